From an optimization exercise on the open Yosys and OpenROAD flow, aimed at small area, a short achievable clock period and few clock cycles; shortcuts taken in it are not production practice. At most, simulation tests tie the RTL to the original design; equivalence was not proved. Order is by start time. A run may have started before the one above it ended, and the first run may already hold edits. Some runs may be left out. An edit can pass the tests and still lose a function that they never use. Only the layout flow was run in run 2; the RTL was not checked for function there.

<file path="design/flow/config.mk">
export PLATFORM = sky130hd
export DESIGN_NAME = sequence_hamming_window_matcher_top
export DESIGN_NICKNAME = sequence_hamming_window_matcher_top
export VERILOG_FILES = /design/flow/design.v
export SDC_FILE = /design/flow/constraint.sdc
export NUM_CORES = 4
export LEC_CHECK = 0
export CAP_MARGIN = 20
export CELL_PAD_IN_SITES_DETAIL_PLACEMENT = 1
export CELL_PAD_IN_SITES_GLOBAL_PLACEMENT = 2
export CORE_MARGIN = 2
export CORE_UTILIZATION = 30
export PLACE_DENSITY = 0.45
export SLEW_MARGIN = 20
</file>
<file path="design/flow/constraint.sdc">
create_clock -name core_clock -period 10.0 [get_ports {i_clk}]
set_input_delay 2.0000 -clock core_clock [delete_from_list [all_inputs] [get_ports {i_clk}]]
set_output_delay 2.0000 -clock core_clock [all_outputs]
set_load 0.01 [all_outputs]
</file>
<file path="design/flow/design.v">
package shwm_pkg;
    localparam int MAP_DEPTH_DEF  = 64;
    localparam int WINDOW_MAX_DEF = 16;
    localparam int DESC_BITS_DEF  = 64;
    localparam int ACTION_W = 2;
    localparam int INDEX_W  = 6;
    localparam int DESC_W   = 64;
    localparam int SHIFT_W  = 6;
    localparam int DIST_W   = 11;
    localparam int DIST_MAX = 2047;
    localparam int CFG_IDX_W  = 2;
    localparam int CFG_DATA_W = 11;
    localparam int WLEN_W     = 5;
    localparam int MLEN_W     = 7;
    localparam int THR_W      = 11;
    localparam logic [CFG_IDX_W-1:0] CFG_WINDOW_LENGTH   = 2'd0;
    localparam logic [CFG_IDX_W-1:0] CFG_MAP_LENGTH      = 2'd1;
    localparam logic [CFG_IDX_W-1:0] CFG_MATCH_THRESHOLD = 2'd2;
    localparam logic [WLEN_W-1:0] WLEN_RESET = 5'd8;
    localparam logic [MLEN_W-1:0] MLEN_RESET = 7'd64;
    localparam logic [THR_W-1:0]  THR_RESET  = 11'd0;
    localparam logic [ACTION_W-1:0] ACT_LOAD  = 2'd0;
    localparam logic [ACTION_W-1:0] ACT_TEST  = 2'd1;
    localparam logic [ACTION_W-1:0] ACT_CLEAR = 2'd2;
    typedef struct packed {
        logic [ACTION_W-1:0] action;
        logic [INDEX_W-1:0]  map_index;
        logic [DESC_W-1:0]   descriptor;
    } t_in_beat;
    typedef struct packed {
        logic [SHIFT_W-1:0] shift;
        logic [DIST_W-1:0]  distance;
        logic               is_match;
        logic               last;
    } t_out_beat;
    typedef struct packed {
        logic map_wr;         
        logic win_push;       
        logic op_valid;       
        logic op_incr;        
        logic op_first;       
        logic op_last;        
        logic op_item_last;   
    } t_cmd;
    typedef struct packed {
        logic pipe_busy;      
        logic room;           
    } t_status;
endpackage
import shwm_pkg::*;
module shwm_ctrl #(
    parameter int MAP_DEPTH  = shwm_pkg::MAP_DEPTH_DEF,
    parameter int WINDOW_MAX = shwm_pkg::WINDOW_MAX_DEF
) (
    input  logic                              i_clk,
    input  logic                              i_rst_n,
    input  logic                              i_in_valid,
    output logic                              o_in_stall,
    input  logic [shwm_pkg::ACTION_W-1:0]     i_action,
    input  logic [shwm_pkg::INDEX_W-1:0]      i_map_index,
    input  logic                              i_cfg_we,
    input  logic [shwm_pkg::CFG_IDX_W-1:0]    i_cfg_idx,
    input  logic [shwm_pkg::CFG_DATA_W-1:0]   i_cfg_wdata,
    input  shwm_pkg::t_status                 i_status,
    output shwm_pkg::t_cmd                    o_cmd,
    output logic [$clog2(MAP_DEPTH)-1:0]      o_map_a,
    output logic [$clog2(MAP_DEPTH)-1:0]      o_map_b,
    output logic [$clog2(WINDOW_MAX+1)-1:0]   o_win_sel,
    output logic [$clog2(MAP_DEPTH)-1:0]      o_shift,
    output logic [shwm_pkg::THR_W-1:0]        o_threshold
);
    localparam int AW  = $clog2(MAP_DEPTH);
    localparam int WSW = $clog2(WINDOW_MAX + 1);
    localparam int MW  = $clog2(MAP_DEPTH + 1);
    localparam int KW  = (WINDOW_MAX > 1) ? $clog2(WINDOW_MAX) : 1;
    typedef enum logic {ST_IDLE, ST_RUN} t_state;
    t_state              r_state;
    logic [WLEN_W-1:0]   r_wlen;
    logic [MLEN_W-1:0]   r_mlen;
    logic [THR_W-1:0]    r_thr;
    logic [WSW-1:0]      r_fill;
    logic                r_sums_valid;
    logic                r_incr;
    logic [WSW-1:0]      r_len;
    logic [AW-1:0]       r_s;
    logic [AW-1:0]       r_last_s;
    logic [KW-1:0]       r_k;
    logic [WSW-1:0]      elen;
    logic [MW-1:0]       emap;
    logic [WSW-1:0]      n_fill;
    logic                accept;
    logic                direct;
    logic                issue;
    always_comb begin
        if (r_wlen == '0) begin
            elen = WSW'(1);
        end else if (int'(r_wlen) > WINDOW_MAX) begin
            elen = WSW'(WINDOW_MAX);
        end else begin
            elen = WSW'(r_wlen);
        end
        if (r_mlen == '0) begin
            emap = MW'(1);
        end else if (int'(r_mlen) > MAP_DEPTH) begin
            emap = MW'(MAP_DEPTH);
        end else begin
            emap = MW'(r_mlen);
        end
        n_fill = (r_fill >= elen) ? elen : WSW'(int'(r_fill) + 1);
    end
    assign o_in_stall = (r_state != ST_IDLE) || i_status.pipe_busy;
    assign accept     = i_in_valid && !o_in_stall;
    always_comb begin
        direct = !r_incr || (r_s == '0);
        o_cmd  = '0;
        o_cmd.map_wr   = accept && (i_action == ACT_LOAD) && (int'(i_map_index) < MAP_DEPTH);
        o_cmd.win_push = accept && (i_action == ACT_TEST);
        o_map_b   = AW'(int'(r_s) - 1);
        o_shift   = r_s;
        if (direct) begin
            o_map_a        = AW'(int'(r_s) + int'(r_k));
            o_win_sel      = WSW'(int'(r_len) - 1 - int'(r_k));
            o_cmd.op_incr  = 1'b0;
            o_cmd.op_first = (r_k == '0);
            o_cmd.op_last  = (int'(r_k) == int'(r_len) - 1);
        end else begin
            o_map_a        = AW'(int'(r_s) + int'(r_len) - 1);
            o_win_sel      = r_len;
            o_cmd.op_incr  = 1'b1;
            o_cmd.op_first = 1'b1;
            o_cmd.op_last  = 1'b1;
        end
        o_cmd.op_item_last = o_cmd.op_last && (r_s == r_last_s);
        issue              = (r_state == ST_RUN) && (!o_cmd.op_last || i_status.room);
        o_cmd.op_valid     = issue;
        o_threshold        = r_thr;
    end
    always_ff @(posedge i_clk) begin
        if (!i_rst_n) begin
            r_state      <= ST_IDLE;
            r_wlen       <= WLEN_RESET;
            r_mlen       <= MLEN_RESET;
            r_thr        <= THR_RESET;
            r_fill       <= '0;
            r_sums_valid <= 1'b0;
            r_incr       <= 1'b0;
            r_len        <= '0;
            r_s          <= '0;
            r_last_s     <= '0;
            r_k          <= '0;
        end else begin
            unique case (r_state)
                ST_IDLE: begin
                    if (accept) begin
                        unique case (i_action)
                            ACT_LOAD: begin
                                if (int'(i_map_index) < MAP_DEPTH) begin
                                    r_sums_valid <= 1'b0;
                                end
                            end
                            ACT_TEST: begin
                                r_fill <= n_fill;
                                if (n_fill == elen) begin
                                    if (int'(emap) < int'(elen)) begin
                                        r_sums_valid <= 1'b0;
                                    end else begin
                                        r_state  <= ST_RUN;
                                        r_s      <= '0;
                                        r_k      <= '0;
                                        r_len    <= elen;
                                        r_last_s <= AW'(int'(emap) - int'(elen));
                                        r_incr   <= r_sums_valid;
                                    end
                                end
                            end
                            ACT_CLEAR: begin
                                r_fill       <= '0;
                                r_sums_valid <= 1'b0;
                            end
                            default: ;
                        endcase
                    end
                end
                ST_RUN: begin
                    if (issue) begin
                        if (o_cmd.op_last) begin
                            r_k <= '0;
                            if (o_cmd.op_item_last) begin
                                r_state      <= ST_IDLE;
                                r_sums_valid <= 1'b1;
                            end else begin
                                r_s <= AW'(int'(r_s) + 1);
                            end
                        end else begin
                            r_k <= KW'(int'(r_k) + 1);
                        end
                    end
                end
                default: r_state <= ST_IDLE;
            endcase
            if (i_cfg_we) begin
                unique case (i_cfg_idx)
                    CFG_WINDOW_LENGTH: begin
                        r_wlen       <= i_cfg_wdata[WLEN_W-1:0];
                        r_fill       <= '0;
                        r_sums_valid <= 1'b0;
                    end
                    CFG_MAP_LENGTH: begin
                        r_mlen       <= i_cfg_wdata[MLEN_W-1:0];
                        r_sums_valid <= 1'b0;
                    end
                    CFG_MATCH_THRESHOLD: begin
                        r_thr <= i_cfg_wdata[THR_W-1:0];
                    end
                    default: ;
                endcase
            end
        end
    end
endmodule
import shwm_pkg::*;
module shwm_datapath #(
    parameter int MAP_DEPTH  = shwm_pkg::MAP_DEPTH_DEF,
    parameter int WINDOW_MAX = shwm_pkg::WINDOW_MAX_DEF,
    parameter int DESC_BITS  = shwm_pkg::DESC_BITS_DEF
) (
    input  logic                              i_clk,
    input  logic                              i_rst_n,
    input  shwm_pkg::t_cmd                    i_cmd,
    input  logic [$clog2(MAP_DEPTH)-1:0]      i_map_a,
    input  logic [$clog2(MAP_DEPTH)-1:0]      i_map_b,
    input  logic [$clog2(WINDOW_MAX+1)-1:0]   i_win_sel,
    input  logic [$clog2(MAP_DEPTH)-1:0]      i_shift,
    input  logic [shwm_pkg::THR_W-1:0]        i_threshold,
    input  logic [shwm_pkg::INDEX_W-1:0]      i_map_index,
    input  logic [shwm_pkg::DESC_W-1:0]       i_descriptor,
    output shwm_pkg::t_status                 o_status,
    output logic                              o_out_valid,
    input  logic                              i_out_stall,
    output shwm_pkg::t_out_beat               o_out
);
    localparam int AW         = $clog2(MAP_DEPTH);
    localparam int SUM_W      = $clog2(WINDOW_MAX * DESC_BITS + 1);
    localparam int SW1        = SUM_W + 1;
    localparam int PW         = $clog2(DESC_BITS + 1);
    localparam int FIFO_DEPTH = 4;
    localparam int FPW        = $clog2(FIFO_DEPTH);
    localparam int FCW        = $clog2(FIFO_DEPTH + 1);
    function automatic logic [PW-1:0] f_popcount(input logic [DESC_BITS-1:0] v);
        logic [PW-1:0] n;
        n = '0;
        for (int i = 0; i < DESC_BITS; i++) begin
            n = n + PW'(v[i]);
        end
        f_popcount = n;
    endfunction
    logic [DESC_BITS-1:0] r_map  [0:MAP_DEPTH-1];
    logic [DESC_BITS-1:0] r_win  [0:WINDOW_MAX];
    logic [SUM_W-1:0]     r_prev [0:2*MAP_DEPTH-1];
    logic                 r_bank;
    logic                 r_p1_valid;
    logic                 r_p1_incr;
    logic                 r_p1_first;
    logic                 r_p1_last;
    logic                 r_p1_item_last;
    logic [AW-1:0]        r_p1_shift;
    logic [DESC_BITS-1:0] r_rd_a;
    logic [DESC_BITS-1:0] r_rd_b;
    logic [DESC_BITS-1:0] r_w_var;
    logic [DESC_BITS-1:0] r_w_new;
    logic [SUM_W-1:0]     r_prev_q;
    logic                 r_p2_valid;
    logic                 r_p2_incr;
    logic                 r_p2_first;
    logic                 r_p2_last;
    logic                 r_p2_item_last;
    logic [AW-1:0]        r_p2_shift;
    logic [PW-1:0]        r_pop_a;
    logic [PW-1:0]        r_pop_b;
    logic [SUM_W-1:0]     r_prev2;
    logic [SUM_W-1:0]     r_acc;
    logic [SUM_W-1:0]     n_sum;
    shwm_pkg::t_out_beat            n_beat;
    logic [SHIFT_W+DIST_W+1:0]      r_fifo [0:FIFO_DEPTH-1];
    logic [FPW-1:0]       r_wr_ptr;
    logic [FPW-1:0]       r_rd_ptr;
    logic [FCW-1:0]       r_cnt;
    logic                 push;
    logic                 pop;
    always_ff @(posedge i_clk) begin
        if (i_cmd.map_wr) begin
            r_map[i_map_index[AW-1:0]] <= i_descriptor[DESC_BITS-1:0];
        end
        r_rd_a <= r_map[i_map_a];
        r_rd_b <= r_map[i_map_b];
    end
    always_ff @(posedge i_clk) begin
        if (i_cmd.win_push) begin
            r_win[0] <= i_descriptor[DESC_BITS-1:0];
            for (int i = 1; i <= WINDOW_MAX; i++) begin
                r_win[i] <= r_win[i-1];
            end
        end
        r_w_var <= r_win[i_win_sel];
        r_w_new <= r_win[0];
    end
    always_ff @(posedge i_clk) begin
        if (r_p2_valid && r_p2_last) begin
            r_prev[{~r_bank, r_p2_shift}] <= n_sum;
        end
        r_prev_q <= r_prev[{r_bank, i_map_b}];
    end
    always_ff @(posedge i_clk) begin
        r_pop_a <= f_popcount((r_p1_incr ? r_w_new : r_w_var) ^ r_rd_a);
        r_pop_b <= f_popcount(r_w_var ^ r_rd_b);
        r_prev2 <= r_prev_q;
        if (r_p2_valid) begin
            r_acc <= n_sum;
        end
    end
    always_comb begin
        if (r_p2_incr) begin
            n_sum = SUM_W'(({1'b0, r_prev2} + SW1'(r_pop_a)) - SW1'(r_pop_b));
        end else begin
            n_sum = (r_p2_first ? '0 : r_acc) + SUM_W'(r_pop_a);
        end
        n_beat.shift    = SHIFT_W'(r_p2_shift);
        n_beat.distance = (int'(n_sum) > DIST_MAX) ? DIST_W'(DIST_MAX) : DIST_W'(n_sum);
        n_beat.is_match = int'(n_sum) < int'(i_threshold);
        n_beat.last     = r_p2_item_last;
    end
    always_ff @(posedge i_clk) begin
        if (!i_rst_n) begin
            r_p1_valid <= 1'b0;
            r_p2_valid <= 1'b0;
            r_bank     <= 1'b0;
        end else begin
            r_p1_valid <= i_cmd.op_valid;
            r_p2_valid <= r_p1_valid;
            if (r_p2_valid && r_p2_item_last) begin
                r_bank <= ~r_bank;
            end
        end
    end
    always_ff @(posedge i_clk) begin
        r_p1_incr      <= i_cmd.op_incr;
        r_p1_first     <= i_cmd.op_first;
        r_p1_last      <= i_cmd.op_last;
        r_p1_item_last <= i_cmd.op_item_last;
        r_p1_shift     <= i_shift;
        r_p2_incr      <= r_p1_incr;
        r_p2_first     <= r_p1_first;
        r_p2_last      <= r_p1_last;
        r_p2_item_last <= r_p1_item_last;
        r_p2_shift     <= r_p1_shift;
    end
    assign push        = r_p2_valid && r_p2_last;
    assign o_out_valid = (r_cnt != '0);
    assign pop         = o_out_valid && !i_out_stall;
    assign o_out       = r_fifo[r_rd_ptr];
    always_ff @(posedge i_clk) begin
        if (push) begin
            r_fifo[r_wr_ptr] <= n_beat;
        end
    end
    always_ff @(posedge i_clk) begin
        if (!i_rst_n) begin
            r_wr_ptr <= '0;
            r_rd_ptr <= '0;
            r_cnt    <= '0;
        end else begin
            if (push) begin
                r_wr_ptr <= FPW'(int'(r_wr_ptr) + 1);
            end
            if (pop) begin
                r_rd_ptr <= FPW'(int'(r_rd_ptr) + 1);
            end
            r_cnt <= FCW'(int'(r_cnt) + int'(push) - int'(pop));
        end
    end
    always_comb begin
        o_status.pipe_busy = r_p1_valid || r_p2_valid;
        o_status.room      = (int'(r_cnt) + int'(r_p1_valid && r_p1_last)
                              + int'(r_p2_valid && r_p2_last)) < FIFO_DEPTH;
    end
endmodule
import shwm_pkg::*;
module sequence_hamming_window_matcher_top #(
    parameter int MAP_DEPTH  = shwm_pkg::MAP_DEPTH_DEF,
    parameter int WINDOW_MAX = shwm_pkg::WINDOW_MAX_DEF,
    parameter int DESC_BITS  = shwm_pkg::DESC_BITS_DEF
) (
    input  logic                              i_clk,
    input  logic                              i_rst_n,
    input  logic                              i_in_valid,
    output logic                              o_in_stall,
    input  shwm_pkg::t_in_beat                i_in,
    output logic                              o_out_valid,
    input  logic                              i_out_stall,
    output shwm_pkg::t_out_beat               o_out,
    input  logic                              i_cfg_we,
    input  logic [shwm_pkg::CFG_IDX_W-1:0]    i_cfg_idx,
    input  logic [shwm_pkg::CFG_DATA_W-1:0]   i_cfg_wdata
);
    localparam int AW  = $clog2(MAP_DEPTH);
    localparam int WSW = $clog2(WINDOW_MAX + 1);
    shwm_pkg::t_cmd              cmd;
    shwm_pkg::t_status           status;
    logic [AW-1:0]     map_a;
    logic [AW-1:0]     map_b;
    logic [WSW-1:0]    win_sel;
    logic [AW-1:0]     shift;
    logic [THR_W-1:0]  threshold;
    shwm_ctrl #(
        .MAP_DEPTH  (MAP_DEPTH),
        .WINDOW_MAX (WINDOW_MAX)
    ) u_ctrl (
        .i_clk       (i_clk),
        .i_rst_n     (i_rst_n),
        .i_in_valid  (i_in_valid),
        .o_in_stall  (o_in_stall),
        .i_action    (i_in.action),
        .i_map_index (i_in.map_index),
        .i_cfg_we    (i_cfg_we),
        .i_cfg_idx   (i_cfg_idx),
        .i_cfg_wdata (i_cfg_wdata),
        .i_status    (status),
        .o_cmd       (cmd),
        .o_map_a     (map_a),
        .o_map_b     (map_b),
        .o_win_sel   (win_sel),
        .o_shift     (shift),
        .o_threshold (threshold)
    );
    shwm_datapath #(
        .MAP_DEPTH  (MAP_DEPTH),
        .WINDOW_MAX (WINDOW_MAX),
        .DESC_BITS  (DESC_BITS)
    ) u_datapath (
        .i_clk        (i_clk),
        .i_rst_n      (i_rst_n),
        .i_cmd        (cmd),
        .i_map_a      (map_a),
        .i_map_b      (map_b),
        .i_win_sel    (win_sel),
        .i_shift      (shift),
        .i_threshold  (threshold),
        .i_map_index  (i_in.map_index),
        .i_descriptor (i_in.descriptor),
        .o_status     (status),
        .o_out_valid  (o_out_valid),
        .i_out_stall  (i_out_stall),
        .o_out        (o_out)
    );
endmodule
</file>
<file path="design/flow/run.sh">
#!/bin/bash
# synth_recipe.tcl (not shown) runs the flow's synth.tcl, then flattens the netlist and writes it again
# the make line also repeats each setting of config.mk as NAME=value (left out here)
make -C /OpenROAD-flow-scripts/flow DESIGN_CONFIG=/design/flow/config.mk WORK_HOME=/design/flow/orfs CLKGATE_MAP_FILE= SYNTH_SCRIPT=/design/flow/synth_recipe.tcl finish
</file>
==> PnR_summary.wiki, run 1 <==
{| class="wikitable"
! Metric !! Value
|-
| Final RePlAce weighted congestion || 0.7941
|-
| Clock tree from TritonCTS || built
|-
| Number of cells on the worst reg-to-reg path || 23
|-
| Number of remaining DRC errors || 0
|-
| Antenna violations before repair || 173
|-
| Placeable core region || 1.003 mm²
|-
| Post-synthesis cell count || 14810
|-
| Crit Path Class || reg -> reg
|-
| Nature of the critical path endpoint || register
|-
| Pin count of the biggest net entering global routing || 215
|-
| Via count || 169112
|-
| Std-Cell Rows || 368
|-
| Number of ports placed on the die boundary || 111
|-
| Post-synthesis register bit count || 7055
|-
| Layout fillers || 97247
|-
| Initial DRT Pass Iterations || 8
|-
| Category of the worst setup path launch point || register
|-
| Clock buffer count from CTS || 839
|-
| Worst-path clk slew || 0.06 ns
|-
| Wire length after detailed routing || 1254000 µm
|-
| Async S/R FF share, synth || 0
|-
| Most used cells in the layout excluding fill and tap cells || edfxtp_1, mux4_2, nand2_1
|-
| Setup TNS Final || 0 ns
|-
| Maximum buffer depth of the clock tree || 5
|-
| IO Port Bufs || 110
|-
| Endpoints failing hold || 0
|-
| Die W || 1007 µm
|-
| Reg-to-reg setup timing slack || 2.31 ns
|-
| Final period utilization || 0.7687
|-
| Fraction of synthesized cell area taken by the top area cell type || 0.6649
|-
| Area growth from synthesis to layout || 16.13%
|-
| Final critical-path required period || 7.687 ns
|-
| Post-layout net count || 15724
|-
| First-pass GRT wire length || 1673000 µm
|-
| HPWL after DPL || 743000 µm
|-
| Pre-CTS worst setup slack || 2.257 ns
|-
| Hold Startpoint || u_datapath.r_p1_first$_SDFF_PP1_
|-
| Largest fanout on the critical path || 38
|-
| Worst hold path class || reg -> reg
|-
| Largest area contributor in the netlist || edfxtp_1
|-
| Vertical die dimension || 1007 µm
|-
| Max frequency || 0.1301 GHz
|-
| Number of buffers added to fix hold violations after cts || 0
|-
| Die area || 1.014 mm²
|-
| Starting utilization of the core area || 0.3007
|-
| Net count of the mapped netlist || 15127
|-
| Outcome || timing/DRC/antenna clean
|-
| Summed instance area of the synthesized netlist || 0.3016 mm²
|-
| Worst Hold End || u_datapath.r_p2_first$_DFF_P_
|-
| 1st-iter DRT viols || 19600
|-
| RSZ-0062 raised after global routing || no
|-
| Main flop type after synthesis || edfxtp_1
|-
| Drt via density || 5.727
|-
| Hold depth || 0
|-
| Average instance area after synthesis || 20.37 µm²
|-
| Total GRT Usage || 0.2429
|-
| Worst-skew pair later-pin latency || 1.15 ns
|-
| Slew at the pin with the worst max-slew slack || 1.407 ns
|-
| Commonest non-fill, non-tap cell in the layout || edfxtp_1
|-
| Endpoint arrival time on the critical path || 8.71 ns
|-
| Data required time of the critical path || 11.02 ns
|-
| Layout cell share with drive strength beyond 1 || 0.3070
|-
| Worst Setup Slack, final || 2.313 ns
|-
| EDFF count, synth || 6679
|-
| Worst reg2reg startpoint || u_datapath.r_p1_incr$_DFF_P_
|-
| Sequential-to-total area share from yosys stat || 0.6898
|-
| Total gr overflow || 0
|-
| Cells taking the most area after synthesis || edfxtp_1, mux4_2, dfxtp_1
|-
| Total number of clock tree sinks || 7055
|-
| Max Clock Skew || 0.07681 ns
|-
| Destination of the worst register-to-register timing path || u_datapath.r_pop_a[6]$_DFF_P_
|-
| Number of setup buffers added after CTS || 0
|-
| H-Tree Level Count || 6
|-
| Synth warnings || 3
|-
| # setup viols final || 0
|-
| Cell at the root of the clock tree || clkbuf_16
|-
| Routed WL per cell || 42.48 µm
|-
| Final number of max-transition violations || 0
|-
| Count of cell types in the netlist || 87
|-
| Number of max-capacitance violations reported || 0
|-
| Number of gates given a new drive strength after cts || 0
|-
| Remaining number of nets flagged by the antenna check after routing || 0
|-
| Number of global-route vias before repair || 175906
|-
| Headroom to the max-slew limit || 0.06205
|}
-- area by class of cell --
class,count,area (µm²),share of cell area
sequential,7055,208100,0.5941
multi-input combinational,6537,89760,0.2562
clock buffer,1089,22640,0.06463
tap,13320,16670,0.04757
timing repair buffer,772,7627,0.02177
clock inverter,449,4487,0.01281
inverter,202,762.0,0.002175
antenna,106,265.3,0.0007572
-- through the flow --
stage                     area, µm²  cells  hold slack (ns)  utilization
final                        350300  29530           0.3260       0.3492
after floorplan              301700  14810           0.3096            -
after detailed placement     322600  27877           0.3153       0.3216
after global placement       322200  27863           0.3176       0.3211
after CTS                    349700  29415           0.3299       0.3486
after global routing         350200  29470           0.3381       0.3490
-- synthesized netlist by cell type (121+ instances only) --
| library cell | number |
|---|---|
| edfxtp_1 | 6679 |
| buf_2 | 159 |
| nand2_1 | 1113 |
| a22oi_1 | 453 |
| dfxtp_1 | 376 |
| a21oi_1 | 133 |
| mux4_2 | 2785 |
| mux2i_1 | 230 |
| clkbuf_1 | 624 |
| fa_1 | 121 |
| nor2_1 | 283 |
| a22o_1 | 148 |
| inv_1 | 198 |
| buf_1 | 160 |
-- cells by family after synthesis --
group | Yosys count | share of synthesized area
DFF | 7055 | 0.6898
muxes | 3035 | 0.2163
and+or+nand+nor | 1784 | 0.02565
AOI/OAI and AO/OA | 1299 | 0.03336
buffers and inverters | 1218 | 0.01680
adders and majority gates | 227 | 0.01243
xor gates and xnor gates | 192 | 0.005620
-- registers in the layout, summed over array words and instances (netlist names), 64 cells and up, named ones only --
register,cells
u_datapath.r_prev,1408
u_datapath.r_w_new,64
u_datapath.r_win,1088
u_datapath.r_w_var,64
u_datapath.r_map,4096
u_datapath.r_rd_a,64
u_datapath.r_fifo,76
u_datapath.r_rd_b,64
-- how the worst max path moves through the flow --
stage,from,end,slack (ns),cells after the start
2_1_floorplan,i_in[71],u_datapath.r_win[0][0]$_DFFE_PP_,-9.12,4
3_3_place_gp,u_datapath.r_p1_incr$_DFF_P_,u_datapath.r_pop_a[6]$_DFF_P_,1.86,23
3_5_place_dp,u_datapath.r_p1_incr$_DFF_P_,u_datapath.r_pop_a[6]$_DFF_P_,2.26,23
4_1_cts,u_datapath.r_p1_incr$_DFF_P_,u_datapath.r_pop_a[6]$_DFF_P_,2.26,23
5_1_grt,u_datapath.r_p1_incr$_DFF_P_,u_datapath.r_pop_a[6]$_DFF_P_,1.99,23
6_report,u_datapath.r_p1_incr$_DFF_P_,u_datapath.r_pop_a[6]$_DFF_P_,2.31,23
-- critical path, stage by stage, from the launching register on --
cell	delay, ns
dfxtp_4	0.85
buf_12	0.33
mux2i_1	0.29
xnor2_1	0.18
fa_1	0.51
fa_1	0.54
inv_1	0.08
fa_1	0.50
fa_1	0.52
inv_1	0.06
fa_1	0.52
fa_1	0.51
inv_1	0.06
fa_1	0.47
inv_1	0.05
fa_1	0.47
inv_1	0.05
fa_1	0.42
fa_1	0.49
nor2b_1	0.12
o21ai_0	0.11
nand2b_1	0.13
a21o_1	0.13
a21o_1	0.11
-- per-layer routing --
metal	share of wire	GRT usage	up-vias
met1	0.43	0.3342	95854
met2	0.48	0.3952	7414
li1	-	-	64242
met5	0.00025	0	-
met3	0.068	0.04535	1556
met4	0.031	0.06866	46
Testbench counts, summed over its fixed seeds: cycles 72,982.
Power of run 1 is not shown: the default activity estimate is doubtful for this run.
## Run 2: large edit since run 1, in outline
design/flow/design.v: 455 -> 5260 lines; modules unchanged: 0
  shwm_ctrl: edited, 170 -> 144 lines
  shwm_datapath: edited, 165 -> 132 lines
  shwm_tree: new, 4880 lines, shown in part
  sequence_hamming_window_matcher_top: edited, 68 -> 66 lines
  code outside the modules changed too, not shown
==> module shwm_ctrl as of run 2 <==
module shwm_ctrl #(
    parameter int RQ_DEPTH = 5      
) (
    input  logic                              i_clk,
    input  logic                              i_rst_n,
    input  logic                              i_in_valid,
    output logic                              o_in_stall,
    input  shwm_pkg::t_in_beat                i_in,
    input  logic                              i_cfg_we,
    input  logic [shwm_pkg::CFG_IDX_W-1:0]    i_cfg_idx,
    input  logic [shwm_pkg::CFG_DATA_W-1:0]   i_cfg_wdata,
    input  logic                              i_pop,
    output shwm_pkg::t_in_beat                o_beat,
    output logic                              o_load,
    output logic                              o_push,
    output logic                              o_start,
    output logic                              o_issue,
    output logic                              o_issue_last,
    output logic [15:0]                       o_win_sel,
    output logic [15:0]                       o_en,
    output logic [THR_W-1:0]                  o_thr
);
    logic [4:0]          r_len;       
    logic [6:0]          r_mlen;      
    logic [THR_W-1:0]    r_thr;
    logic                r_ib_full;
    shwm_pkg::t_in_beat  r_ib;
    logic [4:0]          r_fill;
    logic                r_act;
    logic [5:0]          r_rem;       
    logic [15:0]         r_en;
    logic [THR_W-1:0]    r_bthr;
    logic [2:0]          r_used;      
    logic                r_room;      
    logic                r_at_last;   
    logic                r_stall;     
    logic                act_n;
    logic [5:0]          rem_n;
    logic [2:0]          used_n;
    logic                ib_full_n;
    logic                room;
    logic                at_last;
    logic                free;
    logic                consume;
    logic                c_test;
    logic                c_clear;
    logic [4:0]          fill_n;
    logic                produce;
    logic                cfg_ok;
    logic [4:0]          wlen_n;
    logic [6:0]          mlen_n;
    assign room       = r_room;
    assign at_last    = r_at_last;
    assign o_issue    = r_act && room;
    assign free       = !r_act || (at_last && room);
    assign consume    = r_ib_full && !r_stall;
    assign o_in_stall = r_stall;
    assign o_load  = consume && (r_ib.action == ACT_LOAD);
    assign c_test  = consume && (r_ib.action == ACT_TEST);
    assign c_clear = consume && (r_ib.action == ACT_CLEAR);
    assign fill_n  = (r_fill >= r_len) ? r_len : r_fill + 5'd1;
    assign produce = c_test && (fill_n == r_len) && ({2'b00, r_len} <= r_mlen);
    assign o_beat       = r_ib;
    assign o_push       = c_test;
    assign o_start      = c_test;
    assign o_issue_last = at_last;
    assign o_en         = r_en;
    assign o_thr        = r_bthr;
    always_comb begin
        for (int k = 0; k < 16; k++) begin
            o_win_sel[k] = (r_len == 5'(k + 1));
        end
    end
    assign cfg_ok = i_cfg_we && !i_in_valid && !o_in_stall;
    assign wlen_n = (i_cfg_wdata[4:0] == '0) ? 5'd1 :
                    (i_cfg_wdata[4:0] > 5'd16) ? 5'd16 : i_cfg_wdata[4:0];
    assign mlen_n = (i_cfg_wdata[6:0] == '0) ? 7'd1 :
                    (i_cfg_wdata[6:0] > 7'd64) ? 7'd64 : i_cfg_wdata[6:0];
    always_comb begin
        act_n = r_act;
        rem_n = r_rem;
        if (produce) begin
            act_n = 1'b1;
            rem_n = 6'(r_mlen - {2'b00, r_len});
        end else if (o_issue) begin
            rem_n = r_rem - 6'd1;
            if (at_last) begin
                act_n = 1'b0;
            end
        end
        used_n    = r_used + 3'(o_issue) - 3'(i_pop);
        ib_full_n = r_stall || i_in_valid;
    end
    always_ff @(posedge i_clk) begin
        if (!o_in_stall) begin
            r_ib <= i_in;
        end
        if (produce) begin
            r_en   <= 16'((17'd1 << r_len) - 17'd1);
            r_bthr <= r_thr;
        end
        r_rem     <= rem_n;
        r_at_last <= (rem_n == '0);
    end
    always_ff @(posedge i_clk) begin
        if (!i_rst_n) begin
            r_len     <= WLEN_RESET;
            r_mlen    <= MLEN_RESET;
            r_thr     <= THR_RESET;
            r_ib_full <= 1'b0;
            r_fill    <= '0;
            r_act     <= 1'b0;
            r_used    <= '0;
            r_room    <= 1'b1;
            r_stall   <= 1'b0;
        end else begin
            r_ib_full <= ib_full_n;
            r_act     <= act_n;
            r_used    <= used_n;
            r_room    <= (used_n < 3'(RQ_DEPTH));
            r_stall   <= ib_full_n && !(!act_n || ((rem_n == '0) && (used_n < 3'(RQ_DEPTH))));
            if (c_test) begin
                r_fill <= fill_n;
            end else if (c_clear) begin
                r_fill <= '0;
            end
            if (cfg_ok) begin
                unique case (i_cfg_idx)
                    CFG_WINDOW_LENGTH: begin
                        r_len  <= wlen_n;
                        r_fill <= '0;
                    end
                    CFG_MAP_LENGTH: begin
                        r_mlen <= mlen_n;
                    end
                    CFG_MATCH_THRESHOLD: begin
                        r_thr <= i_cfg_wdata;
                    end
                    default: ;
                endcase
            end
        end
    end
endmodule
==> module shwm_datapath as of run 2 <==
module shwm_datapath #(
    parameter int RQ_DEPTH = 5
) (
    input  logic                              i_clk,
    input  logic                              i_rst_n,
    input  shwm_pkg::t_in_beat                i_beat,
    input  logic                              i_load,
    input  logic                              i_push,
    input  logic                              i_start,
    input  logic                              i_issue,
    input  logic                              i_issue_last,
    input  logic [15:0]                       i_win_sel,
    input  logic [15:0]                       i_en,
    input  logic [THR_W-1:0]                  i_thr,
    output logic                              o_pop,
    output logic                              o_out_valid,
    input  logic                              i_out_stall,
    output shwm_pkg::t_out_beat               o_out
);
    localparam int NST = 3;    
    localparam int EW  = DIST_W + 2;
    logic [63:0]       r_map [0:63];
    logic [63:0]       r_win [0:15];
    logic [63:0]       r_run [0:15];
    logic [63:0]       r_ptr;
    logic [63:0]       rd;
    logic [1023:0]     x;
    logic [DIST_W-1:0] sum;
    logic [NST:1]      r_pv;
    logic [NST:1]      r_pl;
    logic [THR_W-1:0]  r_pt [1:NST];
    logic [EW-1:0]     r_q  [0:RQ_DEPTH-1];
    logic [RQ_DEPTH-1:0] r_qv;
    logic [SHIFT_W-1:0] r_oshift;
    logic              push;
    logic [EW-1:0]     nbeat;
    always_ff @(posedge i_clk) begin
        for (int i = 0; i < 64; i++) begin
            if (i_load && (i_beat.map_index == 6'(i))) begin
                r_map[i] <= i_beat.descriptor;
            end
        end
    end
    always_ff @(posedge i_clk) begin
        if (i_push) begin
            for (int k = 0; k < 15; k++) begin
                r_win[k] <= i_win_sel[k] ? i_beat.descriptor : r_win[k+1];
            end
            r_win[15] <= i_beat.descriptor;
        end
    end
    always_comb begin
        rd = '0;
        for (int i = 0; i < 64; i++) begin
            rd = rd | ({64{r_ptr[i]}} & r_map[i]);
        end
    end
    always_ff @(posedge i_clk) begin
        if (i_start) begin
            for (int k = 0; k < 16; k++) begin
                r_run[k] <= r_map[k];
            end
            r_ptr <= 64'd1 << 16;
        end else if (i_issue) begin
            for (int k = 0; k < 15; k++) begin
                r_run[k] <= r_run[k+1];
            end
            r_run[15] <= rd;
            r_ptr <= {r_ptr[62:0], r_ptr[63]};
        end
    end
    always_comb begin
        for (int k = 0; k < 16; k++) begin
            x[k*64 +: 64] = r_win[k] ^ r_run[k];
        end
    end
    shwm_tree u_tree (
        .i_clk (i_clk),
        .i_x   (x),
        .i_en  (i_en),
        .o_sum (sum)
    );
    always_ff @(posedge i_clk) begin
        if (!i_rst_n) begin
            r_pv <= '0;
        end else begin
            r_pv <= {r_pv[NST-1:1], i_issue};
        end
    end
    always_ff @(posedge i_clk) begin
        r_pl    <= {r_pl[NST-1:1], i_issue_last};
        r_pt[1] <= i_thr;
        for (int j = 2; j <= NST; j++) begin
            r_pt[j] <= r_pt[j-1];
        end
    end
    assign push  = r_pv[NST];
    assign nbeat = {sum, (sum < r_pt[NST]), r_pl[NST]};
    assign o_pop       = r_qv[0] && !i_out_stall;
    assign o_out_valid = r_qv[0];
    assign o_out       = {r_oshift, r_q[0]};
    always_ff @(posedge i_clk) begin
        for (int i = 0; i < RQ_DEPTH; i++) begin
            logic vs;
            logic vp;
            vs = o_pop ? ((i + 1 < RQ_DEPTH) ? r_qv[(i+1)%RQ_DEPTH] : 1'b0) : r_qv[i];
            vp = (i == 0) ? 1'b1 : (o_pop ? r_qv[i] : r_qv[(i+RQ_DEPTH-1)%RQ_DEPTH]);
            if (push && !vs && vp) begin
                r_q[i] <= nbeat;
            end else if (o_pop && (i + 1 < RQ_DEPTH)) begin
                r_q[i] <= r_q[(i+1)%RQ_DEPTH];
            end
        end
    end
    always_ff @(posedge i_clk) begin
        if (!i_rst_n) begin
            r_qv     <= '0;
            r_oshift <= '0;
        end else begin
            for (int i = 0; i < RQ_DEPTH; i++) begin
                logic vs;
                logic vp;
                vs = o_pop ? ((i + 1 < RQ_DEPTH) ? r_qv[(i+1)%RQ_DEPTH] : 1'b0) : r_qv[i];
                vp = (i == 0) ? 1'b1 : (o_pop ? r_qv[i] : r_qv[(i+RQ_DEPTH-1)%RQ_DEPTH]);
                r_qv[i] <= vs || (push && vp);
            end
            if (o_pop) begin
                r_oshift <= r_q[0][0] ? '0 : r_oshift + 1'b1;
            end
        end
    end
endmodule
==> module shwm_tree as of run 2, first 97 of 4880 lines <==
module shwm_tree (
    input  logic               i_clk,
    input  logic [1023:0]      i_x,
    input  logic [15:0]        i_en,
    output logic [10:0]        o_sum
);
    logic a0_s1;
    logic a0_c2;
    logic a0_s3;
    logic a0_c4;
    logic a0_s5;
    logic a0_c6;
    logic a0_s7;
    logic a0_c8;
    logic a0_s9;
    logic a0_c10;
    logic a0_s11;
    logic a0_c12;
    logic a0_s13;
    logic a0_c14;
    logic a0_s15;
    logic a0_c16;
    logic a0_s17;
    logic a0_c18;
    logic a0_s19;
    logic a0_c20;
    logic a0_s21;
    logic a0_c22;
    logic a0_s23;
    logic a0_c24;
    logic a0_s25;
    logic a0_c26;
    logic a0_s27;
    logic a0_c28;
    logic a0_s29;
    logic a0_c30;
    logic a0_s31;
    logic a0_c32;
    logic a0_s33;
    logic a0_c34;
    logic a0_s35;
    logic a0_c36;
    logic a0_s37;
    logic a0_c38;
    logic a0_s39;
    logic a0_c40;
    logic a0_s41;
    logic a0_c42;
    logic a0_s43;
    logic a0_c44;
    logic a0_s45;
    logic a0_c46;
    logic a0_s47;
    logic a0_c48;
    logic a0_s49;
    logic a0_c50;
    logic a0_s51;
    logic a0_c52;
    logic a0_s53;
    logic a0_c54;
    logic a0_s55;
    logic a0_c56;
    logic a0_s57;
    logic a0_c58;
    logic a0_s59;
    logic a0_c60;
    logic a0_s61;
    logic a0_c62;
    logic a0_s63;
    logic a0_c64;
    logic a0_s65;
    logic a0_c66;
    logic a0_s67;
    logic a0_c68;
    logic a0_s69;
    logic a0_c70;
    logic a0_s71;
    logic a0_c72;
    logic a0_s73;
    logic a0_c74;
    logic a0_s75;
    logic a0_c76;
    logic a0_s77;
    logic a0_c78;
    logic a0_s79;
    logic a0_c80;
    logic a0_s81;
    logic a0_c82;
    logic a0_s83;
    logic a0_c84;
    logic a0_s85;
    logic a0_c86;
    logic a0_s87;
    logic a0_c88;
    logic a0_s89;
    logic a0_c90;
    logic a0_s91;
==> module sequence_hamming_window_matcher_top as of run 2 <==
module sequence_hamming_window_matcher_top (
    input  logic                              i_clk,
    input  logic                              i_rst_n,
    input  logic                              i_in_valid,
    output logic                              o_in_stall,
    input  shwm_pkg::t_in_beat                i_in,
    output logic                              o_out_valid,
    input  logic                              i_out_stall,
    output shwm_pkg::t_out_beat               o_out,
    input  logic                              i_cfg_we,
    input  logic [shwm_pkg::CFG_IDX_W-1:0]    i_cfg_idx,
    input  logic [shwm_pkg::CFG_DATA_W-1:0]   i_cfg_wdata
);
    localparam int RQ_DEPTH = 5;
    shwm_pkg::t_in_beat  beat;
    logic                load;
    logic                push;
    logic                start;
    logic                issue;
    logic                issue_last;
    logic [15:0]         win_sel;
    logic [15:0]         en;
    logic [THR_W-1:0]    thr;
    logic                pop;
    shwm_ctrl #(
        .RQ_DEPTH (RQ_DEPTH)
    ) u_ctrl (
        .i_clk        (i_clk),
        .i_rst_n      (i_rst_n),
        .i_in_valid   (i_in_valid),
        .o_in_stall   (o_in_stall),
        .i_in         (i_in),
        .i_cfg_we     (i_cfg_we),
        .i_cfg_idx    (i_cfg_idx),
        .i_cfg_wdata  (i_cfg_wdata),
        .i_pop        (pop),
        .o_beat       (beat),
        .o_load       (load),
        .o_push       (push),
        .o_start      (start),
        .o_issue      (issue),
        .o_issue_last (issue_last),
        .o_win_sel    (win_sel),
        .o_en         (en),
        .o_thr        (thr)
    );
    shwm_datapath #(
        .RQ_DEPTH (RQ_DEPTH)
    ) u_datapath (
        .i_clk        (i_clk),
        .i_rst_n      (i_rst_n),
        .i_beat       (beat),
        .i_load       (load),
        .i_push       (push),
        .i_start      (start),
        .i_issue      (issue),
        .i_issue_last (issue_last),
        .i_win_sel    (win_sel),
        .i_en         (en),
        .i_thr        (thr),
        .o_pop        (pop),
        .o_out_valid  (o_out_valid),
        .i_out_stall  (i_out_stall),
        .o_out        (o_out)
    );
endmodule
--- a/design/flow/config.mk
+++ b/design/flow/config.mk
@@ -7,2 +7,3 @@
 export LEC_CHECK = 0
+export ABC_CLOCK_PERIOD_IN_PS = 3000
 export CAP_MARGIN = 20
@@ -11,4 +12,5 @@
 export CORE_MARGIN = 2
-export CORE_UTILIZATION = 30
-export PLACE_DENSITY = 0.45
+export CORE_UTILIZATION = 45
+export PLACE_DENSITY = 0.55
+export SETUP_SLACK_MARGIN = 5
 export SLEW_MARGIN = 20
==> run 2 against run 1 <==
  * Routed wire length increased by 14%
  * Clock skew is 0.011 ns lower
  * Clock-buffer cell count decreased by 167
  * Design area fell by 8.6%
  * Critical endpoint is now u_datapath.r_map[49][53]$_DFFE_PP_
  * Largest cell class unchanged
==> PnR_summary.wiki, run 2 <==
{| class="wikitable"
! Metric !! Value
|-
| Outcome || timing/DRC/antenna clean (unchanged)
|-
| Cell at the root of the clock tree || clkbuf_16 (unchanged)
|-
| Sequential-to-total area share from yosys stat || 0.6985 (was 0.6898)
|-
| Std-Cell Rows || 291 (was 368)
|-
| Worst hold path class || reg -> reg (unchanged)
|-
| Endpoints failing hold || 0 (unchanged)
|-
| Via count || 187842 (was 169112)
|-
| Remaining number of nets flagged by the antenna check after routing || 0 (unchanged)
|-
| Die area || 0.6342 mm² (was 1.014 mm²)
|-
| Clock tree from TritonCTS || built (unchanged)
|-
| Endpoint arrival time on the critical path || 5.67 ns (was 8.71 ns)
|-
| Largest fanout on the critical path || 21 (was 38)
|-
| Worst-skew pair later-pin latency || 1.21 ns (was 1.15 ns)
|-
| Final number of max-transition violations || 0 (unchanged)
|-
| Most used cells in the layout excluding fill and tap cells || edfxtp_1, nand2_1, a22oi_1 (was edfxtp_1, mux4_2, nand2_1)
|-
| Total number of clock tree sinks || 6705 (was 7055)
|-
| Commonest non-fill, non-tap cell in the layout || edfxtp_1 (unchanged)
|-
| Synth warnings || 8 (was 3)
|-
| Nature of the critical path endpoint || register (unchanged)
|-
| Finished Core Util || 0.5108 (was 0.3492)
|-
| Number of gates given a new drive strength after cts || 0 (unchanged)
|-
| Clock buffer count from CTS || 731 (was 839)
|-
| Cells taking the most area after synthesis || edfxtp_1, fa_1, nand2_1 (was edfxtp_1, mux4_2, dfxtp_1)
|-
| Async S/R FF share, synth || 0 (unchanged)
|-
| Count of cell types in the netlist || 70 (was 87)
|-
| Antenna violations before repair || 252 (was 173)
|-
| Post-layout net count || 20021 (was 15724)
|-
| Setup TNS Final || 0 ns (unchanged)
|-
| Headroom to the max-slew limit || 0.09007 (was 0.06205)
|-
| Layout fillers || 58922 (was 97247)
|-
| RSZ-0062 raised after global routing || no (unchanged)
|-
| Data required time of the critical path || 10.80 ns (was 11.02 ns)
|-
| Number of buffers added to fix hold violations after cts || 0 (unchanged)
|-
| Number of max-capacitance violations reported || 0 (unchanged)
|-
| Max Clock Skew || 0.06542 ns (was 0.07681 ns)
|-
| Largest area contributor in the netlist || edfxtp_1 (unchanged)
|-
| Final RePlAce weighted congestion || 0.9843 (was 0.7941)
|-
| Total gr overflow || 0 (unchanged)
|-
| Wire length after detailed routing || 1424000 µm (was 1254000 µm)
|-
| Die W || 796.4 µm (was 1007 µm)
|-
| Summed instance area of the synthesized netlist || 0.2825 mm² (was 0.3016 mm²)
|-
| Number of remaining DRC errors || 0 (unchanged)
|-
| Total GRT Usage || 0.4400 (was 0.2429)
|-
| Net count of the mapped netlist || 19445 (was 15127)
|-
| Crit Path Class || reg -> reg (unchanged)
|-
| # setup viols final || 0 (unchanged)
|-
| Average instance area after synthesis || 15.51 µm² (was 20.37 µm²)
|-
| 1st-iter DRT viols || 39841 (was 19600)
|-
| Area taken by multi-input logic gates || 0.07857 mm² (was 0.08976 mm²)
|-
| Final period utilization || 0.4878 (was 0.7687)
|-
| Starting utilization of the core area || 0.4509 (was 0.3007)
|-
| Post-synthesis cell count || 18214 (was 14810)
|-
| Area used by sequential logic in the layout || 0.1976 mm² (was 0.2081 mm²)
|-
| Worst Hold Margin || 0.3258 ns (was 0.3260 ns)
|-
| Vertical die dimension || 796.4 µm (was 1007 µm)
|-
| IO Port Bufs || 110 (unchanged)
|-
| Maximum buffer depth of the clock tree || 4 (was 5)
|-
| Initial DRT Pass Iterations || 8 (unchanged)
|-
| Number of ports placed on the die boundary || 111 (unchanged)
|-
| Fraction of synthesized cell area taken by the top area cell type || 0.6704 (was 0.6649)
|-
| Pin count of the biggest net entering global routing || 152 (was 215)
|-
| Most frequent cell after synthesis || edfxtp_1 (unchanged)
|-
| Routed WL per cell || 51.11 µm (was 42.48 µm)
|-
| Number of setup buffers added after CTS || 0 (unchanged)
|-
| EDFF count, synth || 6308 (was 6679)
|-
| Most instantiated cells after synthesis || edfxtp_1, nand2_1, a22oi_1, fa_1, xnor2_1 (was edfxtp_1, mux4_2, nand2_1, clkbuf_1, a22oi_1)
|-
| Number of flip-flops in the largest register || 4096 (unchanged)
|-
| First-pass GRT wire length || 1812000 µm (was 1673000 µm)
|-
| Final critical-path required period || 4.878 ns (was 7.687 ns)
|-
| Number of global-route vias before repair || 175138 (was 175906)
|-
| HPWL after DPL || 945900 µm (was 743000 µm)
|-
| Main flop type after synthesis || edfxtp_1 (unchanged)
|-
| Layout cell share with drive strength beyond 1 || 0.1392 (was 0.3070)
|-
| Slew at the pin with the worst max-slew slack || 1.365 ns (was 1.407 ns)
|-
| Category of the worst setup path launch point || register (unchanged)
|-
| H-Tree Level Count || 6 (unchanged)
|-
| Area growth from synthesis to layout || 13.28% (was 16.13%)
|-
| Max frequency || 0.2050 GHz (was 0.1301 GHz)
|-
| Placeable core region || 0.6266 mm² (was 1.003 mm²)
|-
| Worst-path clk slew || 0.06 ns (about the same)
|-
| Drt via density || 6.740 (was 5.727)
|-
| Post-synthesis register bit count || 6705 (was 7055)
|}
==> run 2: cell types whose count changed after synthesis, moves of 728 or more <==
| cell | change |
|---|---|
| fa_1 | +890 |
| inv_1 | +728 |
| mux2_2 | +897 |
| mux4_2 | -2785 |
| nand2_1 | +1989 |
| xnor2_1 | +822 |
==> run 2: worst paths after layout <==
kind	endpoint	start	slack, ns	cells after the start
worst max-delay path	u_datapath.r_map[49][53]$_DFFE_PP_	u_ctrl.r_stall$_SDFF_PN0_	5.12	6
worst max register to register	u_datapath.r_map[49][53]$_DFFE_PP_	u_ctrl.r_stall$_SDFF_PN0_	5.12	6
worst min register to register	u_datapath.r_pt[3][0]$_DFF_P_	u_datapath.r_pt[2][0]$_DFF_P_	0.33	0
worst min-delay path	u_datapath.r_pt[3][0]$_DFF_P_	u_datapath.r_pt[2][0]$_DFF_P_	0.33	0
==> run 2: area by class of cell <==
type                    count  share of cell area
clock buffers             922             0.06020
multi-input cells        9670              0.2455
repair buffers            750             0.02131
inverters                 932             0.01097
flip-flops and latches   6705              0.6174
diodes                    125           0.0009772
clock inverters           416             0.01107
well taps                8350             0.03264
==> run 2: worst max-delay path, cell delays in order, from the launching register on <==
cell and delay (ns):
dfxtp_4 0.48, nand2b_1 0.25, nor3_1 0.26, nand3_2 0.78, nor2_4 0.97, buf_4 0.80
buf_4 0.74
==> run 2: kinds of logic (layout without fill, tap and decap cells) <==
logic type,Yosys count,after routing,synth area share
DFF,6705,6705,0.6985
and+or+nand+nor,4174,4174,0.06243
AOI/OAI and AO/OA,2301,2301,0.06357
buffers and inverters,1839,3020,0.02563
adders and majority gates,1141,1141,0.07739
xor gates and xnor gates,1053,1053,0.03264
muxes,1001,1001,0.03981
other,0,125,0
==> run 2: routing by layer <==
metal	GRT usage	share of wire
met5	0	0.00042
met3	0.1328	0.14
met2	0.6383	0.43
met4	0.2075	0.057
met1	0.6087	0.37
==> run 2: stage by stage <==
step | cells | area (µm²) | setup slack, ns
after detailed placement | 26405 | 296900 | 4.429
after floorplan | 18214 | 282600 | 3.412
after global routing | 27748 | 319800 | 5.214
after CTS | 27743 | 319700 | 5.325
final | 27870 | 320100 | 5.122
after global placement | 26402 | 296900 | 4.306
Power of run 2 is not shown: the default activity estimate is doubtful for this run.
==> run 3: changes to the inputs <==
--- a/design/flow/design.v
+++ b/design/flow/design.v
@@ -69,9 +69,2 @@
     logic [2:0]          r_used;      
-    logic                r_room;      
-    logic                r_at_last;   
-    logic                r_stall;     
-    logic                act_n;
-    logic [5:0]          rem_n;
-    logic [2:0]          used_n;
-    logic                ib_full_n;
     logic                room;
@@ -87,8 +80,8 @@
     logic [6:0]          mlen_n;
-    assign room       = r_room;
-    assign at_last    = r_at_last;
+    assign room       = (r_used < 3'(RQ_DEPTH));
+    assign at_last    = (r_rem == '0);
     assign o_issue    = r_act && room;
     assign free       = !r_act || (at_last && room);
-    assign consume    = r_ib_full && !r_stall;
-    assign o_in_stall = r_stall;
+    assign consume    = r_ib_full && free;
+    assign o_in_stall = r_ib_full && !free;
     assign o_load  = consume && (r_ib.action == ACT_LOAD);
@@ -100,3 +93,3 @@
     assign o_push       = c_test;
-    assign o_start      = c_test;
+    assign o_start      = produce;
     assign o_issue_last = at_last;
@@ -114,17 +107,2 @@
                     (i_cfg_wdata[6:0] > 7'd64) ? 7'd64 : i_cfg_wdata[6:0];
-    always_comb begin
-        act_n = r_act;
-        rem_n = r_rem;
-        if (produce) begin
-            act_n = 1'b1;
-            rem_n = 6'(r_mlen - {2'b00, r_len});
-        end else if (o_issue) begin
-            rem_n = r_rem - 6'd1;
-            if (at_last) begin
-                act_n = 1'b0;
-            end
-        end
-        used_n    = r_used + 3'(o_issue) - 3'(i_pop);
-        ib_full_n = r_stall || i_in_valid;
-    end
     always_ff @(posedge i_clk) begin
@@ -137,4 +115,7 @@
         end
-        r_rem     <= rem_n;
-        r_at_last <= (rem_n == '0);
+        if (produce) begin
+            r_rem <= 6'(r_mlen - {2'b00, r_len});
+        end else if (o_issue) begin
+            r_rem <= r_rem - 6'd1;
+        end
     end
@@ -149,10 +130,6 @@
             r_used    <= '0;
-            r_room    <= 1'b1;
-            r_stall   <= 1'b0;
         end else begin
-            r_ib_full <= ib_full_n;
-            r_act     <= act_n;
-            r_used    <= used_n;
-            r_room    <= (used_n < 3'(RQ_DEPTH));
-            r_stall   <= ib_full_n && !(!act_n || ((rem_n == '0) && (used_n < 3'(RQ_DEPTH))));
+            if (!o_in_stall) begin
+                r_ib_full <= i_in_valid;
+            end
             if (c_test) begin
@@ -162,2 +139,8 @@
             end
+            if (produce) begin
+                r_act <= 1'b1;
+            end else if (o_issue && at_last) begin
+                r_act <= 1'b0;
+            end
+            r_used <= r_used + 3'(o_issue) - 3'(i_pop);
             if (cfg_ok) begin
--- a/design/flow/config.mk
+++ b/design/flow/config.mk
@@ -12,5 +12,4 @@
 export CORE_MARGIN = 2
-export CORE_UTILIZATION = 45
-export PLACE_DENSITY = 0.55
-export SETUP_SLACK_MARGIN = 5
+export CORE_UTILIZATION = 30
+export PLACE_DENSITY = 0.45
 export SLEW_MARGIN = 20
==> run 3 against run 2 <==
  * Still clean on timing, DRC and antenna
  * Sequential cell count shrank 3
  * Synthesized cell count shrank 13%
  * Clock-buffer cell count grew 112
  * Clock skew grew 0.023 ns
  * Critical endpoint is now o_in_stall
  * Largest cell class unchanged
  * Highest routed layer unchanged
==> PnR_summary.wiki, run 3 <==
{| class="wikitable"
! Metric !! Value
|-
| Summed instance area of the synthesized netlist || 0.2829 mm² (was 0.2825 mm²)
|-
| Destination of the worst register-to-register timing path || u_datapath.r_run[14][9]$_DFFE_PP_ (was u_datapath.r_map[49][53]$_DFFE_PP_)
|-
| Endpoints failing hold || 0 (unchanged)
|-
| Clock buffer count from CTS || 803 (was 731)
|-
| EDFF count, synth || 6314 (was 6308)
|-
| Number of max-capacitance violations reported || 0 (unchanged)
|-
| Cell at the root of the clock tree || clkbuf_16 (unchanged)
|-
| Largest fanout on the critical path || 24 (was 21)
|-
| First-pass GRT wire length || 1948000 µm (was 1812000 µm)
|-
| Final period utilization || 0.5835 (was 0.4878)
|-
| Category of the worst setup path launch point || register (unchanged)
|-
| Placeable core region || 0.9399 mm² (was 0.6266 mm²)
|-
| Synth warnings || 8 (unchanged)
|-
| IO Port Bufs || 110 (unchanged)
|-
| Slew at the pin with the worst max-slew slack || 1.390 ns (was 1.365 ns)
|-
| Pin count of the biggest net entering global routing || 128 (was 152)
|-
| Reg-to-reg setup timing slack || 4.75 ns (was 5.12 ns)
|-
| # setup viols final || 0 (unchanged)
|-
| Number of setup buffers added after CTS || 0 (unchanged)
|-
| Clock tree from TritonCTS || built (unchanged)
|-
| Hold Startpoint || u_datapath.u_tree.r2_200$_DFF_P_ (was u_datapath.r_pt[2][0]$_DFF_P_)
|-
| Endpoint arrival time on the critical path || 3.84 ns (was 5.67 ns)
|-
| Net count of the mapped netlist || 17134 (was 19445)
|-
| Sequence of cells on the critical path || inv_1 > ha_2 > or4b_4 > o311ai_4 > buf_4 > inv_1 > clkdlybuf4s50_1 (was nand2b_1 > nor3_1 > nand3_2 > nor2_4 > buf_4 > buf_4)
|-
| Worst hold path class || reg -> reg (unchanged)
|-
| Max frequency || 0.1714 GHz (was 0.2050 GHz)
|-
| Worst-path clk slew || 0.06 ns (about the same)
|-
| Post-synthesis cell count || 15901 (was 18214)
|-
| Crit Path Class || reg -> out (was reg -> reg)
|-
| Average instance area after synthesis || 17.79 µm² (was 15.51 µm²)
|-
| Final RePlAce weighted congestion || 0.9080 (was 0.9843)
|-
| Most instantiated cells after synthesis || edfxtp_1, mux2_2, fa_1, inv_1, xnor2_1 (was edfxtp_1, nand2_1, a22oi_1, fa_1, xnor2_1)
|-
| Final critical-path required period || 5.835 ns (was 4.878 ns)
|-
| Number of flip-flops in the largest register || 4096 (unchanged)
|-
| Final number of max-transition violations || 0 (unchanged)
|-
| Layout cell share with drive strength beyond 1 || 0.2017 (was 0.1392)
|-
| Critical-path top delay cell || buf_4 (was nor2_4)
|-
| Count of cell types in the netlist || 62 (was 70)
|-
| Largest area contributor in the netlist || edfxtp_1 (unchanged)
|-
| Area taken by multi-input logic gates || 0.07932 mm² (was 0.07857 mm²)
|-
| Number of ports placed on the die boundary || 111 (unchanged)
|-
| Via count || 171435 (was 187842)
|-
| Highest cell delay on the worst timing path || 0.60 ns (was 0.97 ns)
|-
| Main flop type after synthesis || edfxtp_1 (unchanged)
|-
| Maximum buffer depth of the clock tree || 5 (was 4)
|-
| Most frequent cell after synthesis || edfxtp_1 (unchanged)
|-
| Outcome || timing/DRC/antenna clean (unchanged)
|-
| Number of cells on the worst reg-to-reg path || 11 (was 6)
|-
| Std-Cell Rows || 356 (was 291)
|-
| Number of remaining DRC errors || 0 (unchanged)
|-
| Starting utilization of the core area || 0.3010 (was 0.4509)
|-
| Most used cells in the layout excluding fill and tap cells || edfxtp_1, mux2_2, fa_1 (was edfxtp_1, nand2_1, a22oi_1)
|-
| Number of gates given a new drive strength after cts || 0 (unchanged)
|-
| Area growth from synthesis to layout || 15.86% (was 13.28%)
|-
| Cells taking the most area after synthesis || edfxtp_1, fa_1, mux2_2 (was edfxtp_1, fa_1, nand2_1)
|-
| Number of buffers added to fix hold violations after cts || 0 (unchanged)
|-
| Worst Hold Margin || 0.3258 ns (about the same)
|-
| Hold depth || 0 (unchanged)
|-
| Data required time of the critical path || 8.00 ns (was 10.80 ns)
|-
| Routed WL per cell || 52.20 µm (was 51.11 µm)
|-
| Drt via density || 5.730 (was 6.740)
|-
| Layout fillers || 93212 (was 58922)
|-
| Worst-skew pair later-pin latency || 1.13 ns (was 1.21 ns)
|-
| Fraction of synthesized cell area taken by the top area cell type || 0.6702 (was 0.6704)
|-
| Total gr overflow || 0 (unchanged)
|-
| Antenna violations before repair || 249 (was 252)
|-
| Die W || 975.1 µm (was 796.4 µm)
|-
| Total GRT Usage || 0.3194 (was 0.4400)
|-
| Worst Hold End || u_datapath.u_tree.r3_230$_DFF_P_ (was u_datapath.r_pt[3][0]$_DFF_P_)
|-
| Vertical die dimension || 975.1 µm (was 796.4 µm)
|-
| RSZ-0062 raised after global routing || no (unchanged)
|-
| Headroom to the max-slew limit || 0.07024 (was 0.09007)
|-
| Cell repeated most along the worst path || inv_1 (was buf_4)
|-
| H-Tree Level Count || 6 (unchanged)
|-
| Worst reg2reg startpoint || u_ctrl.r_len[4]$_SDFFE_PN0P_ (was u_ctrl.r_stall$_SDFF_PN0_)
|-
| Commonest non-fill, non-tap cell in the layout || edfxtp_1 (unchanged)
|-
| Total number of clock tree sinks || 6702 (was 6705)
|-
| Post-layout net count || 17887 (was 20021)
|-
| Sequential-to-total area share from yosys stat || 0.6976 (was 0.6985)
|-
| Nature of the critical path endpoint || primary output (was register)
|-
| 1st-iter DRT viols || 29715 (was 39841)
|-
| HPWL after DPL || 1064000 µm (was 945900 µm)
|-
| Remaining number of nets flagged by the antenna check after routing || 0 (unchanged)
|-
| Max Clock Skew || 0.08818 ns (was 0.06542 ns)
|-
| Async S/R FF share, synth || 0 (unchanged)
|-
| Post-synthesis register bit count || 6702 (was 6705)
|-
| Number of global-route vias before repair || 165090 (was 175138)
|-
| Area used by sequential logic in the layout || 0.1976 mm² (about the same)
|-
| Initial DRT Pass Iterations || 6 (was 8)
|-
| Die area || 0.9508 mm² (was 0.6342 mm²)
|-
| Wire length after detailed routing || 1562000 µm (was 1424000 µm)
|}
-- run 3: cell count changes after synthesis, moves of 70 or more --
cell	delta
mux2_1	+270
nand3_1	-159
nand2_1	-2872
mux2_4	+170
a221oi_1	+336
mux2_2	+585
a22oi_1	-737
a22o_1	+401
nor2_1	-70
buf_2	-103
-- run 3: cell families after synthesis --
group                    after synthesis  share of synthesized area
AND/OR/NAND/NOR                     1018                    0.01949
multiplexers                        2027                    0.08285
buffers and inverters               1723                    0.02440
AO/OA/AOI/OAI                       2236                    0.06569
XOR/XNOR                            1052                    0.03257
flip-flops                          6702                     0.6976
adder cells (fa/ha/maj)             1143                    0.07738
-- run 3: final cells by class --
| type | count | area share |
|---|---|---|
| Sequential cell | 6702 | 0.6029 |
| Multi-Input combinational cell | 7476 | 0.2420 |
| Clock buffer | 1034 | 0.06497 |
| Tap cell | 12530 | 0.04783 |
| Timing Repair Buffer | 737 | 0.02155 |
| Inverter | 934 | 0.01073 |
| Clock inverter | 397 | 0.009218 |
| Antenna cell | 111 | 0.0008474 |
-- run 3: metrics by stage --
step                  util  std cells  instance area [µm²]  TNS [ns]  setup WS, ns
finish              0.3488      29921               327800         0         4.165
global route        0.3486      29857               327600         0         3.991
CTS                 0.3484      29806               327500         0         4.006
detailed placement  0.3225      28375               303100         0         4.648
global placement    0.3223      28363               302900         0         4.593
floorplan                -      15901               282900  -7002.92        -6.814
-- run 3: worst max-delay path by stage --
stage	end	cells past startpoint	start
global route	o_in_stall	7	u_ctrl.r_rem[0]$_DFFE_PP_
CTS	o_in_stall	7	u_ctrl.r_rem[0]$_DFFE_PP_
finish	o_in_stall	7	u_ctrl.r_rem[0]$_DFFE_PP_
floorplan	u_datapath.r_win[0][0]$_DFFE_PP_	6	u_ctrl.r_rem[0]$_DFFE_PP_
detailed placement	u_datapath.r_run[13][17]$_DFFE_PP_	11	u_ctrl.r_len[4]$_SDFFE_PN0P_
global placement	u_datapath.r_run[14][12]$_DFFE_PP_	11	u_ctrl.r_len[4]$_SDFFE_PN0P_
-- run 3: worst max-delay path: cells and delay by family (launching register included) --
| family | cells | cell delay (ns) |
|---|---|---|
| AO/OA/AOI/OAI | 1 | 0.22 |
| adder cells (fa/ha/maj) | 1 | 0.19 |
| buffers and inverters | 4 | 1.39 |
| flip-flops | 1 | 0.43 |
| AND/OR/NAND/NOR | 1 | 0.51 |
-- run 3: routing by layer --
| metal | up-vias | track usage | wire length, µm |
|---|---|---|---|
| li1 | 63281 | - | - |
| met1 | 96019 | 0.4538 | 673300 |
| met2 | 10218 | 0.4836 | 685600 |
| met3 | 1883 | 0.06268 | 133500 |
| met4 | 34 | 0.1215 | 69210 |
| met5 | - | 0 | 222 |
Testbench counts for the RTL of run 3, summed over its fixed seeds: cycles 33,297.
Power of run 3 is not shown: the default activity estimate is doubtful for this run.
## Run 4: large edit since run 3, in outline
design/flow/design.v: 5243 -> 5462 lines; modules unchanged: 0
  shwm_ctrl: edited, 127 -> 178 lines
  shwm_datapath: edited, 132 -> 146 lines
  shwm_tree: edited, 4880 -> 5028 lines, shown in part
  sequence_hamming_window_matcher_top: edited, 66 -> 72 lines
==> module shwm_ctrl as of run 4 <==
module shwm_ctrl #(
    parameter int RQ_DEPTH = 5      
) (
    input  logic                              i_clk,
    input  logic                              i_rst_n,
    input  logic                              i_in_valid,
    output logic                              o_in_stall,
    input  shwm_pkg::t_in_beat                i_in,
    input  logic                              i_cfg_we,
    input  logic [shwm_pkg::CFG_IDX_W-1:0]    i_cfg_idx,
    input  logic [shwm_pkg::CFG_DATA_W-1:0]   i_cfg_wdata,
    input  logic                              i_pop,
    output shwm_pkg::t_in_beat                o_beat,
    output logic [63:0]                       o_wsel,
    output logic                              o_push,
    output logic                              o_start,
    output logic                              o_issue,
    output logic                              o_rewind,
    output logic [5:0]                        o_s,
    output logic                              o_issue_last,
    output logic [15:0]                       o_win_sel,
    output logic [15:0]                       o_en,
    output logic [THR_W-1:0]                  o_thr
);
    logic [4:0]          r_len;       
    logic [6:0]          r_mlen;      
    logic [THR_W-1:0]    r_thr;
    logic                r_ib_full;
    shwm_pkg::t_in_beat  r_ib;
    logic                r_ib_test;   
    logic                r_ib_clear;  
    logic [63:0]         r_ib_wsel;   
    logic [4:0]          r_fill;
    logic                r_act;
    logic [5:0]          r_rem;       
    logic [15:0]         r_en;
    logic [THR_W-1:0]    r_bthr;
    logic [2:0]          r_used;      
    logic                r_room;      
    logic                r_at_last;   
    logic                r_stall;     
    logic [5:0]          r_s;         
    logic                r_aligned;   
    logic [3:0]          r_cnt;       
    logic                act_n;
    logic [5:0]          rem_n;
    logic [2:0]          used_n;
    logic                ib_full_n;
    logic                aligned_n;
    logic                room;
    logic                at_last;
    logic                free;
    logic                consume;
    logic                c_test;
    logic                c_clear;
    logic [4:0]          fill_n;
    logic                produce;
    logic                cfg_ok;
    logic [4:0]          wlen_n;
    logic [6:0]          mlen_n;
    assign room       = r_room;
    assign at_last    = r_at_last;
    assign o_issue    = r_act && r_aligned && room;
    assign o_rewind   = r_act && r_aligned && !room;
    assign o_s        = r_s;
    assign free       = !r_act || (at_last && r_aligned && room);
    assign consume    = r_ib_full && !r_stall;
    assign o_in_stall = r_stall;
    assign o_wsel  = consume ? r_ib_wsel : '0;
    assign c_test  = consume && r_ib_test;
    assign c_clear = consume && r_ib_clear;
    assign fill_n  = (r_fill >= r_len) ? r_len : r_fill + 5'd1;
    assign produce = c_test && (fill_n == r_len) && ({2'b00, r_len} <= r_mlen);
    assign o_beat       = r_ib;
    assign o_push       = c_test;
    assign o_start      = c_test;
    assign o_issue_last = at_last;
    assign o_en         = r_en;
    assign o_thr        = r_bthr;
    always_comb begin
        for (int k = 0; k < 16; k++) begin
            o_win_sel[k] = (r_len == 5'(k + 1));
        end
    end
    assign cfg_ok = i_cfg_we && !i_in_valid && !o_in_stall;
    assign wlen_n = (i_cfg_wdata[4:0] == '0) ? 5'd1 :
                    (i_cfg_wdata[4:0] > 5'd16) ? 5'd16 : i_cfg_wdata[4:0];
    assign mlen_n = (i_cfg_wdata[6:0] == '0) ? 7'd1 :
                    (i_cfg_wdata[6:0] > 7'd64) ? 7'd64 : i_cfg_wdata[6:0];
    always_comb begin
        act_n     = r_act;
        rem_n     = r_rem;
        aligned_n = r_aligned;
        if (r_act && r_aligned && !room) begin
            aligned_n = 1'b0;
        end else if (r_act && !r_aligned && (r_cnt == 4'd15)) begin
            aligned_n = 1'b1;
        end
        if (produce) begin
            act_n     = 1'b1;
            aligned_n = 1'b1;
            rem_n = 6'(r_mlen - {2'b00, r_len});
        end else if (o_issue) begin
            rem_n = r_rem - 6'd1;
            if (at_last) begin
                act_n = 1'b0;
            end
        end
        used_n    = r_used + 3'(o_issue) - 3'(i_pop);
        ib_full_n = r_stall || i_in_valid;
    end
    always_ff @(posedge i_clk) begin
        if (!o_in_stall) begin
            r_ib       <= i_in;
            r_ib_test  <= (i_in.action == ACT_TEST);
            r_ib_clear <= (i_in.action == ACT_CLEAR);
            for (int i = 0; i < 64; i++) begin
                r_ib_wsel[i] <= (i_in.action == ACT_LOAD) && (i_in.map_index == 6'(i));
            end
        end
        if (produce) begin
            r_en   <= 16'((17'd1 << r_len) - 17'd1);
            r_bthr <= r_thr;
        end
        r_rem     <= rem_n;
        r_at_last <= (rem_n == '0);
        r_aligned <= aligned_n;
        if (produce) begin
            r_s <= '0;
        end else if (o_issue) begin
            r_s <= r_s + 6'd1;
        end
        if (o_rewind) begin
            r_cnt <= '0;
        end else begin
            r_cnt <= r_cnt + 4'd1;
        end
    end
    always_ff @(posedge i_clk) begin
        if (!i_rst_n) begin
            r_len     <= WLEN_RESET;
            r_mlen    <= MLEN_RESET;
            r_thr     <= THR_RESET;
            r_ib_full <= 1'b0;
            r_fill    <= '0;
            r_act     <= 1'b0;
            r_used    <= '0;
            r_room    <= 1'b1;
            r_stall   <= 1'b0;
        end else begin
            r_ib_full <= ib_full_n;
            r_act     <= act_n;
            r_used    <= used_n;
            r_room    <= (used_n < 3'(RQ_DEPTH));
            r_stall   <= ib_full_n && !(!act_n || ((rem_n == '0) && aligned_n && (used_n < 3'(RQ_DEPTH))));
            if (c_test) begin
                r_fill <= fill_n;
            end else if (c_clear) begin
                r_fill <= '0;
            end
            if (cfg_ok) begin
                unique case (i_cfg_idx)
                    CFG_WINDOW_LENGTH: begin
                        r_len  <= wlen_n;
                        r_fill <= '0;
                    end
                    CFG_MAP_LENGTH: begin
                        r_mlen <= mlen_n;
                    end
                    CFG_MATCH_THRESHOLD: begin
                        r_thr <= i_cfg_wdata;
                    end
                    default: ;
                endcase
            end
        end
    end
endmodule
==> module shwm_datapath as of run 4 <==
module shwm_datapath #(
    parameter int RQ_DEPTH = 5
) (
    input  logic                              i_clk,
    input  logic                              i_rst_n,
    input  shwm_pkg::t_in_beat                i_beat,
    input  logic [63:0]                       i_wsel,
    input  logic                              i_push,
    input  logic                              i_start,
    input  logic                              i_issue,
    input  logic                              i_rewind,
    input  logic [5:0]                        i_s,
    input  logic                              i_issue_last,
    input  logic [15:0]                       i_win_sel,
    input  logic [15:0]                       i_en,
    input  logic [THR_W-1:0]                  i_thr,
    output logic                              o_pop,
    output logic                              o_out_valid,
    input  logic                              i_out_stall,
    output shwm_pkg::t_out_beat               o_out
);
    localparam int NST = 3;    
    localparam int EW  = DIST_W + 2;
    logic [63:0]       r_map [0:63];
    logic [63:0]       r_win [0:15];
    logic [63:0]       r_run [0:15];
    logic [63:0]       r_ptr;
    logic [63:0]       rd;
    logic [1023:0]     x;
    logic [DIST_W-1:0] sum;
    logic [NST:1]      r_pv;
    logic [NST:1]      r_pl;
    logic [THR_W-1:0]  r_pt [1:NST];
    logic [EW-1:0]     r_q  [0:RQ_DEPTH-1];
    logic [2:0]        r_rd;
    logic [2:0]        r_wr;
    logic [2:0]        r_cnt;
    logic [EW-1:0]     r_out;
    logic              r_ov;
    logic [SHIFT_W-1:0] r_oshift;
    logic [2:0]        rd_n;
    logic [2:0]        cnt_p;
    logic [EW-1:0]     head_n;
    logic              push;
    logic [EW-1:0]     nbeat;
    always_ff @(posedge i_clk) begin
        for (int i = 0; i < 64; i++) begin
            if (i_wsel[i]) begin
                r_map[i] <= i_beat.descriptor;
            end
        end
    end
    always_ff @(posedge i_clk) begin
        if (i_push) begin
            for (int k = 0; k < 15; k++) begin
                r_win[k] <= i_win_sel[k] ? i_beat.descriptor : r_win[k+1];
            end
            r_win[15] <= i_beat.descriptor;
        end
    end
    always_comb begin
        rd = '0;
        for (int i = 0; i < 64; i++) begin
            rd = rd | ({64{r_ptr[i]}} & r_map[i]);
        end
    end
    always_ff @(posedge i_clk) begin
        if (i_start) begin
            for (int k = 0; k < 16; k++) begin
                r_run[k] <= r_map[k];
            end
            r_ptr <= 64'd1 << 16;
        end else begin
            for (int k = 0; k < 15; k++) begin
                r_run[k] <= r_run[k+1];
            end
            r_run[15] <= rd;
            if (i_rewind) begin
                r_ptr <= 64'd1 << i_s;
            end else begin
                r_ptr <= {r_ptr[62:0], r_ptr[63]};
            end
        end
    end
    always_comb begin
        for (int k = 0; k < 16; k++) begin
            x[k*64 +: 64] = r_win[k] ^ r_run[k];
        end
    end
    shwm_tree u_tree (
        .i_clk (i_clk),
        .i_x   (x),
        .i_en  (i_en),
        .o_sum (sum)
    );
    always_ff @(posedge i_clk) begin
        if (!i_rst_n) begin
            r_pv <= '0;
        end else begin
            r_pv <= {r_pv[NST-1:1], i_issue};
        end
    end
    always_ff @(posedge i_clk) begin
        r_pl    <= {r_pl[NST-1:1], i_issue_last};
        r_pt[1] <= i_thr;
        for (int j = 2; j <= NST; j++) begin
            r_pt[j] <= r_pt[j-1];
        end
    end
    assign push  = r_pv[NST];
    assign nbeat = {sum, (sum < r_pt[NST]), r_pl[NST]};
    function automatic logic [2:0] f_inc(input logic [2:0] p);
        f_inc = (p == 3'(RQ_DEPTH - 1)) ? 3'd0 : p + 3'd1;
    endfunction
    assign o_pop       = r_ov && !i_out_stall;
    assign o_out_valid = r_ov;
    assign o_out       = {r_oshift, r_out};
    always_comb begin
        rd_n  = o_pop ? f_inc(r_rd) : r_rd;
        cnt_p = r_cnt - 3'(o_pop);
        head_n = (cnt_p == '0) ? nbeat : r_q[rd_n];
    end
    always_ff @(posedge i_clk) begin
        if (push) begin
            r_q[r_wr] <= nbeat;
        end
        r_out <= head_n;
    end
    always_ff @(posedge i_clk) begin
        if (!i_rst_n) begin
            r_rd     <= '0;
            r_wr     <= '0;
            r_cnt    <= '0;
            r_ov     <= 1'b0;
            r_oshift <= '0;
        end else begin
            r_rd     <= rd_n;
            if (push) begin
                r_wr <= f_inc(r_wr);
            end
            r_cnt    <= cnt_p + 3'(push);
            r_ov     <= (cnt_p != '0) || push;
            r_oshift <= (o_pop && r_out[0]) ? '0 : r_oshift + SHIFT_W'(o_pop);
        end
    end
endmodule
==> module shwm_tree, changes in run 4, first 90 of 8861 lines <==
@@ -96,26 +96,26 @@
     logic a0_c90;
-    logic a0_s91;
-    logic a0_c92;
-    logic a0_s93;
-    logic a0_c94;
-    logic a0_s95;
-    logic a0_c96;
-    logic a0_s97;
-    logic a0_c98;
-    logic a0_s99;
-    logic a0_c100;
-    logic a0_s101;
-    logic a0_c102;
-    logic a0_s103;
-    logic a0_c104;
-    logic a0_s105;
-    logic a0_c106;
-    logic a0_s107;
-    logic a0_c108;
-    logic a0_s109;
-    logic a0_c110;
-    logic a0_s111;
-    logic a0_c112;
-    logic a0_s113;
-    logic a0_c114;
+    logic a1_s91;
+    logic a1_c92;
+    logic a1_s93;
+    logic a1_c94;
+    logic a1_s95;
+    logic a1_c96;
+    logic a1_s97;
+    logic a1_c98;
+    logic a1_s99;
+    logic a1_c100;
+    logic a1_s101;
+    logic a1_c102;
+    logic a1_s103;
+    logic a1_c104;
+    logic a1_s105;
+    logic a1_c106;
+    logic a1_s107;
+    logic a1_c108;
+    logic a1_s109;
+    logic a1_c110;
+    logic a1_s111;
+    logic a1_c112;
+    logic a1_s113;
+    logic a1_c114;
     logic a1_s115;
@@ -186,50 +186,50 @@
     logic a1_c180;
-    logic a1_s181;
-    logic a1_c182;
-    logic a1_s183;
-    logic a1_c184;
-    logic a1_s185;
-    logic a1_c186;
-    logic a1_s187;
-    logic a1_c188;
-    logic a1_s189;
-    logic a1_c190;
-    logic a1_s191;
-    logic a1_c192;
-    logic a1_s193;
-    logic a1_c194;
-    logic a1_s195;
-    logic a1_c196;
-    logic a1_s197;
-    logic a1_c198;
-    logic a1_s199;
-    logic a1_c200;
-    logic a1_s201;
-    logic a1_c202;
-    logic a1_s203;
-    logic a1_c204;
-    logic a1_s205;
-    logic a1_c206;
-    logic a1_s207;
-    logic a1_c208;
-    logic a1_s209;
-    logic a1_c210;
-    logic a1_s211;
-    logic a1_c212;
-    logic a1_s213;
-    logic a1_c214;
-    logic a1_s215;
-    logic a1_c216;
-    logic a1_s217;
==> module sequence_hamming_window_matcher_top, changes in run 4 <==
@@ -15,3 +15,3 @@
     shwm_pkg::t_in_beat  beat;
-    logic                load;
+    logic [63:0]         wsel;
     logic                push;
@@ -19,2 +19,4 @@
     logic                issue;
+    logic                rewind;
+    logic [5:0]          s_next;
     logic                issue_last;
@@ -37,3 +39,3 @@
         .o_beat       (beat),
-        .o_load       (load),
+        .o_wsel       (wsel),
         .o_push       (push),
@@ -41,2 +43,4 @@
         .o_issue      (issue),
+        .o_rewind     (rewind),
+        .o_s          (s_next),
         .o_issue_last (issue_last),
@@ -52,3 +56,3 @@
         .i_beat       (beat),
-        .i_load       (load),
+        .i_wsel       (wsel),
         .i_push       (push),
@@ -56,2 +60,4 @@
         .i_issue      (issue),
+        .i_rewind     (rewind),
+        .i_s          (s_next),
         .i_issue_last (issue_last),
removed: design/flow/run.sh
==> design/flow/flow/run.sh (new file) <==
#!/bin/bash
set -euo pipefail
sed 's/"\${@:-finish}"/SETUP_SLACK_MARGIN=6.6 "${@:-finish}"/' standard.sh > standard_margin.sh
grep -q 'SETUP_SLACK_MARGIN=6.6' standard_margin.sh
bash standard_margin.sh > flow_make.log 2>&1
==> design/flow/standard.sh (new file) <==
#!/bin/bash
# synth_recipe.tcl (not shown) runs the flow's synth.tcl, then flattens the netlist and writes it again
# the make line also repeats each setting of config.mk as NAME=value (left out here)
make -C /OpenROAD-flow-scripts/flow DESIGN_CONFIG=/design/flow/config.mk WORK_HOME=/design/flow/orfs CLKGATE_MAP_FILE= SYNTH_SCRIPT=/design/flow/synth_recipe.tcl "${@:-finish}"
--- a/design/flow/config.mk
+++ b/design/flow/config.mk
@@ -12,4 +12,4 @@
 export CORE_MARGIN = 2
-export CORE_UTILIZATION = 30
-export PLACE_DENSITY = 0.45
+export CORE_UTILIZATION = 55
+export PLACE_DENSITY = 0.65
 export SLEW_MARGIN = 20
==> run 4 against run 3 <==
  * Clock-buffer cell count decreased by 32
  * Final cell count fell by 12%
  * Sequential cell count increased by 256
  * Sequential share of layout area grew 1.1 points
  * Worst setup slack improved by 2.0 ns
  * Via count grew 12%
  * Worst hold slack got worse by 0.0045 ns
  * Design area shrank 4.0%
  * Critical path depth down 6
  * Routed wire length fell by 13%
  * Maximum frequency increased by 53%
==> PnR_summary.wiki, run 4 <==
{| class="wikitable"
! Metric !! Value
|-
| Count of cell types in the netlist || 66 (was 62)
|-
| Number of remaining DRC errors || 0 (unchanged)
|-
| Clock tree from TritonCTS || built (unchanged)
|-
| Worst Hold End || u_datapath.r_pt[1][3]$_DFF_P_ (was u_datapath.u_tree.r3_230$_DFF_P_)
|-
| Final RePlAce weighted congestion || 1.057 (was 0.9080)
|-
| Number of flip-flops in the largest register || 4096 (unchanged)
|-
| Average instance area after synthesis || 15.14 µm² (was 17.79 µm²)
|-
| Wire length after detailed routing || 1362000 µm (was 1562000 µm)
|-
| Initial DRT Pass Iterations || 10 (was 6)
|-
| Post-layout net count || 20107 (was 17887)
|-
| First-pass GRT wire length || 1740000 µm (was 1948000 µm)
|-
| Most frequent cell after synthesis || edfxtp_1 (unchanged)
|-
| 1st-iter DRT viols || 40121 (was 29715)
|-
| Remaining number of nets flagged by the antenna check after routing || 0 (unchanged)
|-
| Hold Startpoint || u_ctrl.r_bthr[3]$_DFFE_PP_ (was u_datapath.u_tree.r2_200$_DFF_P_)
|-
| Worst reg2reg startpoint || u_datapath.r_ptr[60]$_SDFF_PP0_ (was u_ctrl.r_len[4]$_SDFFE_PN0P_)
|-
| Commonest non-fill, non-tap cell in the layout || edfxtp_1 (unchanged)
|-
| Buf/Inv on CP || 1 (was 4)
|-
| Worst hold path class || reg -> reg (unchanged)
|-
| Drt via density || 7.302 (was 5.730)
|-
| Number of cells on the worst reg-to-reg path || 7 (was 11)
|-
| Post-synthesis cell count || 18370 (was 15901)
|-
| IO Port Bufs || 110 (unchanged)
|-
| Slew at the pin with the worst max-slew slack || 1.422 ns (was 1.390 ns)
|-
| Max frequency || 0.2623 GHz (was 0.1714 GHz)
|-
| Number of global-route vias before repair || 179887 (was 165090)
|-
| Highest cell delay on the worst timing path || 0.50 ns (was 0.60 ns)
|-
| Worst-path clk slew || 0.06 ns (about the same)
|-
| Die area || 0.5113 mm² (was 0.9508 mm²)
|-
| Most used cells in the layout excluding fill and tap cells || edfxtp_1, nand2_1, dfxtp_1 (was edfxtp_1, mux2_2, fa_1)
|-
| HPWL after DPL || 897500 µm (was 1064000 µm)
|-
| Destination of the worst register-to-register timing path || u_datapath.r_run[15][42]$_DFF_P_ (was u_datapath.r_run[14][9]$_DFFE_PP_)
|-
| Post-synthesis register bit count || 6958 (was 6702)
|-
| Cell at the root of the clock tree || clkbuf_16 (unchanged)
|-
| Sequential-to-total area share from yosys stat || 0.6932 (was 0.6976)
|-
| Largest area contributor in the netlist || edfxtp_1 (unchanged)
|-
| Std-Cell Rows || 261 (was 356)
|-
| Top delay family on crit path || flip-flops (was buffers and inverters)
|-
| Sequence of cells on the critical path || buf_6 (was inv_1 > ha_2 > or4b_4 > o311ai_4 > buf_4 > inv_1 > clkdlybuf4s50_1)
|-
| EDFF count, synth || 5342 (was 6314)
|-
| Met2 WL post-DR || 546500 µm (was 685600 µm)
|-
| Reg-to-reg setup timing slack || 6.32 ns (was 4.75 ns)
|-
| Nature of the critical path endpoint || primary output (unchanged)
|-
| Wire length on met3 || 245300 µm (was 133500 µm)
|-
| # setup viols final || 0 (unchanged)
|-
| Layout cell share with drive strength beyond 1 || 0.1500 (was 0.2017)
|-
| Vertical die dimension || 715.1 µm (was 975.1 µm)
|-
| Max Clock Skew || 0.05989 ns (was 0.08818 ns)
|-
| Routed WL per cell || 51.64 µm (was 52.20 µm)
|-
| Crit Path Class || reg -> out (unchanged)
|-
| Endpoints failing hold || 0 (unchanged)
|-
| Hold depth || 0 (unchanged)
|-
| Critical-path top delay cell || dfxtp_4 (was buf_4)
|-
| Uppermost routed layer || met5 (unchanged)
|-
| Pin count of the biggest net entering global routing || 152 (was 128)
|-
| Maximum buffer depth of the clock tree || 4 (was 5)
|-
| Cells taking the most area after synthesis || edfxtp_1, dfxtp_1, fa_1 (was edfxtp_1, fa_1, mux2_2)
|-
| Total number of clock tree sinks || 6958 (was 6702)
|-
| Final critical-path required period || 3.813 ns (was 5.835 ns)
|-
| Total gr overflow || 0 (unchanged)
|-
| Fraction of synthesized cell area taken by the top area cell type || 0.5768 (was 0.6702)
|-
| Final period utilization || 0.3813 (was 0.5835)
|-
| Area growth from synthesis to layout || 13.13% (was 15.86%)
|-
| Endpoint arrival time on the critical path || 1.81 ns (was 3.84 ns)
|-
| Number of max-capacitance violations reported || 0 (unchanged)
|-
| RSZ-0062 raised after global routing || yes (was no)
|-
| Via count || 192589 (was 171435)
|-
| Setup TNS Final || 0 ns (unchanged)
|-
| Final number of max-transition violations || 0 (unchanged)
|-
| Number of ports placed on the die boundary || 111 (unchanged)
|-
| Total GRT Usage || 0.5234 (was 0.3194)
|-
| Clock buffer count from CTS || 713 (was 803)
|-
| Headroom to the max-slew limit || 0.04464 (was 0.07024)
|-
| Antenna violations before repair || 184 (was 249)
|-
| Main flop type after synthesis || edfxtp_1 (unchanged)
|-
| Worst-skew pair later-pin latency || 1.18 ns (was 1.13 ns)
|-
| Synth warnings || 7 (was 8)
|-
| Category of the worst setup path launch point || register (unchanged)
|-
| Outcome || timing/DRC/antenna clean (unchanged)
|-
| Summed instance area of the synthesized netlist || 0.2781 mm² (was 0.2829 mm²)
|-
| Data required time of the critical path || 8.00 ns (about the same)
|-
| Number of buffers added to fix hold violations after cts || 0 (unchanged)
|-
| WL met1 || 446800 µm (was 673300 µm)
|-
| Placeable core region || 0.5045 mm² (was 0.9399 mm²)
|-
| Async S/R FF share, synth || 0 (unchanged)
|-
| Most instantiated cells after synthesis || edfxtp_1, nand2_1, dfxtp_1, a22oi_1, fa_1 (was edfxtp_1, mux2_2, fa_1, inv_1, xnor2_1)
|-
| H-Tree Level Count || 6 (unchanged)
|-
| Net count of the mapped netlist || 19578 (was 17134)
|-
| Starting utilization of the core area || 0.5512 (was 0.3010)
|-
| Die W || 715.1 µm (was 975.1 µm)
|-
| Largest fanout on the critical path || 3 (was 24)
|}
[run 4: logic make-up (layout without fill, tap and decap cells)]
kind of cell	after synthesis	in the layout	share of synthesized area
adders and majority gates	1118	1118	0.07754
xor gates and xnor gates	1062	1062	0.03355
muxes	1007	1007	0.04060
DFF	6958	6958	0.6932
AOI/OAI and AO/OA	2304	2304	0.06551
other	0	149	0
buffers and inverters	1578	2720	0.02220
and+or+nand+nor	4343	4352	0.06744
[run 4: worst max-delay path by stage]
stage | from | depth (start not counted) | slack (ns) | to
after floorplan | u_ctrl.r_stall$_SDFF_PN0_ | 7 | 6.05 | u_datapath.r_win[0][0]$_DFFE_PP_
after global placement | i_out_stall | 13 | 5.25 | u_ctrl.r_stall$_SDFF_PN0_
after detailed placement | i_out_stall | 13 | 5.32 | u_ctrl.r_stall$_SDFF_PN0_
after CTS | u_ctrl.r_stall$_SDFF_PN0_ | 1 | 6.17 | o_in_stall
after global routing | u_ctrl.r_stall$_SDFF_PN0_ | 1 | 6.17 | o_in_stall
final | u_ctrl.r_stall$_SDFF_PN0_ | 1 | 6.19 | o_in_stall
[run 4: final cells by class]
cell class	count	area, µm²
timing repair inverter	1	8.758
inverter	644	2446
multi-input combinational	9843	79950
fill	45171	189900
timing repair buffer	738	6953
clock buffer	1002	19900
antenna	149	372.9
clock inverter	335	3572
tap	6706	8391
sequential	6958	193000
[run 4: worst register-to-register path, cell delays in order, from the launching register on]
cell,delay (ns)
dfxtp_4,0.53
buf_12,0.33
buf_4,0.70
buf_4,0.35
a22oi_1,0.22
nand4_1,0.29
nor3_1,0.86
a21oi_1,0.22
[run 4: per-layer routing]
metal / GRT usage / vias to the layer above
met5: 0.001697 / -
met4: 0.3714 / 128
met3: 0.2674 / 5028
met2: 0.7080 / 20363
met1: 0.6454 / 98708
li1: - / 68362
[run 4: repair_timing]
action,4_1_cts,5_1_grt
cloned,13,1
pin swaps,17,22
setup buffers,22,30
endpoints found under the setup margin,1733,587
resized for setup,229,60
[run 4: metrics by stage]
step	instance area, µm²	setup slack, ns	util	std cells	hold WS (ns)
3_5_place_dp	289300	5.319	0.5733	24818	0.3135
5_1_grt	314300	6.170	0.6229	26238	0.3299
2_1_floorplan	278200	6.047	-	18370	0.3096
6_report	314600	6.187	0.6236	26376	0.3213
4_1_cts	313600	6.174	0.6216	26190	0.3244
3_3_place_gp	289300	5.252	0.5733	24818	0.3102
Testbench counts for the RTL of run 4, summed over its fixed seeds: cycles 33,297.
Power of run 4 is not shown: the default activity estimate is doubtful for this run.
==> run 5: changes to the inputs <==
--- a/design/flow/config.mk
+++ b/design/flow/config.mk
@@ -12,4 +12,4 @@
 export CORE_MARGIN = 2
-export CORE_UTILIZATION = 55
-export PLACE_DENSITY = 0.65
+export CORE_UTILIZATION = 68
+export PLACE_DENSITY = 0.78
 export SLEW_MARGIN = 20
==> run 5 against run 4 <==
  * The flow now stops in global routing (5_1_grt)
  * Synthesized cell count is the same
  * Synthesized area is the same
==> PnR_summary.wiki, run 5 <==
{| class="wikitable"
! Metric !! Value
|-
| Error message || [ERROR GRT-0116] Global routing finished with congestion. Check the congestion regions in the DRC Viewer.
|-
| Number of buffers added to fix hold violations after cts || 0 (unchanged)
|-
| Most instantiated cells after synthesis || edfxtp_1, nand2_1, dfxtp_1, a22oi_1, fa_1 (unchanged)
|-
| Largest area contributor in the netlist || edfxtp_1 (unchanged)
|-
| Fraction of synthesized cell area taken by the top area cell type || 0.5768 (unchanged)
|-
| HPWL after DPL || 866200 µm (was 897500 µm)
|-
| Sequential-to-total area share from yosys stat || 0.6932 (unchanged)
|-
| Std-Cell Rows || 234 (was 261)
|-
| Number of ports placed on the die boundary || 111 (unchanged)
|-
| Outcome || stopped before the end (was timing/DRC/antenna clean)
|-
| Maximum buffer depth of the clock tree || 4 (unchanged)
|-
| Clock buffer count from CTS || 676 (was 713)
|-
| IO Port Bufs || 110 (unchanged)
|-
| Stage where the flow stopped || global routing (5_1_grt)
|-
| EDFF count, synth || 5342 (unchanged)
|-
| Die W || 643.5 µm (was 715.1 µm)
|-
| Post-synthesis cell count || 18370 (unchanged)
|-
| Net count of the mapped netlist || 19578 (unchanged)
|-
| Main flop type after synthesis || edfxtp_1 (unchanged)
|-
| Vertical die dimension || 643.5 µm (was 715.1 µm)
|-
| Average instance area after synthesis || 15.14 µm² (unchanged)
|-
| Async S/R FF share, synth || 0 (unchanged)
|-
| Most frequent cell after synthesis || edfxtp_1 (unchanged)
|-
| Pin count of the biggest net entering global routing || 167
|-
| Cell at the root of the clock tree || clkbuf_16 (unchanged)
|-
| Summed instance area of the synthesized netlist || 0.2781 mm² (unchanged)
|-
| Post-synthesis register bit count || 6958 (unchanged)
|-
| Count of cell types in the netlist || 66 (unchanged)
|-
| H-Tree Level Count || 6 (unchanged)
|-
| Synth warnings || 7 (unchanged)
|-
| Total number of clock tree sinks || 6958 (unchanged)
|-
| Starting utilization of the core area || 0.6838 (was 0.5512)
|-
| Cells taking the most area after synthesis || edfxtp_1, dfxtp_1, fa_1 (unchanged)
|-
| Final RePlAce weighted congestion || 1.204 (was 1.057)
|-
| Pre-CTS worst setup slack || 5.334 ns (was 5.319 ns)
|}
[run 5: cell counts after synthesis]
Identical to the previous run, type by type.
[run 5: worst max path at each step]
stage	end	from
after floorplan	u_datapath.r_win[0][0]$_DFFE_PP_	u_ctrl.r_stall$_SDFF_PN0_
after global placement	u_ctrl.r_stall$_SDFF_PN0_	i_out_stall
after detailed placement	u_ctrl.r_stall$_SDFF_PN0_	i_out_stall
after CTS	u_datapath.r_win[8][11]$_DFFE_PP_	u_ctrl.r_len[4]$_SDFFE_PN0P_
[run 5: per-stage QoR]
stage	hold slack [ns]	cells	area [µm²]
after floorplan	0.3096	18370	278200
after global placement	0.3114	23467	287000
after detailed placement	0.3135	23468	287000
after CTS	0.3320	24788	310700
[run 5: timing repair]
| action | 4_1_cts |
|---|---|
| gates resized for setup | 292 |
| endpoints found under the setup margin | 3285 |
| pin swaps | 45 |
| gates cloned | 26 |
| setup buffers | 38 |
[run 5: cell families after synthesis]
kind of cell,count (synthesis),share of synthesized area
flops,6958,0.6932
fa+ha+maj,1118,0.07754
compound gates,2304,0.06551
simple gates,4343,0.06744
mux,1007,0.04060
xor+xnor,1062,0.03355
buf+inv,1578,0.02220
==> run 6: changes to the inputs <==
==> design/flow/flow/run.sh (replaced) <==
#!/bin/bash
set -euo pipefail
CTS='CTS_ARGS=-sink_clustering_enable -repair_clock_nets -sink_clustering_size 20 -sink_clustering_max_diameter 60 -dont_use_dummy_load'
sed "s/\"\\\${@:-finish}\"/SETUP_SLACK_MARGIN=6.6 '$CTS' \"\${@:-finish}\"/" standard.sh > standard_margin.sh
grep -q 'SETUP_SLACK_MARGIN=6.6' standard_margin.sh
grep -q 'dont_use_dummy_load' standard_margin.sh
bash standard_margin.sh > flow_make.log 2>&1
--- a/design/flow/config.mk
+++ b/design/flow/config.mk
@@ -12,4 +12,4 @@
 export CORE_MARGIN = 2
-export CORE_UTILIZATION = 68
-export PLACE_DENSITY = 0.78
+export CORE_UTILIZATION = 55
+export PLACE_DENSITY = 0.65
 export SLEW_MARGIN = 20
==> run 6 against run 5 <==
  * The run now finishes clean
  * Synthesized cell count unchanged
  * Synthesized area did not move
==> PnR_summary.wiki, run 6 <==
{| class="wikitable"
! Metric !! Value
|-
| Finished Core Util || 0.6050
|-
| First-pass GRT wire length || 1717000 µm
|-
| Endpoint arrival time on the critical path || 1.75 ns
|-
| Initial DRT Pass Iterations || 10
|-
| Clock buffer count from CTS || 565 (was 676)
|-
| Via count || 190347
|-
| Number of global-route vias before repair || 176722
|-
| H-Tree Level Count || 6 (unchanged)
|-
| Area growth from synthesis to layout || 9.765%
|-
| Number of ports placed on the die boundary || 111 (unchanged)
|-
| Fraction of synthesized cell area taken by the top area cell type || 0.5768 (unchanged)
|-
| Worst-skew pair later-pin latency || 1.15 ns
|-
| Number of remaining DRC errors || 0
|-
| Die area || 0.5113 mm²
|-
| Post-layout net count || 19949
|-
| 1st-iter DRT viols || 39717
|-
| Vertical die dimension || 715.1 µm (was 643.5 µm)
|-
| Largest area contributor in the netlist || edfxtp_1 (unchanged)
|-
| Top delay family on crit path || flip-flops
|-
| Antenna violations before repair || 180
|-
| Final number of max-transition violations || 0
|-
| Worst-path clk slew || 0.07 ns
|-
| Final RePlAce weighted congestion || 1.057 (was 1.204)
|-
| Number of max-capacitance violations reported || 0
|-
| Starting utilization of the core area || 0.5512 (was 0.6838)
|-
| Commonest non-fill, non-tap cell in the layout || edfxtp_1
|-
| Nature of the critical path endpoint || primary output
|-
| Slew at the pin with the worst max-slew slack || 1.441 ns
|-
| Layout cell share with drive strength beyond 1 || 0.1307
|-
| Total GRT Usage || 0.5167
|-
| Most instantiated cells after synthesis || edfxtp_1, nand2_1, dfxtp_1, a22oi_1, fa_1 (unchanged)
|-
| Std-Cell Rows || 261 (was 234)
|-
| Hold depth || 0
|-
| Pin count of the biggest net entering global routing || 152
|-
| Final critical-path required period || 3.747 ns
|-
| Sequential-to-total area share from yosys stat || 0.6932 (unchanged)
|-
| Synth warnings || 7 (unchanged)
|-
| Most frequent cell after synthesis || edfxtp_1 (unchanged)
|-
| Critical-path top delay cell || dfxtp_4
|-
| Maximum buffer depth of the clock tree || 4 (unchanged)
|-
| Summed instance area of the synthesized netlist || 0.2781 mm² (unchanged)
|-
| Buf/Inv on CP || 1
|-
| Post-synthesis cell count || 18370 (unchanged)
|-
| Total gr overflow || 0
|-
| Clock tree from TritonCTS || built
|-
| Worst hold path class || reg -> reg
|-
| Total stage count of the critical path || 1
|-
| Final period utilization || 0.3747
|-
| Wire length after detailed routing || 1349000 µm
|-
| Die W || 715.1 µm (was 643.5 µm)
|-
| Max Clock Skew || 0.08107 ns
|-
| Net count of the mapped netlist || 19578 (unchanged)
|-
| Sequence of cells on the critical path || buf_6
|-
| Total number of clock tree sinks || 6958 (unchanged)
|-
| Post-synthesis register bit count || 6958 (unchanged)
|-
| Average instance area after synthesis || 15.14 µm² (unchanged)
|-
| IO Port Bufs || 110 (unchanged)
|-
| Async S/R FF share, synth || 0 (unchanged)
|-
| Count of cell types in the netlist || 66 (unchanged)
|-
| Highest cell delay on the worst timing path || 0.50 ns
|-
| Main flop type after synthesis || edfxtp_1 (unchanged)
|-
| Max frequency || 0.2669 GHz
|-
| Most used cells in the layout excluding fill and tap cells || edfxtp_1, nand2_1, dfxtp_1
|-
| EDFF count, synth || 5342 (unchanged)
|-
| Data required time of the critical path || 8.00 ns
|-
| Cells taking the most area after synthesis || edfxtp_1, dfxtp_1, fa_1 (unchanged)
|-
| Drt via density || 7.429
|-
| Outcome || timing/DRC/antenna clean (was stopped before the end)
|-
| Headroom to the max-slew limit || 0.03626
|-
| Placeable core region || 0.5045 mm²
|-
| # setup viols final || 0
|-
| HPWL after DPL || 897500 µm (was 866200 µm)
|-
| Routed WL per cell || 52.66 µm
|-
| Largest fanout on the critical path || 3
|-
| Remaining number of nets flagged by the antenna check after routing || 0
|-
| Number of cells on the worst reg-to-reg path || 7
|-
| Cell at the root of the clock tree || clkbuf_16 (unchanged)
|-
| Setup TNS Final || 0 ns
|-
| Endpoints failing hold || 0
|-
| RSZ-0062 raised after global routing || yes
|-
| Crit Path Class || reg -> out
|-
| Category of the worst setup path launch point || register
|-
| Number of flip-flops in the largest register || 4096
|}
[run 6: cell counts after synthesis]
No cell type changed its count.
[run 6: path summary, 6_finish.rpt]
| check | start | end | slack [ns] |
|---|---|---|---|
| setup / recovery | u_ctrl.r_stall$_SDFF_PN0_ | o_in_stall | 6.25 |
| hold / removal | u_ctrl.r_at_last$_DFF_P_ | u_datapath.r_pl[1]$_DFF_P_ | 0.32 |
| setup reg to reg | u_datapath.r_ptr[60]$_SDFF_PP0_ | u_datapath.r_run[15][42]$_DFF_P_ | 6.26 |
| hold reg to reg | u_ctrl.r_at_last$_DFF_P_ | u_datapath.r_pl[1]$_DFF_P_ | 0.32 |
[run 6: area by class of cell]
cell class | count | area [µm²]
Timing Repair Buffer | 727 | 6779
Sequential cell | 6958 | 193000
Timing Repair inverter | 1 | 8.758
Clock buffer | 565 | 14140
Antenna cell | 176 | 440.4
Tap cell | 6706 | 8391
Multi-Input combinational cell | 9844 | 80010
Inverter | 644 | 2446
Fill cell | 45421 | 199300
[run 6: per-layer routing]
metal  track usage  wire [µm]
met4        0.3574     117200
met3        0.2525     241500
met1        0.6474     445000
met5      0.004431       1306
met2        0.7006     544100
[run 6: metrics by stage]
| step | worst slack, ns | hold slack (ns) | cell area [µm²] | instances |
|---|---|---|---|---|
| 2_1_floorplan | 6.047 | 0.3096 | 278200 | 18370 |
| 6_report | 6.253 | 0.3190 | 305300 | 25621 |
| 5_1_grt | 6.239 | 0.3148 | 304900 | 25481 |
| 3_3_place_gp | 5.252 | 0.3102 | 289300 | 24818 |
| 4_1_cts | 6.244 | 0.3119 | 304200 | 25411 |
| 3_5_place_dp | 5.319 | 0.3135 | 289300 | 24818 |
[run 6: cell families after synthesis]
group,Yosys count,share of synthesized area
DFF,6958,0.6932
buffers and inverters,1578,0.02220
adders and majority gates,1118,0.07754
and+or+nand+nor,4343,0.06744
AOI/OAI and AO/OA,2304,0.06551
muxes,1007,0.04060
xor gates and xnor gates,1062,0.03355
[run 6: what timing repair did]
item / in CTS / in global routing
resized for setup: 215 / 74
hold buffers: 0 / 0
endpoints found under the setup margin: 1529 / 638
pin swaps: 19 / 20
setup buffers: 18 / 23
endpoints found under the hold margin: 0 / 0
gates cloned: 10 / 5
Power of run 6 is not shown: the default activity estimate is doubtful for this run.

==> port drivers added, routing unchanged <==
The flow's constraints put no driver on any port. The routed layouts listed below were extracted and timed again, unchanged, in two steps.
Step 1: set_driving_cell puts a clkbuf_16 on i_clk and a buf_2 on each other input, an assumption about the parent block.
Step 2 times the ports against the registers' clock, not the clock port: input delays grow and output delays shrink by t, the midpoint of the rising clock arrivals with the driver on.
a / b / c = ideal / step 1 / step 2; a / b = the first two.
run | shift t [ns] | setup slack, ns | hold slack, ns | worst setup path at the end
run 1 | 1.253 | 2.313 / 2.313 / 2.313 | 0.326 / 0.326 / 0.326 | register to register
run 2 | 1.329 | 5.122 / 5.122 / 4.412 | 0.326 / 0.326 / 0.326 | input to register
run 3 | 1.245 | 4.165 / 4.012 / 4.750 | 0.326 / 0.326 / 0.326 | register to register
run 4 | 1.298 | 6.187 / 6.042 / 5.823 | 0.321 / 0.321 / 0.321 | input to register
run 6 | 1.257 | 6.253 / 6.103 / 5.732 | 0.319 / 0.319 / 0.319 | input to register
After both steps setup and hold are still met in every run listed. The setup slack of run 2, which loses most, moves by 0.000 ns with the drivers and by -0.710 ns with both steps.
